Background: an optimization exercise with open tools, aiming at small area, a short achievable clock period and few clock cycles. Do not read the settings as production practice. The RTL was checked by simulation tests, not by an equivalence proof against the original design. Order is by start time. A run may have started before the one above it ended, and the first run may already hold edits. The series may have gaps, and a smaller design here may also do less where the tests do not look. Power figures rest on the tool's default switching activity, not on a simulated workload.

$ cat design.v
package scu_pkg;
   localparam int WORD_BITS = 48;
   localparam int FRAC_BITS = 16;
   localparam int INT_BITS  = WORD_BITS - FRAC_BITS;
   localparam int PROD_BITS = 2 * WORD_BITS;
   localparam int MUL_DIGIT     = 16;
   localparam int MUL_STEPS     = (WORD_BITS + MUL_DIGIT - 1) / MUL_DIGIT;
   localparam int MUL_CNT_BITS  = $clog2(MUL_STEPS);
   localparam int PP_BITS       = WORD_BITS + MUL_DIGIT;
   localparam int NUM_BITS      = WORD_BITS + FRAC_BITS;
   localparam int DIV_CNT_BITS  = $clog2(NUM_BITS);
   typedef logic [WORD_BITS-1:0] word_type;
   typedef logic [PROD_BITS-1:0] prod_type;
   typedef logic [NUM_BITS-1:0]  num_type;
   typedef logic [INT_BITS-1:0]  int_type;
   localparam word_type MAX_POS  = {1'b0, {(WORD_BITS-1){1'b1}}};
   localparam word_type MIN_NEG  = {1'b1, {(WORD_BITS-1){1'b0}}};
   localparam word_type ONE      = word_type'(1) << FRAC_BITS;
   localparam int_type  FACT_LIM = int_type'(MAX_POS >> FRAC_BITS);
   typedef enum logic [2:0] {
      OP_ADD  = 3'd0,
      OP_SUB  = 3'd1,
      OP_MUL  = 3'd2,
      OP_DIV  = 3'd3,
      OP_FACT = 3'd4,
      OP_POW  = 3'd5
   } op_type;
   typedef enum logic [1:0] {
      STAT_OK      = 2'd0,
      STAT_DIV0    = 2'd1,
      STAT_UNKNOWN = 2'd2,
      STAT_SAT     = 2'd3
   } status_type;
   typedef enum logic [2:0] {
      S_IDLE,
      S_DECODE,
      S_MUL_WAIT,
      S_DIV_WAIT,
      S_FACT_WAIT,
      S_POW_NEXT,
      S_POW_WAIT,
      S_FINISH
   } state_type;
   typedef struct packed {
      logic [2:0]                  kind;
      logic signed [WORD_BITS-1:0] operand_a;
      logic signed [WORD_BITS-1:0] operand_b;
   } req_type;
   typedef struct packed {
      logic signed [WORD_BITS-1:0] result_value;
      logic [1:0]                  status;
   } rsp_type;
   typedef struct packed {
      word_type value;
      logic     sat;
   } pack_type;
endpackage
module scu_mul (
   input  logic     clock,
   input  logic     reset,
   input  logic     start,
   input  scu_pkg::word_type x,
   input  scu_pkg::word_type y,
   output logic     done,
   output scu_pkg::prod_type prod
);
   localparam logic [scu_pkg::MUL_CNT_BITS-1:0] LAST = scu_pkg::MUL_CNT_BITS'(scu_pkg::MUL_STEPS - 1);
   logic                    busy_ff, busy_in;
   logic [scu_pkg::MUL_CNT_BITS-1:0] cnt_ff, cnt_in;
   scu_pkg::word_type                x_ff, x_in;
   scu_pkg::word_type                y_ff, y_in;
   logic [scu_pkg::PP_BITS-1:0]      pp_ff, pp_in;
   logic                    pp_vld_ff, pp_vld_in;
   logic [scu_pkg::MUL_CNT_BITS-1:0] pp_idx_ff, pp_idx_in;
   scu_pkg::prod_type                acc_ff, acc_in;
   logic                    done_ff, done_in;
   always_comb begin
      busy_in   = busy_ff;
      cnt_in    = cnt_ff;
      x_in      = x_ff;
      y_in      = y_ff;
      pp_in     = scu_pkg::PP_BITS'(x_ff) * scu_pkg::PP_BITS'(y_ff[scu_pkg::MUL_DIGIT-1:0]);
      pp_vld_in = busy_ff;
      pp_idx_in = cnt_ff;
      acc_in    = acc_ff;
      done_in   = 1'b0;
      if (pp_vld_ff) begin
         acc_in  = acc_ff + (scu_pkg::prod_type'(pp_ff) << (scu_pkg::MUL_DIGIT * pp_idx_ff));
         done_in = (pp_idx_ff == LAST);
      end
      if (busy_ff) begin
         y_in   = y_ff >> scu_pkg::MUL_DIGIT;
         cnt_in = cnt_ff + 1'b1;
         if (cnt_ff == LAST) begin
            busy_in = 1'b0;
         end
      end
      if (start) begin
         busy_in   = 1'b1;
         cnt_in    = '0;
         x_in      = x;
         y_in      = y;
         acc_in    = '0;
         pp_vld_in = 1'b0;
         done_in   = 1'b0;
      end
   end
   always_ff @(posedge clock) begin
      if (reset) begin
         busy_ff   <= 1'b0;
         pp_vld_ff <= 1'b0;
         done_ff   <= 1'b0;
      end else begin
         busy_ff   <= busy_in;
         pp_vld_ff <= pp_vld_in;
         done_ff   <= done_in;
      end
   end
   always_ff @(posedge clock) begin
      cnt_ff    <= cnt_in;
      x_ff      <= x_in;
      y_ff      <= y_in;
      pp_ff     <= pp_in;
      pp_idx_ff <= pp_idx_in;
      acc_ff    <= acc_in;
   end
   assign done = done_ff;
   assign prod = acc_ff;
endmodule
module scu_div (
   input  logic     clock,
   input  logic     reset,
   input  logic     start,
   input  scu_pkg::num_type  num,
   input  scu_pkg::word_type den,
   output logic     done,
   output scu_pkg::num_type  quot
);
   localparam logic [scu_pkg::DIV_CNT_BITS-1:0] LAST = scu_pkg::DIV_CNT_BITS'(scu_pkg::NUM_BITS - 1);
   logic                    busy_ff, busy_in;
   logic [scu_pkg::DIV_CNT_BITS-1:0] cnt_ff, cnt_in;
   scu_pkg::num_type                 num_ff, num_in;
   scu_pkg::word_type                rem_ff, rem_in;
   scu_pkg::word_type                den_ff, den_in;
   logic                    done_ff, done_in;
   logic [scu_pkg::WORD_BITS:0]      trial;
   logic [scu_pkg::WORD_BITS:0]      diff;
   always_comb begin
      busy_in = busy_ff;
      cnt_in  = cnt_ff;
      num_in  = num_ff;
      rem_in  = rem_ff;
      den_in  = den_ff;
      done_in = 1'b0;
      trial   = {rem_ff, num_ff[scu_pkg::NUM_BITS-1]};
      diff    = trial - {1'b0, den_ff};
      if (busy_ff) begin
         if (!diff[scu_pkg::WORD_BITS]) begin
            rem_in = diff[scu_pkg::WORD_BITS-1:0];
            num_in = {num_ff[scu_pkg::NUM_BITS-2:0], 1'b1};
         end else begin
            rem_in = trial[scu_pkg::WORD_BITS-1:0];
            num_in = {num_ff[scu_pkg::NUM_BITS-2:0], 1'b0};
         end
         cnt_in = cnt_ff + 1'b1;
         if (cnt_ff == LAST) begin
            busy_in = 1'b0;
            done_in = 1'b1;
         end
      end
      if (start) begin
         busy_in = 1'b1;
         cnt_in  = '0;
         num_in  = num;
         rem_in  = '0;
         den_in  = den;
         done_in = 1'b0;
      end
   end
   always_ff @(posedge clock) begin
      if (reset) begin
         busy_ff <= 1'b0;
         done_ff <= 1'b0;
      end else begin
         busy_ff <= busy_in;
         done_ff <= done_in;
      end
   end
   always_ff @(posedge clock) begin
      cnt_ff <= cnt_in;
      num_ff <= num_in;
      rem_ff <= rem_in;
      den_ff <= den_in;
   end
   assign done = done_ff;
   assign quot = num_ff;
endmodule
module scalar_calculator_alu (
   input  logic    clock,
   input  logic    reset,
   input  logic    req_valid,
   output logic    req_stall,
   input  scu_pkg::req_type req_data,
   output logic    rsp_valid,
   input  logic    rsp_stall,
   output scu_pkg::rsp_type rsp_data
);
   localparam int QW = scu_pkg::PROD_BITS - scu_pkg::FRAC_BITS;
   function automatic scu_pkg::word_type mag(input scu_pkg::word_type v);
      mag = v[scu_pkg::WORD_BITS-1] ? (~v + 1'b1) : v;
   endfunction
   function automatic scu_pkg::pack_type mul_pack(input scu_pkg::prod_type p, input logic neg);
      logic [QW-1:0] q;
      logic [QW-1:0] lim;
      logic          rnd;
      scu_pkg::pack_type      r;
      q   = p[scu_pkg::PROD_BITS-1:scu_pkg::FRAC_BITS];
      rnd = neg && (p[scu_pkg::FRAC_BITS-1:0] != '0);
      lim = {{(QW-scu_pkg::WORD_BITS){1'b0}}, (neg ? scu_pkg::MIN_NEG : scu_pkg::MAX_POS)};
      r.sat = rnd ? (q >= lim) : (q > lim);
      if (r.sat) begin
         r.value = neg ? scu_pkg::MIN_NEG : scu_pkg::MAX_POS;
      end else if (neg) begin
         r.value = ~q[scu_pkg::WORD_BITS-1:0] + {{(scu_pkg::WORD_BITS-1){1'b0}}, ~rnd};
      end else begin
         r.value = q[scu_pkg::WORD_BITS-1:0];
      end
      mul_pack = r;
   endfunction
   function automatic scu_pkg::pack_type div_pack(input scu_pkg::num_type q, input logic neg);
      scu_pkg::num_type  lim;
      scu_pkg::pack_type r;
      lim   = {{(scu_pkg::NUM_BITS-scu_pkg::WORD_BITS){1'b0}}, (neg ? scu_pkg::MIN_NEG : scu_pkg::MAX_POS)};
      r.sat = q > lim;
      if (r.sat) begin
         r.value = neg ? scu_pkg::MIN_NEG : scu_pkg::MAX_POS;
      end else if (neg) begin
         r.value = ~q[scu_pkg::WORD_BITS-1:0] + 1'b1;
      end else begin
         r.value = q[scu_pkg::WORD_BITS-1:0];
      end
      div_pack = r;
   endfunction
   scu_pkg::state_type  state_ff, state_in;
   logic [2:0] op_ff, op_in;
   scu_pkg::word_type   a_ff, a_in;
   scu_pkg::word_type   b_ff, b_in;
   scu_pkg::word_type   res_ff, res_in;
   scu_pkg::status_type stat_ff, stat_in;
   logic       sign_ff, sign_in;
   scu_pkg::int_type    n_ff, n_in;
   scu_pkg::int_type    k_ff, k_in;
   scu_pkg::int_type    i_ff, i_in;
   scu_pkg::word_type   prev1_ff, prev1_in;
   scu_pkg::word_type   prev2_ff, prev2_in;
   logic       have2_ff, have2_in;
   logic       rsp_valid_ff, rsp_valid_in;
   scu_pkg::rsp_type    rsp_data_ff, rsp_data_in;
   logic       mul_start, mul_done;
   scu_pkg::word_type   mul_x, mul_y;
   scu_pkg::prod_type   mul_prod;
   logic       div_start, div_done;
   scu_pkg::num_type    div_num, div_quot;
   scu_pkg::word_type   div_den;
   scu_pkg::word_type   sum, dif;
   scu_pkg::pack_type   mpk, dpk;
   scu_pkg::int_type    k_next;
   logic       req_take;
   scu_mul u_mul (
      .clock (clock),
      .reset (reset),
      .start (mul_start),
      .x     (mul_x),
      .y     (mul_y),
      .done  (mul_done),
      .prod  (mul_prod)
   );
   scu_div u_div (
      .clock (clock),
      .reset (reset),
      .start (div_start),
      .num   (div_num),
      .den   (div_den),
      .done  (div_done),
      .quot  (div_quot)
   );
   assign req_stall = (state_ff != scu_pkg::S_IDLE);
   assign req_take  = req_valid && !req_stall;
   assign sum    = a_ff + b_ff;
   assign dif    = a_ff - b_ff;
   assign mpk    = mul_pack(mul_prod, sign_ff);
   assign dpk    = div_pack(div_quot, sign_ff);
   assign k_next = k_ff + 1'b1;
   always_comb begin
      state_in     = state_ff;
      op_in        = op_ff;
      a_in         = a_ff;
      b_in         = b_ff;
      res_in       = res_ff;
      stat_in      = stat_ff;
      sign_in      = sign_ff;
      n_in         = n_ff;
      k_in         = k_ff;
      i_in         = i_ff;
      prev1_in     = prev1_ff;
      prev2_in     = prev2_ff;
      have2_in     = have2_ff;
      rsp_valid_in = rsp_valid_ff;
      rsp_data_in  = rsp_data_ff;
      mul_start    = 1'b0;
      mul_x        = mag(a_ff);
      mul_y        = mag(b_ff);
      div_start    = 1'b0;
      div_num      = {mag(a_ff), {scu_pkg::FRAC_BITS{1'b0}}};
      div_den      = mag(b_ff);
      if (rsp_valid_ff && !rsp_stall) begin
         rsp_valid_in = 1'b0;
      end
      case (state_ff)
         scu_pkg::S_IDLE: begin
            if (req_take) begin
               op_in    = req_data.kind;
               a_in     = scu_pkg::word_type'(req_data.operand_a);
               b_in     = scu_pkg::word_type'(req_data.operand_b);
               state_in = scu_pkg::S_DECODE;
            end
         end
         scu_pkg::S_DECODE: begin
            stat_in  = scu_pkg::STAT_OK;
            state_in = scu_pkg::S_FINISH;
            case (op_ff)
               scu_pkg::OP_ADD: begin
                  res_in = sum;
                  if (a_ff[scu_pkg::WORD_BITS-1] == b_ff[scu_pkg::WORD_BITS-1] &&
                      sum[scu_pkg::WORD_BITS-1] != a_ff[scu_pkg::WORD_BITS-1]) begin
                     res_in  = a_ff[scu_pkg::WORD_BITS-1] ? scu_pkg::MIN_NEG : scu_pkg::MAX_POS;
                     stat_in = scu_pkg::STAT_SAT;
                  end
               end
               scu_pkg::OP_SUB: begin
                  res_in = dif;
                  if (a_ff[scu_pkg::WORD_BITS-1] != b_ff[scu_pkg::WORD_BITS-1] &&
                      dif[scu_pkg::WORD_BITS-1] != a_ff[scu_pkg::WORD_BITS-1]) begin
                     res_in  = a_ff[scu_pkg::WORD_BITS-1] ? scu_pkg::MIN_NEG : scu_pkg::MAX_POS;
                     stat_in = scu_pkg::STAT_SAT;
                  end
               end
               scu_pkg::OP_MUL: begin
                  mul_start = 1'b1;
                  sign_in   = a_ff[scu_pkg::WORD_BITS-1] ^ b_ff[scu_pkg::WORD_BITS-1];
                  state_in  = scu_pkg::S_MUL_WAIT;
               end
               scu_pkg::OP_DIV: begin
                  if (b_ff == '0) begin
                     res_in  = '0;
                     stat_in = scu_pkg::STAT_DIV0;
                  end else begin
                     div_start = 1'b1;
                     sign_in   = a_ff[scu_pkg::WORD_BITS-1] ^ b_ff[scu_pkg::WORD_BITS-1];
                     state_in  = scu_pkg::S_DIV_WAIT;
                  end
               end
               scu_pkg::OP_FACT: begin
                  if (a_ff[scu_pkg::WORD_BITS-1] ||
                      a_ff[scu_pkg::WORD_BITS-1:scu_pkg::FRAC_BITS] <= scu_pkg::int_type'(1)) begin
                     res_in = scu_pkg::ONE;
                  end else begin
                     n_in      = a_ff[scu_pkg::WORD_BITS-1:scu_pkg::FRAC_BITS];
                     i_in      = scu_pkg::int_type'(2);
                     mul_start = 1'b1;
                     mul_x     = scu_pkg::word_type'(1);
                     mul_y     = scu_pkg::word_type'(2);
                     state_in  = scu_pkg::S_FACT_WAIT;
                  end
               end
               scu_pkg::OP_POW: begin
                  if (b_ff[scu_pkg::WORD_BITS-1] || b_ff[scu_pkg::WORD_BITS-1:scu_pkg::FRAC_BITS] == '0) begin
                     res_in = scu_pkg::ONE;
                  end else begin
                     n_in     = b_ff[scu_pkg::WORD_BITS-1:scu_pkg::FRAC_BITS];
                     k_in     = '0;
                     have2_in = 1'b0;
                     prev1_in = scu_pkg::ONE;
                     state_in = scu_pkg::S_POW_NEXT;
                  end
               end
               default: begin
                  res_in  = a_ff;
                  stat_in = scu_pkg::STAT_UNKNOWN;
               end
            endcase
         end
         scu_pkg::S_MUL_WAIT: begin
            if (mul_done) begin
               res_in   = mpk.value;
               stat_in  = mpk.sat ? scu_pkg::STAT_SAT : scu_pkg::STAT_OK;
               state_in = scu_pkg::S_FINISH;
            end
         end
         scu_pkg::S_DIV_WAIT: begin
            if (div_done) begin
               res_in   = dpk.value;
               stat_in  = dpk.sat ? scu_pkg::STAT_SAT : scu_pkg::STAT_OK;
               state_in = scu_pkg::S_FINISH;
            end
         end
         scu_pkg::S_FACT_WAIT: begin
            if (mul_done) begin
               if (mul_prod > scu_pkg::prod_type'(scu_pkg::FACT_LIM)) begin
                  res_in   = scu_pkg::MAX_POS;
                  stat_in  = scu_pkg::STAT_SAT;
                  state_in = scu_pkg::S_FINISH;
               end else begin
                  if (i_ff == n_ff) begin
                     res_in   = scu_pkg::word_type'(mul_prod[scu_pkg::INT_BITS-1:0]) << scu_pkg::FRAC_BITS;
                     stat_in  = scu_pkg::STAT_OK;
                     state_in = scu_pkg::S_FINISH;
                  end else begin
                     i_in      = i_ff + 1'b1;
                     mul_start = 1'b1;
                     mul_x     = scu_pkg::word_type'(mul_prod[scu_pkg::INT_BITS-1:0]);
                     mul_y     = scu_pkg::word_type'(i_ff + 1'b1);
                  end
               end
            end
         end
         scu_pkg::S_POW_NEXT: begin
            mul_start = 1'b1;
            mul_x     = mag(prev1_ff);
            mul_y     = mag(a_ff);
            sign_in   = prev1_ff[scu_pkg::WORD_BITS-1] ^ a_ff[scu_pkg::WORD_BITS-1];
            state_in  = scu_pkg::S_POW_WAIT;
         end
         scu_pkg::S_POW_WAIT: begin
            if (mul_done) begin
               k_in    = k_next;
               stat_in = scu_pkg::STAT_OK;
               if (mpk.sat) begin
                  res_in   = mpk.value;
                  stat_in  = scu_pkg::STAT_SAT;
                  state_in = scu_pkg::S_FINISH;
               end else if (have2_ff && mpk.value == prev2_ff) begin
                  res_in   = (n_ff[0] ^ k_next[0]) ? prev1_ff : mpk.value;
                  state_in = scu_pkg::S_FINISH;
               end else begin
                  prev2_in = prev1_ff;
                  prev1_in = mpk.value;
                  have2_in = 1'b1;
                  if (k_next == n_ff) begin
                     res_in   = mpk.value;
                     state_in = scu_pkg::S_FINISH;
                  end else begin
                     state_in = scu_pkg::S_POW_NEXT;
                  end
               end
            end
         end
         scu_pkg::S_FINISH: begin
            if (!rsp_valid_ff || !rsp_stall) begin
               rsp_valid_in             = 1'b1;
               rsp_data_in.result_value = res_ff;
               rsp_data_in.status       = stat_ff;
               state_in                 = scu_pkg::S_IDLE;
            end
         end
         default: begin
            state_in = scu_pkg::S_IDLE;
         end
      endcase
   end
   always_ff @(posedge clock) begin
      if (reset) begin
         state_ff     <= scu_pkg::S_IDLE;
         rsp_valid_ff <= 1'b0;
      end else begin
         state_ff     <= state_in;
         rsp_valid_ff <= rsp_valid_in;
      end
   end
   always_ff @(posedge clock) begin
      op_ff       <= op_in;
      a_ff        <= a_in;
      b_ff        <= b_in;
      res_ff      <= res_in;
      stat_ff     <= stat_in;
      sign_ff     <= sign_in;
      n_ff        <= n_in;
      k_ff        <= k_in;
      i_ff        <= i_in;
      prev1_ff    <= prev1_in;
      prev2_ff    <= prev2_in;
      have2_ff    <= have2_in;
      rsp_data_ff <= rsp_data_in;
   end
   assign rsp_valid = rsp_valid_ff;
   assign rsp_data  = rsp_data_ff;
endmodule
module scu_top (
   input  logic                 clock,
   input  logic                 reset,
   input  logic                 req_valid,
   output logic                 req_stall,
   input  logic [2:0]           req_kind,
   input  logic [scu_pkg::WORD_BITS-1:0] req_a,
   input  logic [scu_pkg::WORD_BITS-1:0] req_b,
   output logic                 rsp_valid,
   input  logic                 rsp_stall,
   output logic [scu_pkg::WORD_BITS-1:0] rsp_value,
   output logic [1:0]           rsp_status
);
   scu_pkg::req_type req_data;
   scu_pkg::rsp_type rsp_data;
   assign req_data.kind      = req_kind;
   assign req_data.operand_a = req_a;
   assign req_data.operand_b = req_b;
   scalar_calculator_alu u_alu (
      .clock     (clock),
      .reset     (reset),
      .req_valid (req_valid),
      .req_stall (req_stall),
      .req_data  (req_data),
      .rsp_valid (rsp_valid),
      .rsp_stall (rsp_stall),
      .rsp_data  (rsp_data)
   );
   assign rsp_value  = rsp_data.result_value;
   assign rsp_status = rsp_data.status;
endmodule
$ cat run.sh
#!/bin/bash
# synth_recipe.tcl (not shown) runs the flow's synth.tcl, then flattens the netlist and writes it again
# the make line also repeats each setting of config.mk as NAME=value (left out here)
make -C /OpenROAD-flow-scripts/flow DESIGN_CONFIG=/design/flow/config.mk WORK_HOME=/design/flow/orfs CLKGATE_MAP_FILE= SYNTH_SCRIPT=/design/flow/synth_recipe.tcl finish
$ cat config.mk
export PLATFORM = sky130hd
export DESIGN_NAME = scu_top
export DESIGN_NICKNAME = scu_top
export VERILOG_FILES = /design/flow/design.v
export SDC_FILE = /design/flow/constraint.sdc
export NUM_CORES = 4
export LEC_CHECK = 0
export CAP_MARGIN = 35
export CORE_MARGIN = 2
export CORE_UTILIZATION = 40
export SLEW_MARGIN = 25
$ cat constraint.sdc
create_clock -name core_clock -period 10.0 [get_ports {clock}]
set_input_delay 2.0000 -clock core_clock [delete_from_list [all_inputs] [get_ports {clock}]]
set_output_delay 2.0000 -clock core_clock [all_outputs]
set_load 0.01 [all_outputs]
==> impl_metrics.ini, run 1 <==
[sta]
final.setup_skew_ps = 77.4
tns_ps = 0
post-route-period-util = 0.910
finalSetupViolCount = 0
worstMarginPinSlew_ps = 1120
hold_violations = 0
worst_slack_ps = 902
slew_headroom = 0.249
hold_slack_ps = 365
drv_slew = 0
rsz0062_at_grt = false
max_freq_mhz = 110
fin_crit_ps = 9100

[grt]
grt_usage = 0.329
grt_max_degree = 106
globalRouteOverflowTotal = 0
antenna_found_initial = 43
grt_pass1_vias = 69200
grt_pass1_wl_um = 499000

[worst_hold_path]
holdCritPathClass = flop to flop

[route]
vias = 73200
drt_iter0_markers = 9666
wl_per_cell_um = 29.3
drc = 0
firstDrtPassIters = 8
antenna_left = 0
avgViaCountPerCell = 6.12
drt_wl_total_um = 350000

[worst_setup_path]
critPathMostFrequentCell = fa_1
critPathLaunchType = flop
critPathTopFamily = adder cells
crit_path_max_fanout = 31
critical_path_required_ps = 10640
cp_slowest_cell = o31ai_1
path_buf_inv = 5
reg2reg_slack_ps = 900
cp_data_arrival_time_ps = 9740
worstSetupPathType = flop to flop
crit_path_end_kind = flop
critical_path.max_stage_delay_ps = 810

[clock_tree]
numCtsBuffers = 98
cts_resized = 0
cts_setup_buffers = 0
holdBufCountCts = 0
h-tree-depth = 3
cts_buffer_depth = 3
root_buffer = clkbuf_16
cts_tree = done
clkTransAtPathRegs_ps = 60
clk_latency_ps = 780
cts.sinks = 828

[final_layout]
area_growth_pct = 10.4
seq_area_um2 = 22400
nNetsFinal = 10400
drive_above_1_share = 0.0575
nFillCells = 19700
multi_input_area_um2 = 54100

[yosys]
yosys_most_used_dff = edfxtp_1
ys_ff_latch = 828
synth_area_per_cell_um2 = 8.84
synth_area_um2 = 81600
synth_commonest_cells = nand2_1 (983), inv_1 (916), nor2_1 (702)
synth_fp_nets = 10500
synthDistinctLibCells = 93
synth_edf_count = 585
syn_inst = 9237
yosysWarningCount = 3
seq_area_frac_synth = 0.275
yosysMostFrequentCell = nand2_1
async_reset_ff_frac = 0
netlist.area_leader.share = 0.215
yosysTopAreaCell = edfxtp_1
synth_area_leaders = edfxtp_1 (22%), fa_1 (16%), ha_1 (7.3%)

[place]
place_ws_ps = 1160
dpl.hpwl_um = 275000
io_buffers = 154
place_congestion = 1.09

[floorplanning]
die_w_um = 456
dieArea_um2 = 208000
start_util = 0.403
pin_count = 155
num_rows = 165
core_um2 = 203000
die_y_um = 456

[run]
cap_violations = 0

[outcome]
status = complete, no violations
-- layer usage --
| layer | up-vias | GRT usage | part of all wire |
|---|---|---|---|
| met1 | 36500 | 0.465 | 0.43 |
| li1 | 31900 | - | - |
| met2 | 4145 | 0.448 | 0.39 |
| met5 | - | 0.00597 | 0.00071 |
| met4 | 14 | 0.140 | 0.048 |
| met3 | 680 | 0.115 | 0.13 |
-- registers in the layout (all words and copies together) (netlist names), 3 cells and up --
register and flops:
u_alu.res_ff 48, u_alu.a_ff 48, u_alu.prev2_ff 48, u_alu.rsp_data_ff 50
u_alu.u_div.den_ff 48, u_alu.u_div.num_ff 64, u_alu.prev1_ff 48, u_alu.state_ff 3
u_alu.u_mul.pp_ff 64, u_alu.op_ff 3, u_alu.b_ff 48, u_alu.u_mul.x_ff 48
u_alu.u_mul.acc_ff 96, u_alu.u_div.cnt_ff 6, u_alu.u_div.rem_ff 48, u_alu.k_ff 32
u_alu.n_ff 32, u_alu.i_ff 32, u_alu.u_mul.y_ff 48
-- layout make-up --
cell class / count / share of cell area
well taps: 2672 / 0.0371
clock inverters: 68 / 0.00894
inverters: 922 / 0.0384
diodes: 14 / 0.000389
repair buffers: 373 / 0.0373
multi-input cells: 6960 / 0.600
clock buffers: 116 / 0.0291
flip-flops and latches: 828 / 0.249
-- kinds of logic after synthesis --
| logic type | share of synthesized area |
|---|---|
| xor gates and xnor gates | 0.0647 |
| and+or+nand+nor | 0.173 |
| adders and majority gates | 0.232 |
| DFF | 0.275 |
| muxes | 0.0237 |
| buffers and inverters | 0.0671 |
| AOI/OAI and AO/OA | 0.165 |
-- path summary, 6_finish.rpt --
path,endpoint,cells after the start,from
setup / recovery,u_alu.u_mul.pp_ff[61],25,u_alu.u_mul.y_ff[1]
hold / removal,u_alu.u_mul.pp_idx_ff[1],0,u_alu.u_mul.cnt_ff[1]
setup reg to reg,u_alu.u_mul.pp_ff[61],25,u_alu.u_mul.y_ff[1]
hold reg to reg,u_alu.u_mul.pp_idx_ff[1],0,u_alu.u_mul.cnt_ff[1]
-- per-stage QoR --
step / util / instance area (um^2) / instances
after floorplan: - / 81600 / 9237
after global routing: 0.445 / 90100 / 11900
after global placement: 0.423 / 85700 / 11700
final: 0.445 / 90200 / 12000
after CTS: 0.443 / 89700 / 11900
after detailed placement: 0.426 / 86300 / 11700
-- cell usage in the layout, fill, tap and decap left out, types with 192 or more instances in the layout --
cell type | Yosys | routed
nor2_1 | 702 | 698
inv_1 | 916 | 914
xnor2_1 | 344 | 333
edfxtp_1 | 585 | 585
a21oi_1 | 564 | 563
dfxtp_1 | 243 | 238
and2_1 | 322 | 322
a21o_1 | 192 | 192
xor2_1 | 254 | 239
nand2_1 | 983 | 980
ha_1 | 479 | 479
fa_1 | 647 | 647
o21ai_0 | 541 | 537
Testbench counts, summed over its fixed seeds: cycles 60,086.
Power of run 1 is not shown: default switching activity piles up to over one toggle a cycle in this logic, so the estimate is an artifact.
==> run 2: changes to the inputs <==
==> design.v (replaced) <==
module scu_top (
   input  logic        clock,
   input  logic        reset,
   input  logic        req_valid,
   output logic        req_stall,
   input  logic [2:0]  req_kind,
   input  logic [47:0] req_a,
   input  logic [47:0] req_b,
   output logic        rsp_valid,
   input  logic        rsp_stall,
   output logic [47:0] rsp_value,
   output logic [1:0]  rsp_status
);
   localparam logic [2:0] S_IDLE = 3'd0, S_EXEC = 3'd1, S_MUL = 3'd2, S_MFIN = 3'd3,
                          S_DIV  = 3'd4, S_DFIN = 3'd5;
   localparam logic [47:0] MAX_POS = 48'h7FFF_FFFF_FFFF;
   localparam logic [47:0] MIN_NEG = 48'h8000_0000_0000;
   localparam logic [47:0] ONE     = 48'h0000_0001_0000;
   function automatic logic [1:0] top_digit(input logic [47:0] v);
      if (v[47:32] != '0)      top_digit = 2'd2;
      else if (v[31:16] != '0) top_digit = 2'd1;
      else                     top_digit = 2'd0;
   endfunction
   function automatic logic [5:0] msb48(input logic [47:0] v);
      msb48 = '0;
      for (int i = 0; i < 48; i++) if (v[i]) msb48 = 6'(i);
   endfunction
   function automatic logic [28:0] fact_tab(input logic [3:0] n);
      case (n)
         4'd2:  fact_tab = 29'd2;
         4'd3:  fact_tab = 29'd6;
         4'd4:  fact_tab = 29'd24;
         4'd5:  fact_tab = 29'd120;
         4'd6:  fact_tab = 29'd720;
         4'd7:  fact_tab = 29'd5040;
         4'd8:  fact_tab = 29'd40320;
         4'd9:  fact_tab = 29'd362880;
         4'd10: fact_tab = 29'd3628800;
         4'd11: fact_tab = 29'd39916800;
         4'd12: fact_tab = 29'd479001600;
         default: fact_tab = 29'd1;
      endcase
   endfunction
   logic [2:0]   state, op;
   logic [47:0]  ra;       
   logic [47:0]  xr;       
   logic [31:0]  rb;       
   logic         sa;       
   logic         sgn;      
   logic [47:0]  p2m;      
   logic         p2s;      
   logic [111:0] z;        
   logic [4:0]   cnt;
   logic         first;
   logic         out_v;
   logic [47:0]  out_val;
   logic [1:0]   out_st;
   logic         take;
   logic [47:0]  ma_in, mb_in;
   assign req_stall = (state != S_IDLE);
   assign take      = req_valid && (state == S_IDLE);
   assign ma_in     = req_a[47] ? (~req_a + 48'd1) : req_a;
   assign mb_in     = req_b[47] ? (~req_b + 48'd1) : req_b;
   logic [15:0]  digit;
   logic [95:0]  acc_n;
   logic [63:0]  pp;
   always_comb begin
      case (cnt[1:0])
         2'd2:    digit = ra[47:32];
         2'd1:    digit = ra[31:16];
         default: digit = ra[15:0];
      endcase
      pp    = {16'd0, xr} * {48'd0, digit};
      acc_n = (first ? 96'd0 : {z[79:0], 16'd0}) + {32'd0, pp};
   end
   logic         pneg, prnd, psat, pzero;
   logic [32:0]  phi;
   logic [47:0]  pmag;
   logic         peq;
   always_comb begin
      pneg  = (op == 3'd5) ? (sgn ^ sa) : sgn;
      prnd  = pneg && (z[15:0] != '0);
      phi   = z[95:63];
      pmag  = z[63:16] + {47'd0, prnd};
      psat  = pneg ? ((phi > 33'd1) || (phi == 33'd1 && (z[62:16] != '0 || prnd)))
                   : (phi != '0);
      pzero = (pmag == '0);
      peq   = (pmag == p2m) && ((pneg && !pzero) == p2s);
   end
   function automatic logic [111:0] dstep(input logic [111:0] zz, input logic [47:0] d);
      logic [48:0] t;
      t = {zz[111:64], zz[63]} - {1'b0, d};
      if (!t[48]) dstep = {t[47:0], zz[62:0], 1'b1};
      else        dstep = {zz[110:0], 1'b0};
   endfunction
   logic [5:0]   msb_a, msb_d;
   logic [6:0]   p0;
   logic [4:0]   c;        
   logic [4:0]   sh;       
   logic         dzero, dsat_pre, dqzero;
   logic [111:0] zinit;
   always_comb begin
      msb_a    = msb48(ra);
      msb_d    = msb48(xr);
      dzero    = (xr == '0);
      dsat_pre = ({32'd0, ra[47:32]} >= xr);
      dqzero   = (ra == '0) || ({1'b0, msb_a} + 7'd16 < {1'b0, msb_d});
      p0       = {1'b0, msb_a} + 7'd16 - {1'b0, msb_d};
      c        = 5'((p0 + 7'd2) >> 1);
      sh       = 5'd0 - c;         
      zinit    = {48'd0, ra, 16'd0} << {sh, 1'b0};
   end
   logic         qsat;
   assign qsat = sgn ? (z[63:0] > 64'h8000_0000_0000) : (z[63:0] > 64'h7FFF_FFFF_FFFF);
   logic [47:0]  cv_m;
   logic         cv_n;
   logic [47:0]  cv_val;
   assign cv_val = cv_n ? (~cv_m + 48'd1) : cv_m;
   logic [47:0]  sum, dif;
   assign sum = ra + xr;
   assign dif = ra - xr;
   logic         out_free;
   assign out_free = !out_v || !rsp_stall;
   logic         wr;
   logic [47:0]  wr_val;
   logic [1:0]   wr_st;
   logic         use_cv;
   always_comb begin
      wr     = 1'b0;
      wr_val = '0;
      wr_st  = 2'd0;
      use_cv = 1'b0;
      cv_m   = z[63:16];
      cv_n   = 1'b0;
      case (state)
         S_EXEC: begin
            case (op)
               3'd0: begin
                  wr = 1'b1;
                  if (ra[47] == xr[47] && sum[47] != ra[47]) begin
                     wr_val = ra[47] ? MIN_NEG : MAX_POS; wr_st = 2'd3;
                  end else wr_val = sum;
               end
               3'd1: begin
                  wr = 1'b1;
                  if (ra[47] != xr[47] && dif[47] != ra[47]) begin
                     wr_val = ra[47] ? MIN_NEG : MAX_POS; wr_st = 2'd3;
                  end else wr_val = dif;
               end
               3'd4: begin
                  wr = 1'b1;
                  if (ra[47] || ra[47:16] <= 32'd1) wr_val = ONE;
                  else if (ra[47:16] >= 32'd13) begin
                     wr_val = MAX_POS; wr_st = 2'd3;
                  end else wr_val = {3'd0, fact_tab(ra[19:16]), 16'd0};
               end
               3'd3: begin
                  if (dzero) begin
                     wr = 1'b1; wr_val = '0; wr_st = 2'd1;
                  end else if (dsat_pre) begin
                     wr = 1'b1; wr_val = sgn ? MIN_NEG : MAX_POS; wr_st = 2'd3;
                  end else if (dqzero) begin
                     wr = 1'b1; wr_val = '0;
                  end
               end
               3'd5: begin
                  if (rb[31] || rb == '0) begin
                     wr = 1'b1; wr_val = ONE;
                  end else if (rb == 32'd1) begin
                     wr = 1'b1; use_cv = 1'b1; cv_m = ra; cv_n = sa;
                  end
               end
               3'd2: ;
               default: begin
                  wr = 1'b1; wr_val = ra; wr_st = 2'd2;
               end
            endcase
         end
         S_MFIN: begin
            if (psat) begin
               wr = 1'b1; wr_val = pneg ? MIN_NEG : MAX_POS; wr_st = 2'd3;
            end else if (op != 3'd5 || rb == 32'd1) begin
               wr = 1'b1; use_cv = 1'b1; cv_m = pmag; cv_n = pneg;
            end else if (peq) begin
               wr = 1'b1; use_cv = 1'b1;
               if (!rb[0]) begin cv_m = xr; cv_n = sgn; end
               else        begin cv_m = pmag; cv_n = pneg; end
            end
         end
         S_DFIN: begin
            wr = 1'b1;
            if (qsat) begin
               wr_val = sgn ? MIN_NEG : MAX_POS; wr_st = 2'd3;
            end else begin
               use_cv = 1'b1; cv_m = z[47:0]; cv_n = sgn;
            end
         end
         default: ;
      endcase
      if (use_cv) wr_val = cv_val;
   end
   always_ff @(posedge clock) begin
      if (reset) begin
         state <= S_IDLE;
         out_v <= 1'b0;
      end else begin
         if (out_v && !rsp_stall) out_v <= 1'b0;
         if (wr && out_free) begin
            out_v   <= 1'b1;
            out_val <= wr_val;
            out_st  <= wr_st;
            state   <= S_IDLE;
         end
         case (state)
            S_IDLE: begin
               if (take) begin
                  op    <= req_kind;
                  ra    <= (req_kind == 3'd2 || req_kind == 3'd3 || req_kind == 3'd5) ? ma_in : req_a;
                  xr    <= (req_kind == 3'd2 || req_kind == 3'd3) ? mb_in :
                           (req_kind == 3'd5) ? ma_in : req_b;
                  rb    <= req_b[47:16];
                  sa    <= req_a[47];
                  sgn   <= (req_kind == 3'd5) ? req_a[47] : (req_a[47] ^ req_b[47]);
                  cnt   <= {3'd0, top_digit(ma_in)};
                  first <= 1'b1;
                  state <= (req_kind == 3'd2) ? S_MUL : S_EXEC;
               end
            end
            S_EXEC: begin
               if (op == 3'd3 && !wr) begin
                  z     <= zinit;
                  cnt   <= c - 5'd1;
                  state <= S_DIV;
               end
               if (op == 3'd5 && !wr) begin
                  p2m   <= ONE;
                  p2s   <= 1'b0;
                  rb    <= rb - 32'd1;
                  cnt   <= {3'd0, top_digit(ra)};
                  first <= 1'b1;
                  state <= S_MUL;
               end
            end
            S_MUL: begin
               z[95:0] <= acc_n;
               first   <= 1'b0;
               cnt     <= cnt - 5'd1;
               if (cnt == '0) state <= S_MFIN;
            end
            S_MFIN: begin
               if (!wr) begin
                  p2m   <= xr;
                  p2s   <= sgn;
                  xr    <= pmag;
                  sgn   <= pneg && !pzero;
                  rb    <= rb - 32'd1;
                  cnt   <= {3'd0, top_digit(ra)};
                  first <= 1'b1;
                  state <= S_MUL;
               end
            end
            S_DIV: begin
               z   <= dstep(dstep(z, xr), xr);
               cnt <= cnt - 5'd1;
               if (cnt == '0) state <= S_DFIN;
            end
            default: ;
         endcase
      end
   end
   assign rsp_valid  = out_v;
   assign rsp_value  = out_val;
   assign rsp_status = out_st;
endmodule
==> impl_metrics.ini, run 2 <==
[grt]
use_met3 = 0.166
globalRouteMet1Util = 0.594
top_usage_layer = met2
grt_max_degree = 103
grt_pass1_vias = 70500
grt_pass1_wl_um = 556000
grt_usage = 0.452
gr-usage-met2 = 0.615
antenna_found_initial = 64
globalRouteOverflowTotal = 0

[sta]
post-route-period-util = 0.974
drv_slew = 0
final.setup_skew_ps = 65.1
max_freq_mhz = 103
hold_violations = 0
worstMarginPinSlew_ps = 1080
fin_crit_ps = 9740
finalSetupViolCount = 0
slew_headroom = 0.260

[clock_tree]
cts_tree = done
numCtsBuffers = 50
clkTransAtPathRegs_ps = 60
cts.sinks = 375
clk_latency_ps = 730
cts_buffer_depth = 3
h-tree-depth = 2
root_buffer = clkbuf_16

[yosys]
netlist.area_leader.share = 0.204
syn_inst = 8636
synthDistinctLibCells = 111
yosys_most_used_dff = edfxtp_1
async_reset_ff_frac = 0
seq_area_frac_synth = 0.161
synth_edf_count = 350
synth_area_um2 = 68500
yosysWarningCount = 1
synth_commonest_cells = nand2_1 (1210), inv_1 (864), nor2_1 (702)
synth_area_per_cell_um2 = 7.93
ys_ff_latch = 375
synth_area_leaders = fa_1 (20%), edfxtp_1 (15%), ha_1 (7.0%)
synth_fp_nets = 9819
yosysTopAreaCell = fa_1
yosysMostFrequentCell = nand2_1

[route]
antenna_left = 0
firstDrtPassIters = 9
wl_per_cell_um = 35.6
drt_iter0_markers = 11700
drc = 0
avgViaCountPerCell = 6.58
vias = 74600
drt_wl_total_um = 404000

[worst_setup_path]
path_buf_inv = 3
worstSetupPathType = flop to flop
cp_data_arrival_time_ps = 10120
critPathMostFrequentCell = nand4_1
critical_path.max_stage_delay_ps = 910
critPathTopFamily = simple AND/OR/NAND/NOR gates
critical_path_required_ps = 10380
crit_path_max_fanout = 6
crit_path_end_kind = flop
critPathLaunchType = flop
cp_slowest_cell = ha_1

[final_layout]
nFillCells = 16800
postLayoutCoreUtil = 0.468
largest_reg_flops = 112
nNetsFinal = 10200
mostFrequentLayoutCells = nand2_1 (1208), inv_1 (860), buf_4 (736), fa_1 (697), nor2_1 (693)
final_common_cell = nand2_1
regMostFlops = z
drive_above_1_share = 0.118
area_growth_pct = 16.0

[floorplanning]
core_um2 = 170000
start_util = 0.403
die_w_um = 418
dieArea_um2 = 175000
die_y_um = 418
num_rows = 151
pin_count = 155

[worst_hold_path]
holdCritPathClass = flop to flop

[place]
place_congestion = 1.10
io_buffers = 154
dpl.hpwl_um = 316000

[outcome]
status = complete, no violations

[run]
cap_violations = 0
run 2: logic make-up after synthesis:
| family | count (synthesis) | synth area share |
|---|---|---|
| and+or+nand+nor | 2994 | 0.201 |
| AOI/OAI and AO/OA | 2106 | 0.200 |
| buffers and inverters | 1479 | 0.0818 |
| adders and majority gates | 1080 | 0.274 |
| xor gates and xnor gates | 486 | 0.0623 |
| DFF | 375 | 0.161 |
| muxes | 116 | 0.0199 |
run 2: routing by layer:
metal  routed length [um]  up-vias
li1                     -    30700
met1               157000    37100
met2               159000     5550
met3                55900     1254
met4                32000       54
met5                  657        -
run 2: layout make-up:
cell class / instances / area, um^2 / area share
multi-input cells: 6782 / 52600 / 0.661
clock buffers: 66 / 1390 / 0.0175
well taps: 2218 / 2780 / 0.0349
repair buffers: 950 / 8060 / 0.101
inverters: 877 / 3290 / 0.0414
flip-flops and latches: 375 / 11000 / 0.139
clock inverters: 25 / 278 / 0.00349
diodes: 46 / 115 / 0.00145
run 2: per-stage QoR:
stage,setup TNS [ps],hold WS (ps),cell area (um^2),setup WS [ps],cells
floorplan,0,503,68500,454,8636
global placement,-87.6,656,76900,-45.9,11200
detailed placement,-526,674,77100,-169,11200
CTS,0,691,78900,15.3,11300
global route,-316,718,79400,-89.7,11300
finish,0,684,79500,256,11300
run 2: worst paths after layout:
path	from	cells past startpoint	slack (ps)	to
min	rb[27]	2	680	rb[27]
max	z[0]	26	260	out_val[32]
min reg2reg	rb[27]	2	680	rb[27]
max reg2reg	z[0]	26	260	out_val[32]
run 2: what timing repair did:
item | in CTS | in global routing
setup buffers | 6 | 23
gates cloned | 0 | 2
hold buffers | 0 | 0
gates resized for setup | 5 | 52
pin swaps | 2 | 19
setup endpoints to repair | 8 | 54
run 2: worst register-to-register path, delay by kind of cell (launching register included):
kind	cells	cell delay, ps
AOI/OAI and AO/OA	6	1450
xor gates and xnor gates	2	600
adders and majority gates	2	1200
buffers and inverters	3	440
DFF	1	690
and+or+nand+nor	13	5030
Testbench counts for the RTL of run 2, summed over its fixed seeds: cycles 15,694.
Power of run 2 is left out for the same reason.
==> run 3: changes to the inputs <==
==> design.v (replaced) <==
module scu_top (
   input  logic        clock,
   input  logic        reset,
   input  logic        req_valid,
   output logic        req_stall,
   input  logic [2:0]  req_kind,
   input  logic [47:0] req_a,
   input  logic [47:0] req_b,
   output logic        rsp_valid,
   input  logic        rsp_stall,
   output logic [47:0] rsp_value,
   output logic [1:0]  rsp_status
);
   localparam logic [2:0] S_IDLE = 3'd0, S_MUL = 3'd1, S_MFIN = 3'd2, S_DEXEC = 3'd3,
                          S_DIV  = 3'd4, S_DFIN = 3'd5;
   localparam logic [47:0] MAX_POS = 48'h7FFF_FFFF_FFFF;
   localparam logic [47:0] MIN_NEG = 48'h8000_0000_0000;
   localparam logic [47:0] ONE     = 48'h0000_0001_0000;
   localparam int K  = 9;
   localparam int ND = (48 + K - 1) / K;
   function automatic logic [4:0] top_digit(input logic [47:0] v);
      logic [ND*K-1:0] w;
      w = (ND*K)'(v);
      top_digit = '0;
      for (int i = 1; i < ND; i++) if (w[i*K +: K] != '0) top_digit = 5'(i);
   endfunction
   function automatic logic [K-1:0] dig_of(input logic [47:0] v, input logic [4:0] i);
      logic [ND*K-1:0] w;
      w = (ND*K)'(v);
      dig_of = w[i*K +: K];
   endfunction
   function automatic logic [191:0] csa(input logic [95:0] a, input logic [95:0] b,
                                        input logic [95:0] c);
      csa = {a ^ b ^ c, ((a & b) | (a & c) | (b & c)) << 1};
   endfunction
   function automatic logic [5:0] msb48(input logic [47:0] v);
      msb48 = '0;
      for (int i = 0; i < 48; i++) if (v[i]) msb48 = 6'(i);
   endfunction
   function automatic logic [28:0] fact_tab(input logic [3:0] n);
      case (n)
         4'd2:  fact_tab = 29'd2;
         4'd3:  fact_tab = 29'd6;
         4'd4:  fact_tab = 29'd24;
         4'd5:  fact_tab = 29'd120;
         4'd6:  fact_tab = 29'd720;
         4'd7:  fact_tab = 29'd5040;
         4'd8:  fact_tab = 29'd40320;
         4'd9:  fact_tab = 29'd362880;
         4'd10: fact_tab = 29'd3628800;
         4'd11: fact_tab = 29'd39916800;
         4'd12: fact_tab = 29'd479001600;
         default: fact_tab = 29'd1;
      endcase
   endfunction
   logic [2:0]   state;
   logic         is_pow;
   logic         wh;       
   logic [47:0]  ra;       
   logic [47:0]  xr;       
   logic [31:0]  rb;       
   logic         sa;       
   logic         sgn;      
   logic [47:0]  p2m;      
   logic         p2s;      
   logic         chk;      
   logic [97:0]  z;        
   logic [4:0]   cnt;
   logic [K-1:0] dg;       
   logic         first;
   logic         ov, sv;   
   logic [47:0]  oval, sval;
   logic [1:0]   ost, sst;
   logic         fin_ok, take;
   logic [47:0]  ma_in, mb_in, md_in;
   logic         wh_in;
   assign fin_ok    = (state == S_DFIN || state == S_MFIN) && !ov;
   assign req_stall = sv || !(state == S_IDLE || fin_ok);
   assign take      = req_valid && !req_stall;
   assign ma_in     = req_a[47] ? (~req_a + 48'd1) : req_a;
   assign wh_in     = (req_a[15:0] == '0);
   assign md_in     = wh_in ? {16'd0, ma_in[47:16]} : ma_in;
   logic         imm;
   logic [47:0]  imm_val;
   logic [1:0]   imm_st;
   logic         sub, addop;
   logic [47:0]  bop, asum;
   always_comb begin
      addop   = (req_kind[2:1] == 2'd0);
      sub     = addop ? req_kind[0] : req_b[47];
      bop     = sub ? ~req_b : req_b;
      asum    = (addop ? req_a : 48'd0) + bop + {47'd0, sub};
      mb_in   = asum;
      imm     = 1'b1;
      imm_val = req_a;
      imm_st  = 2'd0;
      case (req_kind)
         3'd0, 3'd1: begin
            imm_val = asum;
            if (req_a[47] == bop[47] && asum[47] != req_a[47]) begin
               imm_val = req_a[47] ? MIN_NEG : MAX_POS; imm_st = 2'd3;
            end
         end
         3'd2: imm = 1'b0;
         3'd3: begin
            imm     = (req_b == '0);
            imm_val = '0;
            imm_st  = 2'd1;
         end
         3'd4: begin
            if (req_a[47] || req_a[47:16] <= 32'd1) imm_val = ONE;
            else if (req_a[47:16] >= 32'd13) begin
               imm_val = MAX_POS; imm_st = 2'd3;
            end else imm_val = {3'd0, fact_tab(req_a[19:16]), 16'd0};
         end
         3'd5: begin
            imm = req_b[47] || (req_b[47:17] == '0);
            if (req_b[47] || !req_b[16]) imm_val = ONE;
         end
         default: imm_st = 2'd2;
      endcase
   end
   logic         pneg, prnd, psat, pzero, peq;
   logic [95:0]  pv;
   logic [32:0]  phi;
   logic [47:0]  pmag;
   always_comb begin
      pv    = wh ? {z[79:0], 16'd0} : z[95:0];
      pneg  = is_pow ? (sgn ^ sa) : sgn;
      prnd  = pneg && (pv[15:0] != '0);
      phi   = pv[95:63];
      pmag  = pv[63:16] + {47'd0, prnd};
      psat  = pneg ? ((phi > 33'd1) || (phi == 33'd1 && (pv[62:16] != '0 || prnd)))
                   : (phi != '0);
      pzero = (pmag == '0);
      peq   = (pmag == p2m) && ((pneg && !pzero) == p2s);
   end
   logic [47:0]     mx;
   logic [95:0]     rw [0:10];
   logic [191:0]    l1a, l1b, l1c, l2a, l2b, l3a, l3b, l4a, l5a;
   logic [95:0]     acc_n;
   always_comb begin
      mx = chk ? pv[63:16] : xr;
      for (int i = 0; i < K; i++) rw[i] = dg[i] ? (96'(mx) << i) : 96'd0;
      rw[9]  = (chk && prnd) ? 96'(dg) : 96'd0;
      rw[10] = first ? 96'd0 : {z[95-K:0], K'(0)};
      l1a   = csa(rw[0], rw[1], rw[2]);
      l1b   = csa(rw[3], rw[4], rw[5]);
      l1c   = csa(rw[6], rw[7], rw[8]);
      l2a   = csa(l1a[191:96], l1a[95:0], l1b[191:96]);
      l2b   = csa(l1b[95:0], l1c[191:96], l1c[95:0]);
      l3a   = csa(l2a[191:96], l2a[95:0], rw[9]);
      l3b   = csa(l2b[191:96], l2b[95:0], rw[10]);
      l4a   = csa(l3a[191:96], l3a[95:0], l3b[191:96]);
      l5a   = csa(l4a[191:96], l4a[95:0], l3b[95:0]);
      acc_n = l5a[191:96] + l5a[95:0];
   end
   function automatic logic [97:0] dstep(input logic [97:0] zz, input logic [47:0] d);
      logic [48:0] t;
      t = {zz[97:50], zz[49]} - {1'b0, d};
      if (!t[48]) dstep = {t[47:0], zz[48:0], 1'b1};
      else        dstep = {zz[96:0], 1'b0};
   endfunction
   logic [5:0]   msb_a, msb_d;
   logic [6:0]   p0;
   logic [4:0]   c;        
   logic [5:0]   sh;       
   logic         dsat_pre, dqzero;
   logic [97:0]  zinit;
   logic         qsat;
   always_comb begin
      msb_a    = msb48(ra);
      msb_d    = msb48(xr);
      dsat_pre = (xr[47:16] == '0) && (ra[47:32] >= xr[15:0]);
      dqzero   = (ra == '0) || ({1'b0, msb_a} + 7'd16 < {1'b0, msb_d});
      p0       = {1'b0, msb_a} + 7'd16 - {1'b0, msb_d};
      c        = 5'((p0 + 7'd2) >> 1);
      sh       = 6'd33 - {1'b0, c};
      zinit    = {50'd0, ra} << {sh, 1'b0};
      qsat     = (z[49:48] != '0) || (z[47] && (!sgn || z[46:0] != '0));
   end
   logic         wr;
   logic [47:0]  wr_val;
   logic [1:0]   wr_st;
   logic         pstop;    
   logic [47:0]  cv_m;
   logic         cv_n;
   always_comb begin
      wr     = 1'b0;
      wr_st  = 2'd0;
      cv_m   = pmag;
      cv_n   = pneg;
      pstop  = chk && (psat || peq || rb == 32'd2);
      case (state)
         S_MUL: begin
            wr = pstop;
            if (psat) wr_st = 2'd3;
            else if (peq && rb[0]) begin
               cv_m = xr; cv_n = sgn;
            end
         end
         S_MFIN: begin
            wr = 1'b1;
            if (psat) wr_st = 2'd3;
         end
         S_DEXEC: begin
            wr   = dsat_pre || dqzero;
            cv_m = '0;
            cv_n = sgn;
            if (dsat_pre) wr_st = 2'd3;
         end
         S_DFIN: begin
            wr   = 1'b1;
            cv_m = z[47:0];
            cv_n = sgn;
            if (qsat) wr_st = 2'd3;
         end
         default: ;
      endcase
      if (wr_st == 2'd3) wr_val = cv_n ? MIN_NEG : MAX_POS;
      else               wr_val = cv_n ? (~cv_m + 48'd1) : cv_m;
   end
   logic         push1, push0, pop;
   assign push1 = wr && !sv;
   assign push0 = take && imm;
   assign pop   = ov && !rsp_stall;
   always_ff @(posedge clock) begin
      if (reset) begin
         ov <= 1'b0;
         sv <= 1'b0;
      end else if (sv) begin
         if (pop) begin
            ov   <= 1'b1;
            oval <= sval;
            ost  <= sst;
            sv   <= 1'b0;
         end
      end else if (ov && !pop) begin
         if (push1 || push0) begin
            sv   <= 1'b1;
            sval <= push1 ? wr_val : imm_val;
            sst  <= push1 ? wr_st : imm_st;
         end
      end else begin
         ov <= push1 || push0;
         if (push1 || push0) begin
            oval <= push1 ? wr_val : imm_val;
            ost  <= push1 ? wr_st : imm_st;
         end
         if (push1 && push0) begin
            sv   <= 1'b1;
            sval <= imm_val;
            sst  <= imm_st;
         end
      end
   end
   always_ff @(posedge clock) begin
      if (reset) begin
         state <= S_IDLE;
      end else begin
         if (push1) state <= S_IDLE;
         case (state)
            S_MUL: begin
               if (!pstop) begin
                  if (chk) begin
                     p2m <= xr;
                     p2s <= sgn;
                     xr  <= pmag;
                     sgn <= pneg && !pzero;
                     rb  <= rb - 32'd1;
                  end
                  z[95:0] <= acc_n;
                  first   <= 1'b0;
                  chk     <= 1'b0;
                  cnt     <= cnt - 5'd1;
                  dg      <= dig_of(ra, cnt - 5'd1);
                  if (cnt == '0) begin
                     if (is_pow) begin
                        chk   <= 1'b1;
                        first <= 1'b1;
                        cnt   <= top_digit(ra);
                        dg    <= dig_of(ra, top_digit(ra));
                     end else begin
                        state <= S_MFIN;
                     end
                  end
               end
            end
            S_DEXEC: begin
               if (!wr) begin
                  z     <= zinit;
                  cnt   <= c - 5'd1;
                  state <= S_DIV;
               end
            end
            S_DIV: begin
               z   <= dstep(dstep(z, xr), xr);
               cnt <= cnt - 5'd1;
               if (cnt == '0) state <= S_DFIN;
            end
            default: ;
         endcase
         if (take) begin
            ra     <= (req_kind == 3'd3) ? ma_in : md_in;
            wh     <= wh_in;
            xr     <= (req_kind == 3'd5) ? ma_in : mb_in;
            rb     <= req_b[47:16];
            sa     <= req_a[47];
            sgn    <= (req_kind == 3'd5) ? req_a[47] : (req_a[47] ^ req_b[47]);
            is_pow <= (req_kind == 3'd5);
            p2m    <= ONE;
            p2s    <= 1'b0;
            chk    <= 1'b0;
            cnt    <= top_digit(md_in);
            dg     <= dig_of(md_in, top_digit(md_in));
            first  <= 1'b1;
            if (imm)                    state <= S_IDLE;
            else if (req_kind == 3'd3) state <= S_DEXEC;
            else                        state <= S_MUL;
         end
      end
   end
   assign rsp_valid  = ov;
   assign rsp_value  = oval;
   assign rsp_status = ost;
endmodule
--- a/config.mk
+++ b/config.mk
@@ -8,4 +8,5 @@
 export CAP_MARGIN = 35
 export CORE_MARGIN = 2
 export CORE_UTILIZATION = 40
+export SETUP_SLACK_MARGIN = 1.5
 export SLEW_MARGIN = 25
==> impl_metrics.ini, run 3 <==
[sta]
post-route-period-util = 0.858
fin_crit_ps = 8580
tns_ps = 0
slew_headroom = 0.272
worstMarginPinSlew_ps = 1090
hold_violations = 0
drv_slew = 0
final.setup_skew_ps = 40.3
finalSetupViolCount = 0
max_freq_mhz = 117
rsz0062_at_grt = true

[worst_setup_path]
critPathLaunchType = flop
critical_path_required_ps = 10420
cp_slowest_cell = and3_1
worstSetupPathType = flop to flop
crit_path_max_fanout = 13
critPathMostFrequentCell = nor3_1
critical_path.max_stage_delay_ps = 660
crit_path_end_kind = flop
cp_data_arrival_time_ps = 9000

[yosys]
netlist.area_leader.share = 0.197
seq_area_frac_synth = 0.198
synth_area_um2 = 60300
synth_commonest_cells = nand2_1 (719), inv_1 (673), nor2_1 (620)
synth_fp_nets = 8234
syn_inst = 7434
synthDistinctLibCells = 107
ys_ff_latch = 400
synth_area_leaders = edfxtp_1 (20%), fa_1 (13%), ha_1 (6.5%)
yosysTopAreaCell = edfxtp_1
synth_edf_count = 395
yosys_most_used_dff = edfxtp_1
async_reset_ff_frac = 0
synth_area_per_cell_um2 = 8.11
yosysWarningCount = 2
yosysMostFrequentCell = nand2_1

[final_layout]
multi_input_area_um2 = 45700
nFillCells = 14600
postLayoutCoreUtil = 0.489
area_growth_pct = 21.5
regMostFlops = z
mostFrequentLayoutCells = buf_4 (776), nand2_1 (713), inv_1 (662), nor2_1 (611), a21oi_1 (494)
final_common_cell = buf_4
seq_area_um2 = 12000
nNetsFinal = 8881
drive_above_1_share = 0.161
largest_reg_flops = 98

[route]
drt_iter0_markers = 8180
avgViaCountPerCell = 6.28
wl_per_cell_um = 30.2
firstDrtPassIters = 13
drt_wl_total_um = 307000
vias = 63700
drc = 0
antenna_left = 0

[grt]
grt_usage = 0.387
antenna_found_initial = 16
grt_pass1_wl_um = 432000
grt_max_degree = 89
grt_pass1_vias = 59900
globalRouteOverflowTotal = 0

[clock_tree]
holdBufCountCts = 0
root_buffer = clkbuf_16
h-tree-depth = 2
cts_buffer_depth = 3
clk_latency_ps = 680
numCtsBuffers = 50
clkTransAtPathRegs_ps = 70
cts_tree = done
cts.sinks = 400

[outcome]
status = complete, no violations

[floorplanning]
die_y_um = 392
core_um2 = 150000
num_rows = 142
pin_count = 155
start_util = 0.403
dieArea_um2 = 154000
die_w_um = 392

[place]
io_buffers = 154
dpl.hpwl_um = 243000
place_congestion = 1.10

[pwr]
leakage_uw = 0.0307
power.total_uw = 25100
ir_drop_v = 0.000490
powerDensity_nw_per_um2 = 343

[worst_hold_path]
holdCritPathClass = flop to flop

[run]
cap_violations = 0
[run 3: cells by family (layout without fill, tap and decap cells)]
family | Yosys count | after routing | synth area share
buffers and inverters | 1096 | 1783 | 0.0697
AND/OR/NAND/NOR | 2559 | 2559 | 0.209
flip-flops | 400 | 400 | 0.198
AO/OA/AOI/OAI | 1905 | 1906 | 0.203
multiplexers | 327 | 327 | 0.0597
other | 0 | 10 | 0
adder cells (fa/ha/maj) | 698 | 698 | 0.192
XOR/XNOR | 449 | 449 | 0.0678
[run 3: critical path: cells and delay by family (launching register included)]
| family | cells | cell delay, ps |
|---|---|---|
| flops | 1 | 590 |
| buf+inv | 4 | 810 |
| fa+ha+maj | 4 | 1250 |
| simple gates | 8 | 2120 |
| xor+xnor | 1 | 420 |
| compound gates | 11 | 3120 |
[run 3: metrics by stage]
stage | setup WS (ps) | std cells | area [um^2] | hold WS (ps)
3_3_place_gp | 537 | 9939 | 69000 | 512
3_5_place_dp | 464 | 9949 | 69100 | 508
6_report | 1420 | 10100 | 73300 | 520
5_1_grt | 1300 | 10100 | 73200 | 558
2_1_floorplan | 1510 | 7434 | 60400 | 495
4_1_cts | 1480 | 10100 | 71700 | 522
[run 3: path summary, 6_finish.rpt]
path	from	endpoint	slack, ps	depth (start not counted)
worst max-delay path	xr[5]	z[20]	1420	28
worst min-delay path	sval[1]	oval[1]	520	2
worst max register to register	xr[5]	z[20]	1420	28
worst min register to register	sval[1]	oval[1]	520	2
[run 3: routing by layer]
metal	global-route usage	vias to the layer above	part of all wire
li1	-	27600	-
met1	0.499	31000	0.38
met2	0.582	4075	0.42
met3	0.0754	948	0.10
met4	0.272	12	0.090
met5	0.00223	-	0.00049
[run 3: report_power, final]
part           total [uW]  internal [uW]  switching (uW)
registers            2890           2680             216
clock network        2000           1150             853
logic               20200           7940           12300
[run 3: final cells by class]
type                            instances  share of cell area
Multi-Input combinational cell       5939               0.624
Antenna cell                           10            0.000342
Clock inverter                         37             0.00589
Timing Repair Buffer                 1009               0.119
Inverter                              681              0.0351
Clock buffer                           56              0.0177
Tap cell                             2016              0.0344
Sequential cell                       400               0.163
[run 3: timing repair]
item                                    in CTS  in global routing
gates resized for setup                    105                195
cloned                                       3                  5
endpoints found under the setup margin     179                177
setup buffers                               26                 55
pin swaps                                   34                 71
Testbench counts for the RTL of run 3, summed over its fixed seeds: cycles 12,583.
==> run 4: changes to the inputs <==
==> design.v (replaced) <==
module scu_top (
   input  logic        clock,
   input  logic        reset,
   input  logic        req_valid,
   output logic        req_stall,
   input  logic [2:0]  req_kind,
   input  logic [47:0] req_a,
   input  logic [47:0] req_b,
   output logic        rsp_valid,
   input  logic        rsp_stall,
   output logic [47:0] rsp_value,
   output logic [1:0]  rsp_status
);
   localparam logic [2:0] S_IDLE = 3'd0, S_MUL = 3'd1, S_MFIN = 3'd2, S_DEXEC = 3'd3,
                          S_DIV  = 3'd4, S_DFIN = 3'd5, S_PFIN = 3'd6, S_EXEC = 3'd7;
   localparam logic [47:0] MAX_POS = 48'h7FFF_FFFF_FFFF;
   localparam logic [47:0] MIN_NEG = 48'h8000_0000_0000;
   localparam logic [47:0] ONE     = 48'h0000_0001_0000;
   localparam int K  = 9;
   localparam int ND = (48 + K - 1) / K;
   function automatic logic [4:0] top_digit(input logic [47:0] v);
      logic [ND*K-1:0] w;
      w = (ND*K)'(v);
      top_digit = '0;
      for (int i = 1; i < ND; i++) if (w[i*K +: K] != '0) top_digit = 5'(i);
   endfunction
   function automatic logic [K-1:0] dig_of(input logic [47:0] v, input logic [4:0] i);
      logic [ND*K-1:0] w;
      w = (ND*K)'(v);
      dig_of = w[i*K +: K];
   endfunction
   function automatic logic [191:0] csa(input logic [95:0] a, input logic [95:0] b,
                                        input logic [95:0] c);
      csa = {a ^ b ^ c, ((a & b) | (a & c) | (b & c)) << 1};
   endfunction
   function automatic logic [5:0] msb48(input logic [47:0] v);
      msb48 = '0;
      for (int i = 0; i < 48; i++) if (v[i]) msb48 = 6'(i);
   endfunction
   function automatic logic [28:0] fact_tab(input logic [3:0] n);
      case (n)
         4'd2:  fact_tab = 29'd2;
         4'd3:  fact_tab = 29'd6;
         4'd4:  fact_tab = 29'd24;
         4'd5:  fact_tab = 29'd120;
         4'd6:  fact_tab = 29'd720;
         4'd7:  fact_tab = 29'd5040;
         4'd8:  fact_tab = 29'd40320;
         4'd9:  fact_tab = 29'd362880;
         4'd10: fact_tab = 29'd3628800;
         4'd11: fact_tab = 29'd39916800;
         4'd12: fact_tab = 29'd479001600;
         default: fact_tab = 29'd1;
      endcase
   endfunction
   logic [2:0]   state;
   logic         is_pow;
   logic         wh;       
   logic [47:0]  ra;       
   logic [47:0]  xr;       
   logic [31:0]  rb;       
   logic         sa;       
   logic         sgn;      
   logic [47:0]  p2m;      
   logic         p2s;      
   logic         chk;      
   logic         pf_sat;   
   logic         pf_neg;
   logic         pf_prev;  
   logic         dq_sat;   
   logic         dq_zero;  
   logic         dq_div0;  
   logic [97:0]  z;        
   logic         zov;      
   logic [4:0]   cnt;
   logic [K-1:0] dg;       
   logic [47:0]  xn;       
   logic         first;
   logic         ov, sv;   
   logic [47:0]  oval, sval;
   logic [2:0]   op;
   logic [1:0]   ost, sst;
   logic         fin, take;
   logic [47:0]  ma_in, mb_in, md_in;
   logic         wh_in, ptriv_in;
   assign fin       = (state == S_EXEC || state == S_DFIN || state == S_MFIN || state == S_PFIN);
   assign req_stall = sv || !(state == S_IDLE || fin);
   assign take      = req_valid && !req_stall;
   assign ma_in     = req_a[47] ? (~req_a + 48'd1) : req_a;
   assign mb_in     = req_b[47] ? (~req_b + 48'd1) : req_b;
   assign wh_in     = (req_a[15:0] == '0);
   assign md_in     = wh_in ? {16'd0, ma_in[47:16]} : ma_in;
   assign ptriv_in  = req_b[47] || (req_b[47:17] == '0);
   logic [47:0]  ex_val;
   logic [1:0]   ex_st;
   logic         ex_cv;    
   logic         sub;
   logic [47:0]  bop, asum;
   always_comb begin
      sub    = op[0];
      bop    = sub ? ~xr : xr;
      asum   = ra + bop + {47'd0, sub};
      ex_val = ra;
      ex_st  = 2'd0;
      ex_cv  = 1'b0;
      case (op)
         3'd0, 3'd1: begin
            ex_val = asum;
            if (ra[47] == bop[47] && asum[47] != ra[47]) begin
               ex_val = ra[47] ? MIN_NEG : MAX_POS; ex_st = 2'd3;
            end
         end
         3'd4: begin
            if (ra[47] || ra[47:16] <= 32'd1) ex_val = ONE;
            else if (ra[47:16] >= 32'd13) begin
               ex_val = MAX_POS; ex_st = 2'd3;
            end else ex_val = {3'd0, fact_tab(ra[19:16]), 16'd0};
         end
         3'd5: begin
            if (rb[31] || rb == '0) ex_val = ONE;
            else                    ex_cv  = 1'b1;
         end
         3'd2, 3'd3: ;
         default: ex_st = 2'd2;
      endcase
   end
   logic         pneg, prnd, psat, pzero, peq;
   logic [63:0]  pv;       
   logic [16:0]  ph;       
   logic         ph_gt1, ph_eq1, ph_nz;
   logic [47:0]  pmag;
   always_comb begin
      pv    = wh ? {z[47:0], 16'd0} : z[63:0];
      ph    = wh ? z[63:47] : {16'd0, z[63]};
      ph_gt1 = zov || (ph[16:1] != '0);
      ph_eq1 = !zov && (ph[16:1] == '0) && ph[0];
      ph_nz  = zov || (ph != '0);
      pneg  = is_pow ? (sgn ^ sa) : sgn;
      prnd  = pneg && (pv[15:0] != '0);
      pmag  = pv[63:16] + {47'd0, prnd};
      psat  = pneg ? (ph_gt1 || (ph_eq1 && (pv[62:16] != '0 || prnd))) : ph_nz;
      pzero = (pmag == '0);
      peq   = (pmag == p2m) && ((pneg && !pzero) == p2s);
   end
   logic [47:0]     mx;
   logic [95:0]     rw [0:10];
   logic [191:0]    l1a, l1b, l1c, l2a, l2b, l3a, l3b, l4a, l5a;
   logic [63:0]     acc_n;
   logic            acc_co, zov_n;
   always_comb begin
      mx = chk ? xn : xr;
      for (int i = 0; i < K; i++) rw[i] = dg[i] ? (96'(mx) << i) : 96'd0;
      rw[9]  = (chk && prnd) ? 96'(dg) : 96'd0;
      rw[10] = first ? 96'd0 : 96'({z[63-K:0], K'(0)});
      l1a   = csa(rw[0], rw[1], rw[2]);
      l1b   = csa(rw[3], rw[4], rw[5]);
      l1c   = csa(rw[6], rw[7], rw[8]);
      l2a   = csa(l1a[191:96], l1a[95:0], l1b[191:96]);
      l2b   = csa(l1b[95:0], l1c[191:96], l1c[95:0]);
      l3a   = csa(l2a[191:96], l2a[95:0], rw[9]);
      l3b   = csa(l2b[191:96], l2b[95:0], rw[10]);
      l4a   = csa(l3a[191:96], l3a[95:0], l3b[191:96]);
      l5a   = csa(l4a[191:96], l4a[95:0], l3b[95:0]);
      {acc_co, acc_n} = {1'b0, l5a[159:96]} + {1'b0, l5a[63:0]};
      zov_n = (!first && (zov || z[63:64-K] != '0)) || acc_co ||
              (l5a[191:160] != '0) || (l5a[95:64] != '0);
   end
   logic [49:0]  dx;
   logic [50:0]  d1, d2, d3;
   always_comb begin
      dx = (state == S_DEXEC) ? {xr, 2'b00} : z[97:48];
      d1 = {1'b0, dx} - {3'b0, xr};
      d2 = {1'b0, dx} - {2'b0, xr, 1'b0};
      d3 = {1'b0, dx} - {2'b0, p2m, xr[0]};
   end
   logic [5:0]   msb_a, msb_d;
   logic [6:0]   p0;
   logic [4:0]   c;        
   logic [5:0]   sh;       
   logic         dsat_pre, dqzero;
   logic [97:0]  zinit;
   logic         qsat;
   always_comb begin
      msb_a    = msb48(ra);
      msb_d    = msb48(xr);
      dsat_pre = (xr[47:16] == '0) && (ra[47:32] >= xr[15:0]);
      dqzero   = (ra == '0) || ({1'b0, msb_a} + 7'd16 < {1'b0, msb_d});
      p0       = {1'b0, msb_a} + 7'd16 - {1'b0, msb_d};
      c        = 5'((p0 + 7'd2) >> 1);
      sh       = 6'd33 - {1'b0, c};
      zinit    = {50'd0, ra} << {sh, 1'b0};
      qsat     = (z[49:48] != '0) || (z[47] && (!sgn || z[46:0] != '0));
   end
   logic         wr;
   logic [47:0]  wr_val;
   logic [1:0]   wr_st;
   logic         pstop;    
   logic [47:0]  cv_m;
   logic         cv_n;
   always_comb begin
      wr     = 1'b0;
      wr_st  = 2'd0;
      cv_m   = pmag;
      cv_n   = pneg;
      pstop  = chk && (psat || peq || rb == 32'd2);
      case (state)
         S_EXEC: begin
            wr   = 1'b1;
            wr_st = ex_st;
            cv_m = xr;
            cv_n = sa;
         end
         S_PFIN: begin
            wr = 1'b1;
            if (pf_sat) begin
               wr_st = 2'd3; cv_n = pf_neg;
            end else if (pf_prev) begin
               cv_m = p2m; cv_n = p2s;
            end else begin
               cv_m = xr; cv_n = sgn;
            end
         end
         S_MFIN: begin
            wr = 1'b1;
            if (psat) wr_st = 2'd3;
         end
         S_DFIN: begin
            wr   = 1'b1;
            cv_m = (dq_zero || dq_div0) ? 48'd0 : z[47:0];
            cv_n = sgn;
            if (dq_div0)                           wr_st = 2'd1;
            else if (dq_sat || (qsat && !dq_zero)) wr_st = 2'd3;
         end
         default: ;
      endcase
      if (state == S_EXEC && !ex_cv) wr_val = ex_val;
      else if (wr_st == 2'd3)        wr_val = cv_n ? MIN_NEG : MAX_POS;
      else                           wr_val = cv_n ? (~cv_m + 48'd1) : cv_m;
   end
   logic         push1, pop;
   assign push1 = wr && !sv;
   assign pop   = ov && !rsp_stall;
   always_ff @(posedge clock) begin
      if (reset) begin
         state <= S_IDLE;
         ov    <= 1'b0;
         sv    <= 1'b0;
      end else begin
         if (push1) state <= S_IDLE;
         case (state)
            S_MUL: begin
               begin
                  pf_sat  <= psat;
                  pf_neg  <= pneg;
                  pf_prev <= !psat && peq && rb[0];
                  if (chk) begin
                     p2m <= xr;
                     p2s <= sgn;
                     xr  <= pmag;
                     sgn <= pneg && !pzero;
                     rb  <= rb - 32'd1;
                  end
                  z[63:0] <= acc_n;
                  zov     <= zov_n;
                  cnt     <= cnt - 5'd1;
                  if (cnt == '0) begin
                     if (is_pow) begin
                        xn    <= wh ? acc_n[47:0] : acc_n[63:16];
                        cnt   <= top_digit(ra);
                     end else begin
                        state <= S_MFIN;
                     end
                  end
                  if (pstop) state <= S_PFIN;
               end
            end
            S_DEXEC: begin
               dq_div0 <= (xr == '0);
               dq_sat  <= dsat_pre;
               dq_zero <= dqzero && !dsat_pre;
               z       <= zinit;
               p2m     <= d1[48:1];
               cnt     <= (dsat_pre || dqzero) ? 5'd0 : c - 5'd1;
               state   <= S_DIV;
            end
            S_DIV: begin
               if (!d3[50])      z <= {d3[47:0], z[47:0], 2'd3};
               else if (!d2[50]) z <= {d2[47:0], z[47:0], 2'd2};
               else if (!d1[50]) z <= {d1[47:0], z[47:0], 2'd1};
               else              z <= {dx[47:0], z[47:0], 2'd0};
               cnt <= cnt - 5'd1;
               if (cnt == '0) state <= S_DFIN;
            end
            default: ;
         endcase
         if (take) begin
            op     <= req_kind;
            ra     <= (req_kind == 3'd3) ? ma_in :
                      (req_kind == 3'd2 || req_kind == 3'd5) ? md_in : req_a;
            wh     <= wh_in;
            xr     <= (req_kind == 3'd5) ? ma_in :
                      (req_kind == 3'd2 || req_kind == 3'd3) ? mb_in : req_b;
            rb     <= req_b[47:16];
            sa     <= req_a[47];
            sgn    <= (req_kind == 3'd5) ? req_a[47] : (req_a[47] ^ req_b[47]);
            is_pow <= (req_kind == 3'd5);
            if (req_kind == 3'd5) p2m <= ONE;
            p2s    <= 1'b0;
            cnt    <= top_digit(md_in);
            if (req_kind == 3'd3)                   state <= S_DEXEC;
            else if (req_kind == 3'd2 ||
                     (req_kind == 3'd5 && !ptriv_in)) state <= S_MUL;
            else                                     state <= S_EXEC;
         end
         if (sv) begin
            if (pop) begin
               ov   <= 1'b1;
               oval <= sval;
               ost  <= sst;
               sv   <= 1'b0;
            end
         end else if (ov && !pop) begin
            if (push1) begin
               sv   <= 1'b1;
               sval <= wr_val;
               sst  <= wr_st;
            end
         end else begin
            ov <= push1;
            if (push1) begin
               oval <= wr_val;
               ost  <= wr_st;
            end
         end
      end
   end
   always_ff @(posedge clock) begin
      if (take)           dg <= dig_of(md_in, top_digit(md_in));
      else if (cnt == '0) dg <= dig_of(ra, top_digit(ra));
      else                dg <= dig_of(ra, cnt - 5'd1);
      first <= take || (state == S_MUL && cnt == '0);
      chk   <= (state == S_MUL) && (cnt == '0) && is_pow;
   end
   assign rsp_valid  = ov;
   assign rsp_value  = oval;
   assign rsp_status = ost;
endmodule
--- a/config.mk
+++ b/config.mk
@@ -8,5 +8,5 @@
 export CAP_MARGIN = 35
 export CORE_MARGIN = 2
 export CORE_UTILIZATION = 40
-export SETUP_SLACK_MARGIN = 1.5
+export SETUP_SLACK_MARGIN = 3.0
 export SLEW_MARGIN = 25
==> impl_metrics.ini, run 4 <==
[yosys]
synth_compound_gate_area_share = 0.233
synth-simple-area-share = 0.200
synth_area_per_cell_um2 = 8.06
synth-xor-area-share = 0.0607
syn_inst = 8435
synth_fp_nets = 9282
synth_commonest_cells = nand2_1 (852), inv_1 (756), nor2_1 (588)
netlist.area_leader.share = 0.195
synth_area_um2 = 68000
synth_comb_area_leader = compound AO/OA/AOI/OAI gates
yosysTopAreaCell = edfxtp_1
synthDistinctLibCells = 105
synth-adder-area-share = 0.179
synth_area_leaders = edfxtp_1 (20%), fa_1 (11%), ha_1 (6.6%)
async_reset_ff_frac = 0
synth_edf_count = 442
ys_ff_latch = 479
muxShareOfSynthArea = 0.0506
yosys_most_used_dff = edfxtp_1
seq_area_frac_synth = 0.206
yosysMostFrequentCell = nand2_1
yosysWarningCount = 2

[worst_setup_path]
crit_path_max_fanout = 6
critical_path.max_stage_delay_ps = 590
critPathLaunchType = flop
crit_path_end_kind = flop
cp_slowest_cell = edfxtp_1
critical_path_required_ps = 10490
cp_data_arrival_time_ps = 7640
worstSetupPathType = flop to flop

[clock_tree]
numCtsBuffers = 59
holdBufCountCts = 0
cts_tree = done
cts_buffer_depth = 3
cts.sinks = 479
root_buffer = clkbuf_16
clkTransAtPathRegs_ps = 70
h-tree-depth = 2
clk_latency_ps = 740

[grt]
globalRouteOverflowTotal = 0
antenna_found_initial = 41
grt_pass1_wl_um = 526000
grt_pass1_vias = 69100
grt_usage = 0.424
grt_max_degree = 95

[route]
vias = 73800
drc = 0
drt_iter0_markers = 10700
firstDrtPassIters = 10
avgViaCountPerCell = 6.68
wl_per_cell_um = 34.5
drt_wl_total_um = 381000
antenna_left = 0

[floorplanning]
die_w_um = 416
pin_count = 155
num_rows = 151
die_y_um = 416
start_util = 0.402
core_um2 = 169000
dieArea_um2 = 173000

[sta]
finalSetupViolCount = 0
hold_violations = 0
tns_ps = 0
final.setup_skew_ps = 49.6
drv_slew = 0
fin_crit_ps = 7150
slew_headroom = 0.240
rsz0062_at_grt = true
max_freq_mhz = 140
worstMarginPinSlew_ps = 1140
post-route-period-util = 0.715

[place]
dpl.hpwl_um = 295000
place_congestion = 1.11
dp.cells = 10700
placed_area_um2 = 73800
io_buffers = 154

[worst_hold_path]
holdCritPathClass = flop to flop

[outcome]
status = complete, no violations

[final_layout]
postLayoutCoreUtil = 0.473
final_common_cell = nand2_1
area_growth_pct = 17.5
final_area_um2 = 79900
regMostFlops = z
stdcell_count = 11100
drive_above_1_share = 0.142
mostFrequentLayoutCells = nand2_1 (836), inv_1 (715), nor2_1 (564), o21ai_0 (520), buf_4 (516)
nNetsFinal = 9615
largest_reg_flops = 98

[pwr]
ir_drop_v = 0.000312
leakage_uw = 0.0317
powerDensity_nw_per_um2 = 335

[run]
cap_violations = 0
==> run 4: cell count changes in the layout (fill, tap and decap cells not counted), sizes merged, moves of 67 or more <==
cell	previous run	this run
nand2b	57	134
o22ai	41	132
buf	847	596
o21ai	481	609
xor2	140	207
nand2	719	852
==> run 4: per-stage QoR <==
stage	setup WS [ps]	power, uW	hold WS [ps]
2_1_floorplan	3000	14200	493
3_5_place_dp	1030	21700	521
6_report	2850	26800	526
3_3_place_gp	855	21500	513
5_1_grt	2730	27700	559
4_1_cts	2890	24800	533
==> run 4: layout make-up <==
class,instances,area [um^2]
tap,2218,2780
inverter,760,2970
fill,16600,89200
sequential,479,14000
clock buffer,68,1570
timing repair buffer,758,6770
multi-input combinational,6710,51300
antenna,16,40.0
clock inverter,44,487
==> run 4: report_power, final <==
part           switching (uW)  internal, uW
logic                   13500          7390
clock network            1050          1350
registers                 387          3090
==> run 4: worst paths after layout <==
path	start	end	slack, ps	depth (start not counted)
hold / removal	sval[31]	oval[31]	530	2
hold reg to reg	sval[31]	oval[31]	530	2
setup / recovery	xr[22]	z[59]	2850	27
setup reg to reg	xr[22]	z[59]	2850	27
==> run 4: what timing repair did <==
action / 4_1_cts / 5_1_grt
gates resized for setup: 229 / 220
cloned: 5 / 5
hold endpoints to repair: 0 / 0
setup buffers: 99 / 99
endpoints found under the setup margin: 191 / 157
pin swaps: 28 / 91
==> run 4: critical path, delay by kind of cell, from the launching register on <==
| kind | cells | cell delay [ps] |
|---|---|---|
| fa+ha+maj | 6 | 2670 |
| compound gates | 10 | 2090 |
| buf+inv | 8 | 1270 |
| flops | 1 | 590 |
| simple gates | 2 | 170 |
| xor+xnor | 1 | 120 |
==> run 4: kinds of logic after synthesis <==
logic type | after synthesis
simple gates | 2758
compound gates | 2433
flops | 479
fa+ha+maj | 744
buf+inv | 1248
mux | 303
xor+xnor | 470
==> run 4: routing by layer <==
layer | part of all wire | GRT usage | routed length [um] | up-vias
li1 | - | - | - | 31000
met3 | 0.13 | 0.144 | 50200 | 1493
met4 | 0.095 | 0.315 | 36200 | 38
met2 | 0.40 | 0.608 | 154000 | 5332
met5 | 0.00077 | 0.00111 | 294 | -
met1 | 0.37 | 0.524 | 140000 | 35900
Testbench counts for the RTL of run 4, summed over its fixed seeds: cycles 12,421.
==> run 5: changes to the inputs <==
--- a/config.mk
+++ b/config.mk
@@ -7,6 +7,7 @@
 export LEC_CHECK = 0
 export CAP_MARGIN = 35
 export CORE_MARGIN = 2
-export CORE_UTILIZATION = 40
+export CORE_UTILIZATION = 45
 export SETUP_SLACK_MARGIN = 3.0
 export SLEW_MARGIN = 25
+export TNS_END_PERCENT = 5
==> impl_metrics.ini, run 5 <==
[place]
dpl.hpwl_um = 295000
place_congestion = 1.10
placed_area_um2 = 73500
io_buffers = 154

[clock_tree]
holdBufCountCts = 0
clkTransAtPathRegs_ps = 60
cts_tree = done
cts_buffer_depth = 3
cts.sinks = 479
root_buffer = clkbuf_16
clk_latency_ps = 720
numCtsBuffers = 57
h-tree-depth = 2

[pwr]
leakage_uw = 0.0314
ir_drop_v = 0.000362
powerDensity_nw_per_um2 = 337

[worst_setup_path]
worst-path-stages = 26
path_buf_inv = 6
worstSetupPathType = flop to flop
rr_worst_depth = 26
critPathLaunchType = flop
critPathTopFamily = compound AO/OA/AOI/OAI gates
crit_path_end_kind = flop
crit_path_max_fanout = 7
critical_path.max_stage_delay_ps = 720
critPathMostFrequentCell = buf_4
cp_slowest_cell = fa_2
cp_data_arrival_time_ps = 7740
critical_path_required_ps = 10440

[final_layout]
final_area_um2 = 79100
nFillCells = 14500
nNetsFinal = 9592
postLayoutCoreUtil = 0.528
largest_reg_flops = 98
area_growth_pct = 16.3
drive_above_1_share = 0.138
mostFrequentLayoutCells = nand2_1 (834), inv_1 (712), nor2_1 (561), o21ai_0 (515), buf_4 (509)
final_common_cell = nand2_1
regMostFlops = z

[route]
drt_wl_total_um = 379000
avgViaCountPerCell = 6.82
drc = 0
firstDrtPassIters = 11
wl_per_cell_um = 35.0
antenna_left = 0
vias = 73900
drt_iter0_markers = 11400

[sta]
hold_violations = 0
tns_ps = 0
rsz0062_at_grt = true
max_freq_mhz = 137
worstMarginPinSlew_ps = 1080
slew_headroom = 0.281
finalSetupViolCount = 0
post-route-period-util = 0.729
hold_slack_ps = 523
final.setup_skew_ps = 52.1
drv_slew = 0
fin_crit_ps = 7290

[run]
cap_violations = 0

[yosys]
yosysWarningCount = 2
synth_area_per_cell_um2 = 8.06
yosysMostFrequentCell = nand2_1
syn_inst = 8435
synth_edf_count = 442
synth_commonest_cells = nand2_1 (852), inv_1 (756), nor2_1 (588)
seq_area_frac_synth = 0.206
synth_fp_nets = 9282
yosys_most_used_dff = edfxtp_1
yosysTopAreaCell = edfxtp_1
synth_area_leaders = edfxtp_1 (20%), fa_1 (11%), ha_1 (6.6%)
ys_ff_latch = 479
synthDistinctLibCells = 105
synth_area_um2 = 68000
netlist.area_leader.share = 0.195
async_reset_ff_frac = 0

[grt]
grt_usage = 0.476
grt_pass1_vias = 69100
grt_pass1_wl_um = 522000
grt_max_degree = 117
antenna_found_initial = 43
globalRouteOverflowTotal = 0

[floorplanning]
num_rows = 142
die_w_um = 393
die_y_um = 393
pin_count = 155
dieArea_um2 = 154000
core_um2 = 150000
start_util = 0.454

[worst_hold_path]
hold_depth = 2
holdCritPathClass = flop to flop

[outcome]
status = complete, no violations
==> run 5: cell counts after synthesis <==
Identical to the previous run, type by type.
==> run 5: repair_timing <==
item                                    in CTS  in global routing
cloned                                       8                  5
endpoints found under the setup margin     205                185
pin swaps                                   51                 76
setup buffers                              118                 59
gates resized for setup                    270                147
==> run 5: worst reg2reg max path, stage by stage (launching register included) <==
cell and delay, ps:
edfxtp_1 520, buf_4 250, a311oi_2 420, o31ai_2 120, a211oi_2 300, o31ai_2 170, a211oi_2 330, o31ai_1 110
a311oi_1 310, o311ai_1 120, a311oi_1 320, buf_4 230, o31a_1 220, ha_4 160, inv_2 40, ha_4 150
fa_2 720, buf_12 170, buf_4 130, mux4_2 600, mux2i_2 350, mux2i_1 270, a22oi_1 320, buf_4 250
nor2_1 70, a221oi_1 240, o21ai_0 140
==> run 5: final timing paths <==
| kind | from | to | slack (ps) |
|---|---|---|---|
| worst min-delay path | sval[34] | oval[34] | 520 |
| worst min register to register | sval[34] | oval[34] | 520 |
| worst max register to register | xr[10] | z[79] | 2710 |
| worst max-delay path | xr[10] | z[79] | 2710 |
==> run 5: area by class of cell <==
cell class,count,area [um^2],share of cell area
clock inverters,37,492,0.00622
flip-flops and latches,479,14000,0.177
multi-input cells,6713,51100,0.646
clock buffers,69,1500,0.0190
diodes,16,40.0,0.000506
well taps,2016,2520,0.0319
repair buffers,734,6420,0.0812
inverters,760,2990,0.0378
==> run 5: where the power goes <==
part,internal [uW],switching [uW],leakage [uW]
logic,7240,13600,0.0261
registers,3090,444,0.00440
clock network,1330,1010,0.000949
total,11700,15000,0.0314
==> run 5: layer usage <==
layer	up-vias	wire length [um]	track usage
met3	1508	50000	0.160
met5	-	403	0.0140
met2	5458	155000	0.690
met4	30	37200	0.363
met1	35900	137000	0.579
li1	31000	-	-
==> run 5: logic make-up (layout without fill, tap and decap cells) <==
group                      Yosys count  in the layout  share of synthesized area
muxes                              303            304                     0.0506
xor gates and xnor gates           470            472                     0.0607
adders and majority gates          744            744                      0.179
other                                0             16                          0
buffers and inverters             1248           1600                     0.0701
DFF                                479            479                      0.206
AOI/OAI and AO/OA                 2433           2435                      0.233
and+or+nand+nor                   2758           2758                      0.200
==> run 5: metrics by stage <==
stage / instances / total power (uW) / setup WS [ps]
6_report: 10800 / 26700 / 2710
5_1_grt: 10800 / 27600 / 2690
4_1_cts: 10700 / 25200 / 2870
3_5_place_dp: 10500 / 22000 / 905
3_3_place_gp: 10500 / 21800 / 678
2_1_floorplan: 8435 / 14200 / 3000
==> run 6: changes to the inputs <==
--- a/config.mk
+++ b/config.mk
@@ -7,7 +7,8 @@
 export LEC_CHECK = 0
 export CAP_MARGIN = 35
 export CORE_MARGIN = 2
-export CORE_UTILIZATION = 45
+export CORE_UTILIZATION = 40
+export PLACE_DENSITY = 0.72
 export SETUP_SLACK_MARGIN = 3.0
 export SLEW_MARGIN = 25
 export TNS_END_PERCENT = 5
==> impl_metrics.ini, run 6 <==
[outcome]
status = complete, no violations

[clock_tree]
clk_latency_ps = 760
cts.sinks = 479
holdBufCountCts = 0
numCtsBuffers = 61
root_buffer = clkbuf_16
clkTransAtPathRegs_ps = 60
cts_tree = done
h-tree-depth = 2
cts_buffer_depth = 3

[sta]
post-route-period-util = 0.731
max_freq_mhz = 137
final.setup_skew_ps = 42.2
hold_violations = 0
finalSetupViolCount = 0
fin_crit_ps = 7310
rsz0062_at_grt = true
slew_headroom = 0.199
drv_slew = 0
worstMarginPinSlew_ps = 1200
tns_ps = 0
worst_slack_ps = 2690

[final_layout]
postLayoutCoreUtil = 0.472
final_common_cell = nand2_1
stdcell_count = 11100
mostFrequentLayoutCells = nand2_1 (826), inv_1 (719), nor2_1 (564), a21oi_1 (520), buf_4 (513)
drive_above_1_share = 0.142
nNetsFinal = 9613
area_growth_pct = 17.4
regMostFlops = z
largest_reg_flops = 98

[floorplanning]
core_um2 = 169000
num_rows = 151
die_w_um = 416
start_util = 0.402
die_y_um = 416
pin_count = 155
dieArea_um2 = 173000

[pwr]
leakage_uw = 0.0316
ir_drop_v = 0.000309
powerDensity_nw_per_um2 = 330
power.total_uw = 26400

[yosys]
async_reset_ff_frac = 0
yosysMostFrequentCell = nand2_1
synth_fp_nets = 9282
seq_area_frac_synth = 0.206
ys_ff_latch = 479
syn_inst = 8435
yosysWarningCount = 2
yosys_most_used_dff = edfxtp_1
yosysTopAreaCell = edfxtp_1
synth_area_per_cell_um2 = 8.06
netlist.area_leader.share = 0.195
synth_area_um2 = 68000
synthDistinctLibCells = 105
synth_edf_count = 442
synth_area_leaders = edfxtp_1 (20%), fa_1 (11%), ha_1 (6.6%)
synth_commonest_cells = nand2_1 (852), inv_1 (756), nor2_1 (588)

[route]
drt_wl_total_um = 396000
drc = 0
firstDrtPassIters = 11
drt_iter0_markers = 11000
wl_per_cell_um = 35.8
vias = 74300
antenna_left = 0
avgViaCountPerCell = 6.72

[grt]
grt_max_degree = 92
grt_pass1_wl_um = 543000
globalRouteOverflowTotal = 0
antenna_found_initial = 40
grt_pass1_vias = 69900
grt_usage = 0.440

[place]
place_congestion = 1.13
io_buffers = 154
place_ws_ps = 1590
dp.cells = 10700
dpl.hpwl_um = 308000

[worst_hold_path]
holdCritPathClass = flop to flop

[worst_setup_path]
cp_data_arrival_time_ps = 7780
worstSetupPathType = flop to flop
crit_path_max_fanout = 40
critPathLaunchType = flop
critical_path_required_ps = 10470
crit_path_end_kind = flop

[run]
cap_violations = 0
-- run 6: cell count changes in the layout (fill, tap and decap cells not counted), sizes merged, moves of 3 or more --
cell | before | now
diode | 16 | 23
buf | 573 | 584
clkbuf | 76 | 79
clkinv | 19 | 22
inv | 725 | 734
-- run 6: stage by stage --
step	hold slack (ps)	cell area, um^2
after global placement	510	73600
after detailed placement	517	73800
after global routing	547	79800
after floorplan	493	68000
final	530	79800
after CTS	535	78100
-- run 6: kinds of logic after synthesis --
group	synth area share
multiplexers	0.0506
AO/OA/AOI/OAI	0.233
flip-flops	0.206
buffers and inverters	0.0701
adder cells (fa/ha/maj)	0.179
AND/OR/NAND/NOR	0.200
XOR/XNOR	0.0607
-- run 6: final timing paths --
path                               start        to  slack [ps]  cells past startpoint
worst max-delay path               ra[2]     z[89]        2690                     25
worst min-delay path            sval[45]  oval[45]         530                      2
worst max register to register     ra[2]     z[89]        2690                     25
worst min register to register  sval[45]  oval[45]         530                      2
-- run 6: cell type report --
type	count	area, um^2
inverter	760	2980
sequential	479	14000
antenna	23	57.6
tap	2218	2780
clock buffer	68	1570
multi-input combinational	6713	51100
clock inverter	48	577
timing repair buffer	751	6680
fill	16500	89300
-- run 6: where the power goes --
group,internal (uW),total (uW),switching [uW]
sequential,3090,3520,433
clock,1390,2510,1120
combinational,7040,20300,13300
total,11500,26400,14900
-- run 6: routing by layer --
| layer | share of wire | wire [um] | up-vias | global-route usage |
|---|---|---|---|---|
| met2 | 0.41 | 161000 | 5425 | 0.633 |
| met5 | 0.0011 | 417 | - | 0.00778 |
| met1 | 0.37 | 146000 | 36400 | 0.542 |
| li1 | - | - | 31000 | - |
| met3 | 0.12 | 48700 | 1495 | 0.135 |
| met4 | 0.10 | 39700 | 36 | 0.354 |
-- run 6: worst max-delay path, cell delays in order, from the launching register on --
cell,delay (ps)
edfxtp_1,730
nor2_1,150
o31ai_1,240
a211oi_1,120
o31ai_1,300
a21boi_0,170
o31ai_1,220
a21boi_0,110
o31ai_1,300
a211oi_1,130
o31ai_1,230
a211oi_1,130
o31ai_1,480
ha_4,290
inv_1,90
ha_4,160
fa_2,550
buf_4,210
bufbuf_16,330
and3_1,170
a21oi_1,470
mux2i_1,340
buf_4,270
a221oi_2,480
buf_4,290
a211oi_1,70
-- run 6: what timing repair did --
action | in CTS | in global routing
pin swaps | 34 | 55
endpoints found under the hold margin | 0 | 0
setup endpoints to repair | 190 | 188
gates resized for setup | 220 | 200
setup buffers | 119 | 56
gates cloned | 8 | 9
==> run 7: changes to the inputs <==
--- a/config.mk
+++ b/config.mk
@@ -8,7 +8,7 @@
 export CAP_MARGIN = 35
 export CORE_MARGIN = 2
 export CORE_UTILIZATION = 40
-export PLACE_DENSITY = 0.72
+export CTS_BUF_LIST = sky130_fd_sc_hd__clkbuf_8
+export CTS_CLUSTER_SIZE = 30
 export SETUP_SLACK_MARGIN = 3.0
 export SLEW_MARGIN = 25
-export TNS_END_PERCENT = 5
==> impl_metrics.ini, run 7 <==
[sta]
drv_slew = 0
post-route-period-util = 0.707
max_freq_mhz = 141
tns_ps = 0
rsz0062_at_grt = true
worst_slack_ps = 2930
worstMarginPinSlew_ps = 1170
slew_headroom = 0.217
fin_crit_ps = 7070
final.setup_skew_ps = 95.3
finalSetupViolCount = 0
hold_violations = 0

[route]
drt_iter0_markers = 10700
antenna_left = 0
drc = 0
wl_per_cell_um = 34.4
vias = 74600
firstDrtPassIters = 11
avgViaCountPerCell = 6.71
drt_wl_total_um = 383000

[worst_setup_path]
crit_path_end_kind = flop
r2r-start = xr[4]
critPathCapture = z[97]
worstSetupPathType = flop to flop
critPathMostFrequentCell = buf_4
r2r-end = z[97]
critPathLaunchType = flop
critical_path.max_stage_delay_ps = 670
rr_worst_depth = 29
reg2reg_slack_ps = 2930
cp-startpoint = xr[4]
cp_slowest_cell = fa_2
cp_data_arrival_time_ps = 7780
crit_path_max_fanout = 47
critical_path_required_ps = 10710

[place]
placed_area_um2 = 73800
place_ws_ps = 1030
io_buffers = 154
place_congestion = 1.11
dpl.hpwl_um = 295000

[floorplanning]
die_w_um = 416
dieArea_um2 = 173000
start_util = 0.402
core_um2 = 169000
pin_count = 155
die_y_um = 416
num_rows = 151

[yosys]
synth_area_per_cell_um2 = 8.06
yosysMostFrequentCell = nand2_1
synth_compound_gate_area_share = 0.233
synth_fp_nets = 9282
synth_commonest_cells = nand2_1 (852), inv_1 (756), nor2_1 (588)
yosys_most_used_dff = edfxtp_1
ys_ff_latch = 479
netlist.area_leader.share = 0.195
synth-xor-area-share = 0.0607
seq_area_frac_synth = 0.206
yosysTopAreaCell = edfxtp_1
async_reset_ff_frac = 0
synth-simple-area-share = 0.200
synth_area_um2 = 68000
syn_inst = 8435
synth-adder-area-share = 0.179
synth_comb_area_leader = compound AO/OA/AOI/OAI gates
muxShareOfSynthArea = 0.0506
synthDistinctLibCells = 105
yosysWarningCount = 2
synth_area_leaders = edfxtp_1 (20%), fa_1 (11%), ha_1 (6.6%)
synth_edf_count = 442

[clock_tree]
numCtsBuffers = 91
cts.sinks = 479
root_buffer = clkbuf_8
holdBufCountCts = 0
clkTransAtPathRegs_ps = 70
h-tree-depth = 3
clk_latency_ps = 890
cts_tree = done
cts_buffer_depth = 3

[pwr]
switching_power_uw = 15100
pwr-share-seq = 0.130
intPower_uw = 11700
p_clk_frac = 0.077
leakage_uw = 0.0319
powerDensity_nw_per_um2 = 335
combPwrFrac = 0.793
swShare = 0.563
ir_drop_v = 0.000293

[grt]
antenna_found_initial = 42
grt_usage = 0.426
grt_pass1_wl_um = 529000
globalRouteOverflowTotal = 0
grt_max_degree = 95
grt_pass1_vias = 69700

[final_layout]
largest_reg_flops = 98
final_area_um2 = 80100
nNetsFinal = 9664
final_common_cell = nand2_1
regMostFlops = z
mostFrequentLayoutCells = nand2_1 (818), inv_1 (735), nor2_1 (562), o21ai_0 (525), buf_4 (521)
area_growth_pct = 17.8
drive_above_1_share = 0.150

[worst_hold_path]
holdCritPathClass = flop to flop

[run]
cap_violations = 0

[outcome]
status = complete, no violations
==> run 7: cells by family (layout without fill, tap and decap cells) <==
group	count (synthesis)	in the layout
AND/OR/NAND/NOR	2758	2758
AO/OA/AOI/OAI	2433	2434
buffers and inverters	1248	1700
adder cells (fa/ha/maj)	744	744
flip-flops	479	479
XOR/XNOR	470	470
multiplexers	303	303
other	0	23
==> run 7: worst min-delay path by stage <==
stage | start | endpoint | cells after the start
floorplan | sval[38] | oval[38] | 2
global placement | sval[27] | oval[27] | 2
detailed placement | sval[31] | oval[31] | 2
CTS | sval[23] | oval[23] | 2
global route | sval[23] | oval[23] | 2
finish | sval[23] | oval[23] | 2
==> run 7: metal layers <==
metal | routed length, um | global-route usage | up-vias
met5 | 212 | 0.00111 | -
li1 | - | - | 31100
met4 | 37400 | 0.326 | 32
met3 | 50300 | 0.155 | 1621
met2 | 155000 | 0.610 | 5528
met1 | 140000 | 0.520 | 36300
==> run 7: what timing repair did <==
action / CTS / global route
cloned: 7 / 5
endpoints found under the setup margin: 182 / 153
setup buffers: 137 / 73
resized for setup: 266 / 240
pin swaps: 54 / 111
==> run 7: final cells by class <==
type,instances,area [um^2]
Tap cell,2218,2780
Fill cell,16700,89000
Inverter,760,2950
Clock buffer,94,1290
Antenna cell,23,57.6
Timing Repair Buffer,776,7010
Sequential cell,479,14000
Clock inverter,70,502
Multi-Input combinational cell,6709,51500
==> run 7: power by group through the flow <==
stage	sequential (uW)	clock [uW]	combinational (uW)
after floorplan	3300	0	10900
after global placement	3500	0	18000
after detailed placement	3480	0	18200
after CTS	3430	2070	19000
after global routing	3450	2140	22100
final	3480	2060	21300
==> run 7: worst max-delay path, delay by kind of cell (launching register included) <==
| kind | cells | cell delay (ps) |
|---|---|---|
| flip-flops | 1 | 500 |
| buffers and inverters | 6 | 950 |
| AO/OA/AOI/OAI | 18 | 4070 |
| adder cells (fa/ha/maj) | 3 | 1140 |
| AND/OR/NAND/NOR | 2 | 170 |
==> run 7: stage by stage <==
stage	hold WS [ps]	instances	power (uW)	util
floorplan	493	8435	14200	-
global placement	513	10700	21500	0.434
detailed placement	521	10700	21700	0.436
CTS	493	11000	24500	0.461
global route	545	11100	27700	0.474
finish	516	11100	26800	0.474
==> run 8: changes to the inputs <==
--- a/design.v
+++ b/design.v
@@ -82,14 +82,16 @@
    logic [1:0]   ost, sst;
    logic         fin, take;
    logic [47:0]  ma_in, mb_in, md_in;
-   logic         wh_in, ptriv_in;
+   logic         wh_in, swap_in, ptriv_in;
    assign fin       = (state == S_EXEC || state == S_DFIN || state == S_MFIN || state == S_PFIN);
    assign req_stall = sv || !(state == S_IDLE || fin);
    assign take      = req_valid && !req_stall;
    assign ma_in     = req_a[47] ? (~req_a + 48'd1) : req_a;
    assign mb_in     = req_b[47] ? (~req_b + 48'd1) : req_b;
-   assign wh_in     = (req_a[15:0] == '0);
-   assign md_in     = wh_in ? {16'd0, ma_in[47:16]} : ma_in;
+   assign swap_in   = (req_kind == 3'd2) && (req_b[15:0] == '0) && (req_a[15:0] != '0);
+   assign wh_in     = (req_a[15:0] == '0) || swap_in;
+   assign md_in     = swap_in ? {16'd0, mb_in[47:16]} :
+                      wh_in   ? {16'd0, ma_in[47:16]} : ma_in;
    assign ptriv_in  = req_b[47] || (req_b[47:17] == '0);
    logic [47:0]  ex_val;
    logic [1:0]   ex_st;
@@ -298,7 +300,7 @@
             ra     <= (req_kind == 3'd3) ? ma_in :
                       (req_kind == 3'd2 || req_kind == 3'd5) ? md_in : req_a;
             wh     <= wh_in;
-            xr     <= (req_kind == 3'd5) ? ma_in :
+            xr     <= (req_kind == 3'd5 || swap_in) ? ma_in :
                       (req_kind == 3'd2 || req_kind == 3'd3) ? mb_in : req_b;
             rb     <= req_b[47:16];
             sa     <= req_a[47];
--- a/config.mk
+++ b/config.mk
@@ -8,7 +8,5 @@
 export CAP_MARGIN = 35
 export CORE_MARGIN = 2
 export CORE_UTILIZATION = 40
-export CTS_BUF_LIST = sky130_fd_sc_hd__clkbuf_8
-export CTS_CLUSTER_SIZE = 30
 export SETUP_SLACK_MARGIN = 3.0
 export SLEW_MARGIN = 25
==> impl_metrics.ini, run 8 <==
[yosys]
synth_area_um2 = 67900
netlist.area_leader.share = 0.195
synthDistinctLibCells = 115
synth_fp_nets = 9259
synth_commonest_cells = nand2_1 (918), inv_1 (752), o21ai_0 (610)
synth_edf_count = 442
yosys_most_used_dff = edfxtp_1
yosysWarningCount = 2
seq_area_frac_synth = 0.206
yosysMostFrequentCell = nand2_1
syn_inst = 8412
async_reset_ff_frac = 0
synth_area_per_cell_um2 = 8.08
yosysTopAreaCell = edfxtp_1
synth_area_leaders = edfxtp_1 (20%), fa_1 (11%), ha_1 (6.6%)
ys_ff_latch = 479

[floorplanning]
dieArea_um2 = 173000
num_rows = 151
start_util = 0.402
die_y_um = 416
die_w_um = 416
core_um2 = 169000
pin_count = 155

[clock_tree]
cts.sinks = 479
numCtsBuffers = 67
cts_buffer_depth = 3
holdBufCountCts = 0
root_buffer = clkbuf_16
clk_latency_ps = 700
cts_tree = done
clkTransAtPathRegs_ps = 60
h-tree-depth = 3

[route]
drc = 0
antenna_left = 0
drt_iter0_markers = 10600
firstDrtPassIters = 10
avgViaCountPerCell = 6.60
drt_wl_total_um = 373000
wl_per_cell_um = 33.6
vias = 73300

[pwr]
leakage_uw = 0.0324
swShare = 0.549
ir_drop_v = 0.000279
powerDensity_nw_per_um2 = 353
p_clk_frac = 0.092
switching_power_uw = 15900
combPwrFrac = 0.785
power.total_uw = 29000
intPower_uw = 13100
pwr-share-seq = 0.123

[worst_setup_path]
critPathTopFamily = adder cells
worstSetupPathType = flop to flop
crit_path_end_kind = flop
cp_data_arrival_time_ps = 7710
critical_path_required_ps = 10440
critical_path.max_stage_delay_ps = 570
cp_slowest_cell = fa_1
critPathMostFrequentCell = fa_1
path_buf_inv = 6
critPathLaunchType = flop
crit_path_max_fanout = 4

[sta]
tns_ps = 0
fin_crit_ps = 7270
final.setup_skew_ps = 61.3
post-route-period-util = 0.727
drv_slew = 0
slew_headroom = 0.252
finalSetupViolCount = 0
max_freq_mhz = 138
hold_slack_ps = 532
hold_violations = 0
rsz0062_at_grt = true
worstMarginPinSlew_ps = 1120

[final_layout]
area_growth_pct = 20.9
regMostFlops = z
stdcell_count = 11100
nFillCells = 16400
mostFrequentLayoutCells = nand2_1 (883), inv_1 (708), buf_4 (571), o21ai_0 (534), nor2_1 (507)
largest_reg_flops = 98
final_area_um2 = 82100
nNetsFinal = 9660
drive_above_1_share = 0.169
final_common_cell = nand2_1

[place]
placed_area_um2 = 73200
dpl.hpwl_um = 286000
dp.cells = 10600
io_buffers = 154
place_congestion = 1.08

[grt]
antenna_found_initial = 23
grt_usage = 0.415
grt_max_degree = 107
grt_pass1_wl_um = 518000
globalRouteOverflowTotal = 0
grt_pass1_vias = 69000

[outcome]
status = complete, no violations

[run]
cap_violations = 0

[worst_hold_path]
holdCritPathClass = flop to flop
[run 8: changes by cell type after synthesis, moves of 30 or more]
| cell | delta |
|---|---|
| o221ai_1 | +30 |
| a211oi_1 | -57 |
| nand2_1 | +66 |
| o21ai_0 | +49 |
| o22ai_1 | -51 |
| nor2_1 | -49 |
[run 8: kinds of logic (layout without fill, tap and decap cells)]
| group | after synthesis | after routing | share of synthesized area |
|---|---|---|---|
| adders and majority gates | 746 | 746 | 0.180 |
| other | 0 | 17 | 0 |
| xor gates and xnor gates | 491 | 491 | 0.0634 |
| AOI/OAI and AO/OA | 2428 | 2431 | 0.233 |
| and+or+nand+nor | 2728 | 2730 | 0.197 |
| DFF | 479 | 479 | 0.206 |
| buffers and inverters | 1252 | 1698 | 0.0707 |
| muxes | 288 | 288 | 0.0499 |
[run 8: per-layer routing]
| layer | vias up | track usage | routed length, um |
|---|---|---|---|
| li1 | 31000 | - | - |
| met1 | 35800 | 0.527 | 141000 |
| met2 | 5140 | 0.607 | 155000 |
| met3 | 1294 | 0.105 | 43300 |
| met4 | 10 | 0.305 | 34000 |
| met5 | - | 0.00167 | 85 |
[run 8: cell type report]
cell class	instances	area, um^2	area share
Clock buffer	87	1880	0.0228
Multi-Input combinational cell	6686	52600	0.640
Sequential cell	479	14000	0.171
Inverter	756	2960	0.0361
Timing Repair Buffer	823	7420	0.0904
Clock inverter	32	443	0.00539
Tap cell	2218	2780	0.0338
Antenna cell	17	42.5	0.000518
[run 8: power by group through the flow]
stage | Combinational [uW] | Sequential (uW) | Clock (uW)
after global routing | 23900 | 3550 | 2750
after CTS | 20000 | 3550 | 2680
final | 22800 | 3580 | 2670
after detailed placement | 18500 | 3600 | 0
after floorplan | 11100 | 3310 | 0
after global placement | 18200 | 3600 | 0
[run 8: path summary, 6_finish.rpt]
check | start | endpoint | slack, ps | depth (start not counted)
setup / recovery | xr[5] | z[54] | 2730 | 25
hold / removal | sval[39] | oval[39] | 530 | 2
setup reg to reg | xr[5] | z[54] | 2730 | 25
hold reg to reg | sval[39] | oval[39] | 530 | 2
[run 8: worst reg2reg max path: stages, from the launching register on]
cell and delay, ps:
edfxtp_1 410, clkinvlp_4 280, o21ai_4 260, nand2_2 80, fa_1 570, inv_2 40, fa_1 550, inv_2 50
fa_1 510, fa_1 430, fa_1 530, inv_2 40, ha_4 210, o21a_4 120, o2111a_2 300, a2111oi_4 440
o311ai_1 130, buf_4 180, o211ai_1 190, buf_4 180, a31oi_4 120, a221o_2 440, a21bo_4 280, a31oi_4 220
xnor2_4 150, a221o_1 300
[run 8: what timing repair did]
item / 4_1_cts / 5_1_grt
resized for setup: 399 / 346
gates cloned: 9 / 13
pin swaps: 69 / 151
endpoints found under the setup margin: 165 / 161
setup buffers: 141 / 167
[run 8: per-stage QoR]
step / utilization / worst slack (ps)
final: 0.486 / 2730
after detailed placement: 0.433 / 1070
after global placement: 0.431 / 994
after CTS: 0.466 / 2740
after floorplan: - / 2970
after global routing: 0.485 / 2550
Testbench counts for the RTL of run 8, summed over its fixed seeds: cycles 12,124.

==> what the ideal ports hide <==
In the flow no input, the clock included, has a driving cell. The finished layouts below were timed again as built, in two steps. Step 1 assumes that a clkbuf_16 drives the clock port and a buf_2 every other input. Step 2 times the ports against the registers' clock, not the clock port: input delays grow and output delays shrink by t, the midpoint of the rising clock arrivals with the driver on. Slacks: ideal ports / drivers / drivers and shift; pairs: ideal ports / drivers.
| run | shift t [ns] | setup slack, ns | clock arrival spread, ns |
|---|---|---|---|
| run 1 | 0.843 | 0.902 / 0.902 / 0.902 | 0.078 / 0.078 |
| run 2 | 0.772 | 0.256 / 0.256 / 0.256 | 0.065 / 0.065 |
| run 3 | 0.744 | 1.418 / 1.418 / 1.077 | 0.040 / 0.041 |
| run 4 | 0.802 | 2.846 / 2.846 / 2.220 | 0.050 / 0.050 |
| run 5 | 0.782 | 2.706 / 2.706 / 2.096 | 0.053 / 0.053 |
| run 6 | 0.828 | 2.692 / 2.692 / 2.131 | 0.043 / 0.043 |
| run 7 | 0.931 | 2.929 / 2.929 / 2.150 | 0.095 / 0.095 |
| run 8 | 0.753 | 2.732 / 2.732 / 2.410 | 0.061 / 0.062 |
After both steps every run listed still meets setup and hold. For run 7, which loses most, drivers alone change the setup slack by 0.000 ns; drivers and shift together by -0.779 ns.
